Context: an optimization exercise on an open-source flow, tuned for small area. The choices shown serve that exercise and are no tape-out recipe.
RTL that was checked went through simulation tests only; none was proved equivalent to the original.
The runs stand in the order in which they began. Some may have run side by side, so a run need not build on the results above it, and the first need not be the original design.
Some runs may be left out. An edit can pass the tests and still lose a function that they never use.
Only the layout flow was run in runs 3, 4, 8 and 9; the RTL was not checked for function there. The clock port is modelled as an ideal driver; clocking choices that lean on that would not hold on a real chip.

## design/flow/design.v

```verilog
`default_nettype none
package denise_pkg;
  typedef enum logic [3:0] {
    OP_NONE,
    OP_STRHOR,
    OP_CLXCON,
    OP_SPRPOS,
    OP_SPRCTL,
    OP_SPRDATA,
    OP_SPRDATB,
    OP_COLOR,
    OP_CLXDAT_RD,
    OP_ID_RD
  } reg_op_e;
  typedef struct packed {
    reg_op_e     op;
    logic [4:0]  idx;
    logic [15:0] data;
  } bus_cmd_t;
  typedef struct packed {
    logic [1:0] pix;
  } spr_pix_t;
  typedef logic [4-1:0] clx_grp_t;
endpackage
`default_nettype wire
`timescale 1ns/1ps
`default_nettype none
module reg_decoder
(
  input  logic                    clk,
  input  logic                    reset,
  input  logic [7:0]              rga,
  input  logic [15:0]             db_in,
  output denise_pkg::bus_cmd_t                cmd,
  output logic [8-1:0] spr_sel
);
  localparam logic [8:0] A_CLXDAT   = 9'h00E;
  localparam logic [8:0] A_STRHOR   = 9'h03C;
  localparam logic [8:0] A_ID       = 9'h07C;
  localparam logic [8:0] A_CLXCON   = 9'h098;
  localparam logic [8:0] A_SPR_BASE = 9'h140;
  localparam logic [8:0] A_COLOR    = 9'h180;
  logic [7:0]              rga_q;
  logic [15:0]             db_q;
  denise_pkg::reg_op_e                 op_next;
  logic [8-1:0] sel_next;
  always_ff @(posedge clk) begin
    if (reset) begin
      rga_q <= '0;
    end else begin
      rga_q <= rga;
    end
    db_q <= db_in;
  end
  always_comb begin
    op_next  = denise_pkg::OP_NONE;
    sel_next = '0;
    if (rga_q == A_CLXDAT[8:1]) begin
      op_next = denise_pkg::OP_CLXDAT_RD;
    end else if (rga_q == A_STRHOR[8:1]) begin
      op_next = denise_pkg::OP_STRHOR;
    end else if (rga_q == A_ID[8:1]) begin
      op_next = denise_pkg::OP_ID_RD;
    end else if (rga_q == A_CLXCON[8:1]) begin
      op_next = denise_pkg::OP_CLXCON;
    end else if (rga_q[7:5] == A_SPR_BASE[8:6]) begin
      case (rga_q[1:0])
        2'd0:    op_next = denise_pkg::OP_SPRPOS;
        2'd1:    op_next = denise_pkg::OP_SPRCTL;
        2'd2:    op_next = denise_pkg::OP_SPRDATA;
        default: op_next = denise_pkg::OP_SPRDATB;
      endcase
      sel_next[rga_q[4:2]] = 1'b1;
    end else if (rga_q[7:5] == A_COLOR[8:6]) begin
      op_next = denise_pkg::OP_COLOR;
    end
  end
  always_ff @(posedge clk) begin
    if (reset) begin
      cmd.op  <= denise_pkg::OP_NONE;
      spr_sel <= '0;
    end else begin
      cmd.op  <= op_next;
      spr_sel <= sel_next;
    end
    cmd.idx  <= rga_q[4:0];
    cmd.data <= db_q;
  end
endmodule
`default_nettype wire
`timescale 1ns/1ps
`default_nettype none
module beam_counter
(
  input  logic              clk,
  input  logic              reset,
  input  denise_pkg::bus_cmd_t          cmd,
  output logic [9-1:0] hpos,
  output logic              line_start
);
  always_ff @(posedge clk) begin
    if (reset) begin
      hpos       <= '0;
      line_start <= 1'b0;
    end else begin
      if (cmd.op == denise_pkg::OP_STRHOR) begin
        hpos <= 9'd2;
      end else begin
        hpos <= hpos + 1'b1;
      end
      line_start <= (hpos == 9'd32);
    end
  end
endmodule
`default_nettype wire
`timescale 1ns/1ps
`default_nettype none
module sprite_channel
#(
  parameter int SPR_NUM = 0
) (
  input  logic               clk,
  input  logic               reset,
  input  denise_pkg::bus_cmd_t           cmd,
  input  logic               sel,
  input  logic [9-1:0] hpos,
  output logic [1:0]         pix
);
  logic [9-1:0]     start;
  logic                   armed;
  logic [16-1:0] data_a;
  logic [16-1:0] data_b;
  logic [3:0]             run_cnt;
  logic                   match;
  logic                   shift_en;
  assign match    = armed && (hpos == start);
  assign shift_en = match || (run_cnt != 4'd0);
  always_ff @(posedge clk) begin
    if (reset) begin
      start   <= '0;
      armed   <= 1'b0;
      run_cnt <= '0;
      pix     <= '0;
    end else begin
      if (sel && cmd.op == denise_pkg::OP_SPRPOS) begin
        start[8:1] <= cmd.data[7:0];
      end
      if (sel && cmd.op == denise_pkg::OP_SPRCTL) begin
        start[0] <= cmd.data[0];
        armed    <= 1'b0;
      end else if (sel && cmd.op == denise_pkg::OP_SPRDATA) begin
        armed <= 1'b1;
      end
      if (match) begin
        run_cnt <= 4'd1;
      end else if (shift_en) begin
        run_cnt <= run_cnt + 1'b1;
      end
      if (shift_en) begin
        pix <= {data_b[16-1], data_a[16-1]};
      end else begin
        pix <= 2'b00;
      end
    end
  end
  always_ff @(posedge clk) begin
    if (sel && cmd.op == denise_pkg::OP_SPRDATA) begin
      data_a <= cmd.data;
    end else if (shift_en) begin
      data_a <= {data_a[16-2:0], data_a[16-1]};
    end
    if (sel && cmd.op == denise_pkg::OP_SPRDATB) begin
      data_b <= cmd.data;
    end else if (shift_en) begin
      data_b <= {data_b[16-2:0], data_b[16-1]};
    end
  end
endmodule
`default_nettype wire
`timescale 1ns/1ps
`default_nettype none
module sprite_priority
(
  input  logic                               clk,
  input  logic                               reset,
  input  denise_pkg::bus_cmd_t                           cmd,
  input  logic [2*8-1:0]          pix,
  output logic [5-1:0]             clut_idx,
  output denise_pkg::clx_grp_t                           clx_grp
);
  logic [4-1:0]  ensp;
  logic [5-1:0] idx_next;
  denise_pkg::clx_grp_t               grp_next;
  always_ff @(posedge clk) begin
    if (reset) begin
      ensp <= '0;
    end else if (cmd.op == denise_pkg::OP_CLXCON) begin
      ensp <= cmd.data[15:12];
    end
  end
  always_comb begin
    idx_next = '0;
    for (int k = 4 - 1; k >= 0; k--) begin
      if (pix[4*k +: 2] != 2'b00) begin
        idx_next = {1'b1, 2'(k), pix[4*k +: 2]};
      end else if (pix[4*k+2 +: 2] != 2'b00) begin
        idx_next = {1'b1, 2'(k), pix[4*k+2 +: 2]};
      end
    end
  end
  always_comb begin
    grp_next = '0;
    for (int k = 0; k < 4; k++) begin
      grp_next[k] = (pix[4*k +: 2] != 2'b00) ||
                    ((pix[4*k+2 +: 2] != 2'b00) && ensp[k]);
    end
  end
  always_ff @(posedge clk) begin
    if (reset) begin
      clx_grp <= '0;
    end else begin
      clx_grp <= grp_next;
    end
    clut_idx <= idx_next;
  end
endmodule
`default_nettype wire
`timescale 1ns/1ps
`default_nettype none
module register_readback
(
  input  logic        clk,
  input  logic        reset,
  input  denise_pkg::bus_cmd_t    cmd,
  input  denise_pkg::clx_grp_t    clx_grp,
  output logic [15:0] db_out,
  output logic        db_oen
);
  logic [5:0] clx_q;
  logic [5:0] clx_new;
  assign clx_new = {clx_grp[2] & clx_grp[3],
                    clx_grp[1] & clx_grp[3],
                    clx_grp[1] & clx_grp[2],
                    clx_grp[0] & clx_grp[3],
                    clx_grp[0] & clx_grp[2],
                    clx_grp[0] & clx_grp[1]};
  always_ff @(posedge clk) begin
    if (reset) begin
      clx_q <= '0;
    end else if (cmd.op == denise_pkg::OP_CLXDAT_RD) begin
      clx_q <= '0;
    end else begin
      clx_q <= clx_q | clx_new;
    end
  end
  always_ff @(posedge clk) begin
    if (cmd.op == denise_pkg::OP_CLXDAT_RD) begin
      db_out <= {1'b0, clx_q, 9'b0};
    end else if (cmd.op == denise_pkg::OP_ID_RD) begin
      db_out <= 16'hFFFC;
    end
  end
  always_ff @(posedge clk) begin
    if (reset) begin
      db_oen <= 1'b0;
    end else begin
      db_oen <= (cmd.op == denise_pkg::OP_CLXDAT_RD) || (cmd.op == denise_pkg::OP_ID_RD);
    end
  end
endmodule
`default_nettype wire
`timescale 1ns/1ps
`default_nettype none
module color_output
(
  input  logic                   clk,
  input  logic                   reset,
  input  denise_pkg::bus_cmd_t               cmd,
  input  logic [5-1:0] clut_idx,
  input  logic                   line_start,
  output logic [3:0]             red,
  output logic [3:0]             green,
  output logic [3:0]             blue,
  output logic                   sol
);
  logic [12-1:0] clut_mem [32];
  logic [12-1:0] clut_rd;
  logic [12-1:0] rgb_q;
  logic [1:0]        sol_dly;
  always_ff @(posedge clk) begin
    if (cmd.op == denise_pkg::OP_COLOR) begin
      clut_mem[cmd.idx] <= cmd.data[12-1:0];
    end
  end
  always_ff @(posedge clk) begin
    clut_rd <= clut_mem[clut_idx];
  end
  always_ff @(posedge clk) begin
    if (reset) begin
      rgb_q   <= '0;
      sol_dly <= '0;
      sol     <= 1'b0;
    end else begin
      rgb_q   <= clut_rd;
      sol_dly <= {sol_dly[0], line_start};
      sol     <= sol_dly[1];
    end
  end
  assign red   = rgb_q[11:8];
  assign green = rgb_q[7:4];
  assign blue  = rgb_q[3:0];
endmodule
`default_nettype wire
`timescale 1ns/1ps
`default_nettype none
module denise_top
(
  input  logic        clk,
  input  logic        reset,
  input  logic [7:0]  rga,
  input  logic [15:0] db_in,
  output logic [15:0] db_out,
  output logic        db_oen,
  output logic [3:0]  red,
  output logic [3:0]  green,
  output logic [3:0]  blue,
  output logic        sol
);
  denise_pkg::bus_cmd_t                    cmd;
  logic [8-1:0]     spr_sel;
  logic [9-1:0]          hpos;
  logic                        line_start;
  logic [2*8-1:0]   spr_pix;
  logic [5-1:0]      clut_idx;
  denise_pkg::clx_grp_t                    clx_grp;
  reg_decoder u_dec (
    .clk     (clk),
    .reset   (reset),
    .rga     (rga),
    .db_in   (db_in),
    .cmd     (cmd),
    .spr_sel (spr_sel)
  );
  beam_counter u_beam (
    .clk        (clk),
    .reset      (reset),
    .cmd        (cmd),
    .hpos       (hpos),
    .line_start (line_start)
  );
  for (genvar i = 0; i < 8; i++) begin : g_spr
    sprite_channel #(
      .SPR_NUM (i)
    ) u_spr (
      .clk   (clk),
      .reset (reset),
      .cmd   (cmd),
      .sel   (spr_sel[i]),
      .hpos  (hpos),
      .pix   (spr_pix[2*i +: 2])
    );
  end
  sprite_priority u_prio (
    .clk      (clk),
    .reset    (reset),
    .cmd      (cmd),
    .pix      (spr_pix),
    .clut_idx (clut_idx),
    .clx_grp  (clx_grp)
  );
  register_readback u_rdbk (
    .clk     (clk),
    .reset   (reset),
    .cmd     (cmd),
    .clx_grp (clx_grp),
    .db_out  (db_out),
    .db_oen  (db_oen)
  );
  color_output u_color (
    .clk        (clk),
    .reset      (reset),
    .cmd        (cmd),
    .clut_idx   (clut_idx),
    .line_start (line_start),
    .red        (red),
    .green      (green),
    .blue       (blue),
    .sol        (sol)
  );
endmodule
`default_nettype wire
```

## design/flow/run.sh

```bash
#!/bin/bash
# synth_recipe.tcl (not shown) runs the flow's synth.tcl, then flattens the netlist and writes it again
# the make line also repeats each setting of config.mk as NAME=value (left out here)
make -C /OpenROAD-flow-scripts/flow DESIGN_CONFIG=/design/flow/config.mk WORK_HOME=/design/flow/orfs CLKGATE_MAP_FILE= SYNTH_SCRIPT=/design/flow/synth_recipe.tcl finish
```

## design/flow/config.mk

```make
export PLATFORM = sky130hd
export DESIGN_NAME = denise_top
export DESIGN_NICKNAME = denise_top
export VERILOG_FILES = /design/flow/design.v
export SDC_FILE = /design/flow/constraint.sdc
export NUM_CORES = 4
export LEC_CHECK = 0
export CAP_MARGIN = 20
export CORE_MARGIN = 2
export CORE_UTILIZATION = 40
export SLEW_MARGIN = 20
```

## design/flow/constraint.sdc

```tcl
create_clock -name core_clock -period 4.0 [get_ports {clk}]
set_input_delay 0.8000 -clock core_clock [delete_from_list [all_inputs] [get_ports {clk}]]
set_output_delay 0.8000 -clock core_clock [all_outputs]
set_load 0.01 [all_outputs]
```

==> flow_summary.toml, run 1 <==
[timing]
relSlewSlack_pct = 27.0
worst_pin_slew_ns = 1.10
clock_skew_ns = 0.0257
maxSlewViolCount = 0
period_minus_slack_ns = 2.97
finalHoldViolations = 0
setup_viol = 0
fmax_ghz = 0.336
fin_tns_setup_ns = 0
rsz0062_at_grt = "false"
fin_crit_sh_pct = 74.4

[final_layout]
fillCellCount = 7702
regArea_mm2 = 0.0243
antenna_cells = 0
final_nets = 2538
area.growth.synth_to_final_pct = 13.3
drive_gt1_share_pct = 17.0
final_area_mm2 = 0.0402
final_cells = 3728
multi_input_area_mm2 = 0.0104

[floorplan]
fp.coreArea_mm2 = 0.0882
initial_utilization_pct = 40.3
die_area_mm2 = 0.0912
dieWidth_um = 302
rows = 109
die_h_um = 302
ios = 56

[drt]
top_layer = "met4"
routed-wl-met2_um = 42400
via_count = 19700
wl_met3_um = 3120
drt-met1-wl_um = 36100
wire_per_inst_um = 22.5
initialDrtViolationCount = 1607
via_per_inst = 5.29
drc = 0
antenna_left = 0
wl_um = 83700
dr.pass1.iters = 5

[place]
routabilityCongestion = 0.808
dpl_cell_area_mm2 = 0.0373
place_inst = 3557
place_hpwl_um = 50000
place.port_buffers = 53

[logic_synthesis]
synth_edf_count = 646
avgSynthCellArea_um2 = 14.6
synthFlopType = "edfxtp_1"
syn_inst = 2433
synth.area.top_cells = "edfxtp_1 (55%), dfxtp_1 (14%), mux2_2 (6.3%), mux2i_1 (6.0%), xnor2_1 (2.0%)"
ys_ff_latch = 889
synthArstFlopShare_pct = 0
synth.distinct_cells = 51
syn_area_mm2 = 0.0355
synth.most_common_cell = "edfxtp_1"
yosys.area.top_type = "edfxtp_1"
ys_warn_count = 13
synthDominantCellAreaShare_pct = 54.6
synth_common_cells = "edfxtp_1 (646), dfxtp_1 (243), mux2i_1 (212)"
seq_area_frac_synth_pct = 68.3

[grt]
grt-ovfl-total = 0
antenna_found_initial = 0
track_usage_pct = 18.3
grt_pass1_vias = 20200
grt_pass1_wl_um = 126000
grt_max_degree = 116

[worst_setup_path]
r2r_setup_slack_ns = 1.03
crit_path_start_kind = "register"
arrival_ns = 3.21
required_ns = 4.24
critPathCaptureType = "register"
regToRegStartpoint = "u_dec.cmd[21]$_SDFF_PP0_"
critPathLaunch = "u_dec.cmd[21]$_SDFF_PP0_"
critPathCapture = "u_color.clut_mem[18][1]$_DFFE_PP_"
r2r_cells = 4
crit_fanout = 12
rr_endpoint = "u_color.clut_mem[18][1]$_DFFE_PP_"
critPathKind = "register to register"

[clock_tree]
insertion_delay_ns = 0.64
cts_tree = "built"
h-tree-depth = 3
clock_sinks = 889
cts_resized = 0
numCtsBuffers = 92
holdBufCountCts = 0
cts_setup_buffers = 0
root_buffer = "clkbuf_16"
cts_buffer_depth = 3
clk_pin_slew_ns = 0.06

[flow_run]
drv_cap = 0

[min_path]
hp-class = "register to register"

[status]
outcome = "timing/DRC/antenna clean"
==> state kept, by name (all words and copies together), names as in the netlist, 12 cells and up <==
| name | flops |
|---|---|
| g_spr.u_spr.data_b | 128 |
| u_color.rgb_q | 12 |
| u_dec.cmd | 25 |
| u_dec.db_q | 16 |
| g_spr.u_spr.run_cnt | 32 |
| u_color.clut_mem | 384 |
| g_spr.u_spr.pix | 16 |
| g_spr.u_spr.data_a | 128 |
| u_color.clut_rd | 12 |
| g_spr.u_spr.start | 72 |
==> critical path, cell delays in order (launching register included) <==
cell	delay (ns)
dfxtp_1	0.66
nand2_1	0.23
nor3_1	0.27
nand2_1	0.45
nor2_1	0.97
==> routing by layer <==
layer | up-vias | track usage (%)
li1 | 9123 | -
met3 | 119 | 2.34
met2 | 468 | 32.1
met4 | 0 | 5.32
met1 | 10000 | 23.8
met5 | - | 0
==> worst min path at each step <==
stage               cells past startpoint  slack, ns                    from                     to
floorplan                               0       0.31   u_dec.db_q[0]$_DFF_P_   u_dec.cmd[0]$_DFF_P_
global placement                        0       0.31  u_dec.db_q[15]$_DFF_P_  u_dec.cmd[15]$_DFF_P_
detailed placement                      0       0.31  u_dec.db_q[15]$_DFF_P_  u_dec.cmd[15]$_DFF_P_
CTS                                     0       0.33   u_dec.db_q[9]$_DFF_P_   u_dec.cmd[9]$_DFF_P_
global route                            0       0.33  u_dec.db_q[13]$_DFF_P_  u_dec.cmd[13]$_DFF_P_
finish                                  0       0.32   u_dec.db_q[9]$_DFF_P_   u_dec.cmd[9]$_DFF_P_
==> placed cells by master, fill, tap and decap left out, types with 7 or more instances in the layout <==
cell type / Yosys / final
a31oi_1: 14 / 14
mux2_1: 59 / 59
nand3_1: 103 / 103
xor2_1: 24 / 24
ha_1: 26 / 26
dfxtp_1: 243 / 230
clkdlybuf4s50_1: 0 / 52
inv_1: 38 / 38
nor4_1: 11 / 11
edfxtp_1: 646 / 646
a22o_1: 24 / 24
buf_4: 21 / 50
a22oi_1: 49 / 49
o21ai_0: 8 / 8
nor3b_1: 30 / 30
nor3_1: 35 / 35
nand2b_1: 8 / 8
nand4_1: 30 / 30
nand2_1: 134 / 134
mux2_2: 198 / 198
clkinv_1: 0 / 16
clkinv_2: 0 / 19
clkbuf_16: 0 / 93
mux2i_1: 212 / 212
nor2_1: 108 / 107
clkbuf_1: 87 / 19
dfxtp_2: 0 / 8
a21oi_1: 108 / 108
nand2_2: 9 / 9
nor2b_1: 34 / 32
nand2_4: 7 / 7
xnor2_1: 81 / 81
==> cell families after synthesis <==
kind of cell / count (synthesis) / share of synthesized area [%]
adder cells (fa/ha/maj): 26 / 0.916
AO/OA/AOI/OAI: 215 / 3.79
XOR/XNOR: 105 / 2.59
flip-flops: 889 / 68.3
other: 1 / 0.0106
buffers and inverters: 186 / 2.43
multiplexers: 469 / 14.1
AND/OR/NAND/NOR: 542 / 7.84
==> cell type report <==
type / instances / area share, %
timing repair buffer: 106 / 2.40
sequential: 889 / 60.4
clock buffer: 119 / 6.19
tap: 1165 / 3.62
multi-input combinational: 1359 / 25.9
inverter: 38 / 0.355
clock inverter: 52 / 1.14
==> stage by stage <==
| stage | setup slack, ns | util [%] | hold WS [ns] |
|---|---|---|---|
| after floorplan | 1.91 | - | 0.310 |
| after global placement | 1.15 | 42.3 | 0.315 |
| after detailed placement | 1.07 | 42.3 | 0.313 |
| after CTS | 1.08 | 45.6 | 0.325 |
| after global routing | 0.840 | 45.6 | 0.330 |
| final | 1.03 | 45.6 | 0.323 |
Power of run 1 is not shown: the default activity estimate is doubtful for this run.
==> run 2: changes to the inputs <==
==> design/flow/design.v (replaced) <==
`default_nettype none
package denise_pkg;
  typedef struct packed {
    logic [5:0]  code;
    logic [15:0] data;
  } bus_cmd_t;
endpackage
`default_nettype wire
`timescale 1ns/1ps
`default_nettype none
module reg_decoder
(
  input  logic                 clk,
  input  logic                 reset,
  input  logic [7:0]           rga,
  input  logic [15:0]          db_in,
  output logic [5:0]           code1,
  output logic [15:0]          db_q,
  output denise_pkg::bus_cmd_t cmd
);
  logic [5:0]  code_in;
  always_comb begin
    code_in = 6'd0;
    if (rga == 8'h07)        code_in = 6'd3;
    else if (rga == 8'h1E)   code_in = 6'd1;
    else if (rga == 8'h3E) code_in = 6'd4;
    else if (rga == 8'h4C)   code_in = 6'd2;
    else if (rga[7:5] == 3'b101)  code_in = {1'b1, rga[4:0]};
    else if (rga[7:5] == 3'b110) begin
      if (rga[4:0] == 5'd0)
        code_in = 6'b010000;
      else if (rga[4] && rga[1:0] != 2'b00)
        code_in = {2'b01, rga[3:0]};
    end
  end
  always_ff @(posedge clk) begin
    if (reset) begin
      code1    <= 6'd0;
      cmd.code <= 6'd0;
    end else begin
      code1    <= code_in;
      cmd.code <= code1;
    end
    db_q     <= db_in;
    cmd.data <= db_q;
  end
endmodule
`default_nettype wire
`timescale 1ns/1ps
`default_nettype none
module beam_counter
(
  input  logic               clk,
  input  logic               reset,
  input  denise_pkg::bus_cmd_t cmd,
  output logic [9-1:0] hpos,
  output logic               line_start
);
  always_ff @(posedge clk) begin
    if (reset) begin
      hpos       <= '0;
      line_start <= 1'b0;
    end else begin
      if (cmd.code == 6'd1) begin
        hpos <= 9'd2;
      end else begin
        hpos <= hpos + 1'b1;
      end
      line_start <= (hpos == 9'd32);
    end
  end
endmodule
`default_nettype wire
`timescale 1ns/1ps
`default_nettype none
module sprite_channel
#(
  parameter int SPR_NUM = 0
) (
  input  logic               clk,
  input  logic               reset,
  input  denise_pkg::bus_cmd_t cmd,
  input  logic [9-1:0] hpos,
  output logic [1:0]         pix
);
  logic [9-1:0]     start;
  logic                   armed;
  logic [16-1:0] data_a;
  logic [16-1:0] data_b;
  logic [3:0]             run_cnt;
  logic                   match;
  logic                   shift_en;
  logic                   sel;
  logic                   wr_pos, wr_ctl, wr_data, wr_datb;
  assign sel     = cmd.code[5] && (cmd.code[4:2] == 3'(SPR_NUM));
  assign wr_pos  = sel && (cmd.code[1:0] == 2'd0);
  assign wr_ctl  = sel && (cmd.code[1:0] == 2'd1);
  assign wr_data = sel && (cmd.code[1:0] == 2'd2);
  assign wr_datb = sel && (cmd.code[1:0] == 2'd3);
  assign match    = armed && (hpos == start);
  assign shift_en = match || (run_cnt != 4'd0);
  assign pix      = shift_en ? {data_b[16-1], data_a[16-1]} : 2'b00;
  always_ff @(posedge clk) begin
    if (reset) begin
      start   <= '0;
      armed   <= 1'b0;
      run_cnt <= '0;
    end else begin
      if (wr_pos) begin
        start[8:1] <= cmd.data[7:0];
      end
      if (wr_ctl) begin
        start[0] <= cmd.data[0];
        armed    <= 1'b0;
      end else if (wr_data) begin
        armed <= 1'b1;
      end
      if (match) begin
        run_cnt <= 4'd1;
      end else if (shift_en) begin
        run_cnt <= run_cnt + 1'b1;
      end
    end
  end
  always_ff @(posedge clk) begin
    if (wr_data) begin
      data_a <= cmd.data;
    end else if (shift_en) begin
      data_a <= {data_a[16-2:0], data_a[16-1]};
    end
    if (wr_datb) begin
      data_b <= cmd.data;
    end else if (shift_en) begin
      data_b <= {data_b[16-2:0], data_b[16-1]};
    end
  end
endmodule
`default_nettype wire
`timescale 1ns/1ps
`default_nettype none
module sprite_priority
(
  input  logic                      clk,
  input  logic                      reset,
  input  logic [5:0]                code1,
  input  logic [15:0]               data1,
  input  logic [2*8-1:0] pix,
  output logic [3:0]                idx,
  output logic [4-1:0]     grp
);
  logic [4-1:0] ensp;
  logic [3:0]            idx_next;
  logic [4-1:0] grp_next;
  always_ff @(posedge clk) begin
    if (reset) begin
      ensp <= '0;
    end else if (code1 == 6'd2) begin
      ensp <= data1[15:12];
    end
  end
  always_comb begin
    idx_next = '0;
    for (int k = 4 - 1; k >= 0; k--) begin
      if (pix[4*k +: 2] != 2'b00) begin
        idx_next = {2'(k), pix[4*k +: 2]};
      end else if (pix[4*k+2 +: 2] != 2'b00) begin
        idx_next = {2'(k), pix[4*k+2 +: 2]};
      end
    end
  end
  always_comb begin
    for (int k = 0; k < 4; k++) begin
      grp_next[k] = (pix[4*k +: 2] != 2'b00) ||
                    ((pix[4*k+2 +: 2] != 2'b00) && ensp[k]);
    end
  end
  always_ff @(posedge clk) begin
    if (reset) begin
      grp <= '0;
    end else begin
      grp <= grp_next;
    end
    idx <= idx_next;
  end
endmodule
`default_nettype wire
`timescale 1ns/1ps
`default_nettype none
module register_readback
(
  input  logic                 clk,
  input  logic                 reset,
  input  logic [5:0]           code1,
  input  denise_pkg::bus_cmd_t cmd,
  input  logic [3:0]           grp,
  output logic [15:0]          db_out,
  output logic                 db_oen
);
  logic [5:0] clx_q;
  logic [5:0] clx_new;
  logic [5:0] clx_base;
  logic [5:0] rd_q;
  logic       id_q;
  logic       rd1, rd2, id2;
  assign rd1 = (code1 == 6'd3);
  assign rd2 = (cmd.code == 6'd3);
  assign id2 = (cmd.code == 6'd4);
  assign clx_new = {grp[2] & grp[3],
                    grp[1] & grp[3],
                    grp[1] & grp[2],
                    grp[0] & grp[3],
                    grp[0] & grp[2],
                    grp[0] & grp[1]};
  assign clx_base = rd2 ? 6'd0 : clx_q;
  always_ff @(posedge clk) begin
    if (reset) begin
      clx_q <= '0;
    end else if (rd1) begin
      clx_q <= clx_base;
    end else begin
      clx_q <= clx_base | clx_new;
    end
  end
  always_ff @(posedge clk) begin
    if (rd2) begin
      rd_q <= clx_q;
    end
    if (rd2 || id2) begin
      id_q <= id2;
    end
  end
  always_ff @(posedge clk) begin
    if (reset) begin
      db_oen <= 1'b0;
    end else begin
      db_oen <= rd2 || id2;
    end
  end
  assign db_out = {id_q, rd_q | {6{id_q}}, {7{id_q}}, 2'b00};
endmodule
`default_nettype wire
`timescale 1ns/1ps
`default_nettype none
module color_output
(
  input  logic                 clk,
  input  logic                 reset,
  input  denise_pkg::bus_cmd_t cmd,
  input  logic [3:0]           idx,
  input  logic                 line_start,
  output logic [3:0]           red,
  output logic [3:0]           green,
  output logic [3:0]           blue,
  output logic                 sol
);
  logic [12-1:0] clut_mem [16];
  logic [3:0]        idx_q;
  logic [12-1:0] clut_rd;
  logic [12-1:0] rgb_q;
  logic [1:0]        sol_dly;
  always_ff @(posedge clk) begin
    for (int e = 0; e < 16; e++) begin
      if ((e[1:0] != 2'b00 || e == 0) && cmd.code[5:4] == 2'b01 && cmd.code[3:0] == 4'(e)) begin
        clut_mem[e] <= cmd.data[12-1:0];
      end
    end
  end
  always_ff @(posedge clk) begin
    idx_q   <= idx;
    clut_rd <= (idx_q[1:0] == 2'b00) ? clut_mem[0] : clut_mem[idx_q];
    rgb_q   <= clut_rd;
  end
  always_ff @(posedge clk) begin
    if (reset) begin
      sol_dly <= '0;
      sol     <= 1'b0;
    end else begin
      sol_dly <= {sol_dly[0], line_start};
      sol     <= sol_dly[1];
    end
  end
  assign red   = rgb_q[11:8];
  assign green = rgb_q[7:4];
  assign blue  = rgb_q[3:0];
endmodule
`default_nettype wire
`timescale 1ns/1ps
`default_nettype none
module denise_top
(
  input  logic        clk,
  input  logic        reset,
  input  logic [7:0]  rga,
  input  logic [15:0] db_in,
  output logic [15:0] db_out,
  output logic        db_oen,
  output logic [3:0]  red,
  output logic [3:0]  green,
  output logic [3:0]  blue,
  output logic        sol
);
  denise_pkg::bus_cmd_t      cmd;
  logic [5:0]                code1;
  logic [15:0]               data1;
  logic [9-1:0]        hpos;
  logic                      line_start;
  logic [2*8-1:0] spr_pix;
  logic [3:0]                idx;
  logic [4-1:0]     grp;
  reg_decoder u_dec (
    .clk   (clk),
    .reset (reset),
    .rga   (rga),
    .db_in (db_in),
    .code1 (code1),
    .db_q  (data1),
    .cmd   (cmd)
  );
  beam_counter u_beam (
    .clk        (clk),
    .reset      (reset),
    .cmd        (cmd),
    .hpos       (hpos),
    .line_start (line_start)
  );
  for (genvar i = 0; i < 8; i++) begin : g_spr
    sprite_channel #(
      .SPR_NUM (i)
    ) u_spr (
      .clk   (clk),
      .reset (reset),
      .cmd   (cmd),
      .hpos  (hpos),
      .pix   (spr_pix[2*i +: 2])
    );
  end
  sprite_priority u_prio (
    .clk   (clk),
    .reset (reset),
    .code1 (code1),
    .data1 (data1),
    .pix   (spr_pix),
    .idx   (idx),
    .grp   (grp)
  );
  register_readback u_rdbk (
    .clk    (clk),
    .reset  (reset),
    .code1  (code1),
    .cmd    (cmd),
    .grp    (grp),
    .db_out (db_out),
    .db_oen (db_oen)
  );
  color_output u_color (
    .clk        (clk),
    .reset      (reset),
    .cmd        (cmd),
    .idx        (idx),
    .line_start (line_start),
    .red        (red),
    .green      (green),
    .blue       (blue),
    .sol        (sol)
  );
endmodule
`default_nettype wire
==> run 2 against run 1 <==
Effect of this change:
- final cell count shrank 25%
- area after synthesis shrank 27%
- utilization grew 0.17 points
- via count shrank 24%
- clock-buffer cell count shrank 24
- synthesized cell count shrank 24%
- fmax grew 1.2%
- global-route usage is essentially flat
- register-to-register slack gained 0.04 ns
- worst setup slack gained 0.036 ns
- non-clock buffer count shrank 13
- critical path depth grew 1
==> flow_summary.toml, run 2 <==
[status]
outcome = "timing/DRC/antenna clean"

[timing]
setup_viol = 0
clock_skew_ns = 0.0276
fin_ws_ns = 1.06
rsz0062_at_grt = "false"
finalHoldViolations = 0
worst_pin_slew_ns = 1.14
fin_tns_setup_ns = 0
period_minus_slack_ns = 2.94
maxSlewViolCount = 0
relSlewSlack_pct = 23.7
timing.hold.ws_ns = 0.322
fin_crit_sh_pct = 73.5
fmax_ghz = 0.340

[clock_tree]
cts_buffer_depth = 3
h-tree-depth = 3
numCtsBuffers = 67
insertion_delay_ns = 0.62
root_buffer = "clkbuf_16"
holdBufCountCts = 0
clk_pin_slew_ns = 0.06
clock_sinks = 635
cts_tree = "built"
cts_resized = 0
cts_setup_buffers = 0

[logic_synthesis]
seq_area_frac_synth_pct = 65.6
synth_edf_count = 419
synthDominantCellAreaShare_pct = 48.8
synth_comb_area_leader = "multiplexers"
synth.area.top_cells = "edfxtp_1 (49%), dfxtp_1 (17%), mux2_2 (11%), xnor2_1 (2.6%), nor2_1 (2.0%)"
synth_adder_area_share_pct = 0.873
ys_warn_count = 14
synthMuxAreaShare_pct = 12.7
synthFlopType = "edfxtp_1"
yosys.area_share.simple_pct = 8.57
synth.distinct_cells = 66
syn_area_mm2 = 0.0258
synthXorXnorAreaFrac_pct = 3.64
synth.most_common_cell = "edfxtp_1"
avgSynthCellArea_um2 = 13.9
synth_common_cells = "edfxtp_1 (419), mux2_2 (250), dfxtp_1 (216)"
ys_ff_latch = 635
syn_inst = 1852
synth-compound-area-share_pct = 5.90
synthArstFlopShare_pct = 0
yosys.area.top_type = "edfxtp_1"

[drt]
antenna_left = 0
dr.pass1.iters = 5
wl_um = 60700
wire_per_inst_um = 21.6
via_count = 15100
initialDrtViolationCount = 1291
drc = 0
via_per_inst = 5.37

[final_layout]
top_register = "u_color.clut_mem"
final_nets = 1944
final_cell_mix = "edfxtp_1 (419), mux2_2 (250), dfxtp_1 (204)"
antenna_cells = 0
area.growth.synth_to_final_pct = 13.8
largest_reg_flops = 156
drive_gt1_share_pct = 23.7
final_common_cell = "edfxtp_1"
largestRegisters = "u_color.clut_mem: 156 flops, g_spr.u_spr.data_a: 128 flops, g_spr.u_spr.data_b: 128 flops"
final_area_mm2 = 0.0293

[floorplan]
rows = 93
fp.coreArea_mm2 = 0.0641
die_h_um = 258
initial_utilization_pct = 40.2
die_area_mm2 = 0.0665
dieWidth_um = 258
ios = 56

[place]
place.port_buffers = 53
place_hpwl_um = 35800
routabilityCongestion = 0.822
dp_slack_ns = 1.06
dpl_cell_area_mm2 = 0.0272

[worst_setup_path]
critPathKind = "register to register"
arrival_ns = 3.13
worst_path_most_repeated_cell = "nand2_1"
slowest_delay_ns = 0.62
worstPathCellList = "nand2b_1, nor2_1, buf_4, nand2_1, nand2_1"
crit_fanout = 17
cp_num_buf_inv = 1
cpMaxStageDelayCell = "nand2_1"
critPathCaptureType = "register"
crit_path_start_kind = "register"
required_ns = 4.19
critPathTopFamily = "simple AND/OR/NAND/NOR gates"

[flow_run]
drv_cap = 0

[grt]
antenna_found_initial = 0
grt-ovfl-total = 0
grt_pass1_wl_um = 92300
grt_max_degree = 99
grt_pass1_vias = 15000
track_usage_pct = 18.3

[min_path]
hp-class = "register to register"
run 2: changes by cell type after synthesis, moves of 31 or more:
cell,change
a22oi_1,-45
mux2_1,-58
mux2i_1,-168
nand3_1,-54
a221oi_1,+31
edfxtp_1,-227
a21oi_1,-50
mux2_2,+52
run 2: final timing paths:
kind | start | end | slack (ns) | depth (start not counted)
worst max-delay path | u_dec.cmd[18]$_SDFF_PP0_ | g_spr[2].u_spr.data_a[5]$_DFFE_PP_ | 1.06 | 5
worst min-delay path | u_color.clut_rd[10]$_DFF_P_ | u_color.rgb_q[10]$_DFF_P_ | 0.32 | 0
worst max register to register | u_dec.cmd[18]$_SDFF_PP0_ | g_spr[2].u_spr.data_a[5]$_DFFE_PP_ | 1.06 | 5
worst min register to register | u_color.clut_rd[10]$_DFF_P_ | u_color.rgb_q[10]$_DFF_P_ | 0.32 | 0
run 2: routing by layer:
layer	GRT usage [%]	part of all wire [%]
met1	24.6	45
met3	3.35	5.2
met4	7.02	3.1
met5	0	0
met2	29.5	47
run 2: worst reg2reg max path, delay by kind of cell, from the launching register on:
kind	cells	cell delay, ns
buf+inv	1	0.20
simple gates	4	1.78
flops	1	0.54
run 2: logic make-up (layout without fill, tap and decap cells):
kind of cell,after synthesis,count (layout)
mux,295,295
buf+inv,146,245
xor+xnor,99,99
flops,635,635
simple gates,447,447
other cells,1,2
compound gates,211,211
fa+ha+maj,18,18
run 2: final cells by class:
type                    instances  area (um^2)
clock buffers                  95         1930
clock inverters                26          225
fillers                      5581        34800
inverters                      31          116
multi-input cells            1072         8250
flip-flops and latches        635        16900
well taps                     855         1070
repair buffers                 93          828
run 2: metrics by stage:
step           utilization [%]  cells
5_1_grt                   45.8   2807
3_5_place_dp              42.4   2686
4_1_cts                   45.8   2807
3_3_place_gp              42.4   2685
6_report                  45.8   2807
2_1_floorplan                -   1853
Power of run 2 is not shown: the default activity estimate is doubtful for this run.
==> run 3: changes to the inputs <==
--- a/design/flow/design.v
+++ b/design/flow/design.v
@@ -122,17 +122,23 @@
       end
     end
   end
+  logic [16-1:0] na, nb;
+  logic                   ld_a, rot_a, hold_a, ld_b, rot_b, hold_b;
+  assign data_a = ~na;
+  assign data_b = ~nb;
+  assign ld_a   = wr_data;
+  assign rot_a  = shift_en && !wr_data;
+  assign hold_a = !shift_en && !wr_data;
+  assign ld_b   = wr_datb;
+  assign rot_b  = shift_en && !wr_datb;
+  assign hold_b = !shift_en && !wr_datb;
   always_ff @(posedge clk) begin
-    if (wr_data) begin
-      data_a <= cmd.data;
-    end else if (shift_en) begin
-      data_a <= {data_a[16-2:0], data_a[16-1]};
-    end
-    if (wr_datb) begin
-      data_b <= cmd.data;
-    end else if (shift_en) begin
-      data_b <= {data_b[16-2:0], data_b[16-1]};
-    end
+    na <= ~(({16{ld_a}}   & cmd.data) |
+            ({16{rot_a}}  & {data_a[16-2:0], data_a[16-1]}) |
+            ({16{hold_a}} & data_a));
+    nb <= ~(({16{ld_b}}   & cmd.data) |
+            ({16{rot_b}}  & {data_b[16-2:0], data_b[16-1]}) |
+            ({16{hold_b}} & data_b));
   end
 endmodule
 `default_nettype wire
--- a/design/flow/config.mk
+++ b/design/flow/config.mk
@@ -5,7 +5,9 @@
 export SDC_FILE = /design/flow/constraint.sdc
 export NUM_CORES = 4
 export LEC_CHECK = 0
+export ABC_AREA = 1
 export CAP_MARGIN = 20
 export CORE_MARGIN = 2
 export CORE_UTILIZATION = 40
+export CTS_BUF_LIST = sky130_fd_sc_hd__clkbuf_8
 export SLEW_MARGIN = 20
==> run 3 against run 2 <==
Effect of this change:
- critical path depth rose by 12
- clock-buffer cell count rose by 39
- die area fell by 4.3%
- worst setup slack got worse by 0.15 ns
- final cell count rose by 26%
- global-route usage rose by 2.3 points
- design area fell by 4.6%
- hold slack improved by 0.00084 ns
- via count rose by 27%
- first-iteration DRC count fell by 2.9%
- wire length rose by 9.1%
- sequential share of layout area fell by 6.4 points
==> flow_summary.toml, run 3 <==
[status]
outcome = "timing/DRC/antenna clean"

[worst_setup_path]
arrival_ns = 3.69
critPathCaptureType = "register"
required_ns = 4.60
worstPathCellList = "inv_1, nand2_1, nand4_1, nor2_1, nand4_1, nand2_2, o21ai_1, nand2_1, nand2_1, nand2_1, nand2_1, nand2_1, nand2_1, nand2_1, nand2_1, nand2_1, nand2_1"
worst_path_most_repeated_cell = "nand2_1"
crit_fanout = 37
crit_path_start_kind = "register"
critPathKind = "register to register"
cpMaxStageDelayCell = "dfxtp_1"
slowest_delay_ns = 0.66

[logic_synthesis]
avgSynthCellArea_um2 = 9.38
synthFlopType = "dfxtp_1"
syn_area_mm2 = 0.0247
synth.most_common_cell = "dfxtp_1"
synth_edf_count = 163
synth.distinct_cells = 43
synth.area.top_cells = "dfxtp_1 (38%), edfxtp_1 (20%), a211oi_1 (7.7%), nor2_1 (6.0%), nor3_1 (5.4%)"
seq_area_frac_synth_pct = 58.2
synth_common_cells = "dfxtp_1 (472), nor2_1 (397), nor3_1 (266)"
synthDominantCellAreaShare_pct = 38.3
ys_ff_latch = 635
syn_inst = 2630
ys_warn_count = 14
yosys.area.top_type = "dfxtp_1"
synthArstFlopShare_pct = 0

[drt]
wl_um = 66200
dr.pass1.iters = 7
via_per_inst = 5.44
via_count = 19200
antenna_left = 0
drc = 0
initialDrtViolationCount = 1254
wire_per_inst_um = 18.8

[floorplan]
fp.coreArea_mm2 = 0.0614
die_h_um = 252
initial_utilization_pct = 40.2
die_area_mm2 = 0.0637
dieWidth_um = 252
rows = 91
ios = 56

[final_layout]
top_register = "u_color.clut_mem"
final_common_cell = "dfxtp_1"
fillCellCount = 5755
final_util_pct = 45.6
drive_gt1_share_pct = 10.1
largest_reg_flops = 156
final_nets = 2692
area.growth.synth_to_final_pct = 13.5
largestRegisters = "u_color.clut_mem: 156 flops, g_spr.u_spr.na: 128 flops, g_spr.u_spr.nb: 128 flops"
final_area_mm2 = 0.0280
antenna_cells = 0
final_cell_mix = "dfxtp_1 (464), nor2_1 (374), nor3_1 (266)"

[timing]
fmax_ghz = 0.324
setup_viol = 0
relSlewSlack_pct = 22.4
worst_pin_slew_ns = 1.16
clock_skew_ns = 0.0515
period_minus_slack_ns = 3.08
rsz0062_at_grt = "false"
maxSlewViolCount = 0
fin_crit_sh_pct = 77.1
finalHoldViolations = 0
timing.hold.ws_ns = 0.323
fin_tns_setup_ns = 0

[clock_tree]
cts_setup_buffers = 0
insertion_delay_ns = 0.73
root_buffer = "clkbuf_8"
holdBufCountCts = 0
numCtsBuffers = 102
h-tree-depth = 3
cts_resized = 0
cts_tree = "built"
cts_buffer_depth = 3
clock_sinks = 635
clk_pin_slew_ns = 0.06

[place]
place_hpwl_um = 41400
routabilityCongestion = 0.893
dpl_cell_area_mm2 = 0.0257
place.port_buffers = 53

[min_path]
hp-class = "register to register"

[grt]
track_usage_pct = 20.6
grt-ovfl-total = 0
antenna_found_initial = 0
grt_pass1_vias = 18100
grt_max_degree = 57
grt_pass1_wl_um = 102000

[flow_run]
drv_cap = 0
[run 3: cell count changes after synthesis, sizes merged, moves of 68 or more]
cell,previous run,this run
inv,31,165
nor3,49,266
dfxtp,216,472
nand2,107,215
mux2,251,0
edfxtp,419,163
xnor2,84,16
a211oi,3,252
nor2,144,402
[run 3: per-layer routing]
metal / global-route usage, % / up-vias / wire, um
li1: - / 9299 / -
met1: 27.5 / 9276 / 30200
met2: 34.2 / 479 / 31200
met4: 7.03 / 0 / 1580
met5: 0 / - / 0
met3: 3.13 / 104 / 3210
[run 3: area by class of cell]
type                            instances  area, um^2  share of cell area, %
Sequential cell                       635       14400                   51.3
Inverter                              167         629                   2.25
Multi-Input combinational cell       1646        8960                   32.0
Clock inverter                         56         349                   1.25
Tap cell                              790         988                   3.53
Clock buffer                          134        1840                   6.59
Timing Repair Buffer                   96         848                   3.03
[run 3: cell families (layout without fill, tap and decap cells)]
logic type / after synthesis / after routing / share of synthesized area [%]
AO/OA/AOI/OAI: 533 / 533 / 14.6
XOR/XNOR: 50 / 50 / 1.78
adder cells (fa/ha/maj): 18 / 18 / 0.913
buffers and inverters: 350 / 453 / 5.83
flip-flops: 635 / 635 / 58.2
other: 1 / 2 / 0.0152
AND/OR/NAND/NOR: 1043 / 1043 / 18.7
[run 3: final timing paths]
check	startpoint	endpoint	slack, ns	depth (start not counted)
max	u_beam.hpos[1]$_SDFF_PP0_	u_prio.idx[1]$_DFF_P_	0.92	17
min	u_dec.db_q[2]$_DFF_P_	u_dec.cmd[2]$_DFF_P_	0.32	0
max reg2reg	u_beam.hpos[1]$_SDFF_PP0_	u_prio.idx[1]$_DFF_P_	0.92	17
min reg2reg	u_dec.db_q[2]$_DFF_P_	u_dec.cmd[2]$_DFF_P_	0.32	0
[run 3: stage by stage]
| stage | instances | setup WS (ns) |
|---|---|---|
| after floorplan | 2631 | 2.05 |
| after global placement | 3334 | 1.03 |
| after detailed placement | 3334 | 0.983 |
| after CTS | 3524 | 0.914 |
| after global routing | 3524 | 0.656 |
| final | 3524 | 0.916 |
[run 3: worst max-delay path: cells and delay by family (launching register included)]
family                 cells  cell delay, ns
and+or+nand+nor           15            1.81
DFF                        1            0.66
AOI/OAI and AO/OA          1            0.28
buffers and inverters      1            0.19
Power of run 3 is not shown: the default activity estimate is doubtful for this run.
==> run 4: changes to the inputs <==
--- a/design/flow/config.mk
+++ b/design/flow/config.mk
@@ -9,5 +9,7 @@
 export CAP_MARGIN = 20
 export CORE_MARGIN = 2
 export CORE_UTILIZATION = 40
-export CTS_BUF_LIST = sky130_fd_sc_hd__clkbuf_8
+export CTS_BUF_LIST = sky130_fd_sc_hd__clkbuf_16
+export CTS_CLUSTER_DIAMETER = 100
+export CTS_CLUSTER_SIZE = 30
 export SLEW_MARGIN = 20
==> run 4 against run 3 <==
Effect of this change:
- critical endpoint is now g_spr[0].u_spr.nb[15]$_DFF_P_
- clock-buffer cell count is 108 lower
- non-clock buffer count stayed put
- fmax is 1.3% higher
- design area is 5.0% lower
- sequential share of layout area is 2.7 points higher
- register-to-register slack better by 0.04 ns
- global-route usage is 0.70 points lower
==> flow_summary.toml, run 4 <==
[timing]
fin_crit_sh_pct = 76.1
period_minus_slack_ns = 3.04
worst_pin_slew_ns = 1.15
fmax_ghz = 0.328
clock_skew_ns = 0.0365
rsz0062_at_grt = "false"
fin_tns_setup_ns = 0
relSlewSlack_pct = 23.4
setup_viol = 0
maxSlewViolCount = 0
finalHoldViolations = 0

[logic_synthesis]
avgSynthCellArea_um2 = 9.38
synth.area.top_cells = "dfxtp_1 (38%), edfxtp_1 (20%), a211oi_1 (7.7%), nor2_1 (6.0%), nor3_1 (5.4%)"
synth_common_cells = "dfxtp_1 (472), nor2_1 (397), nor3_1 (266)"
synth_edf_count = 163
seq_area_frac_synth_pct = 58.2
synthArstFlopShare_pct = 0
synthDominantCellAreaShare_pct = 38.3
syn_inst = 2630
synth.distinct_cells = 43
synth.most_common_cell = "dfxtp_1"
syn_area_mm2 = 0.0247
synthFlopType = "dfxtp_1"
yosys.area.top_type = "dfxtp_1"
ys_warn_count = 14
ys_ff_latch = 635

[floorplan]
initial_utilization_pct = 40.2
dieWidth_um = 252
die_h_um = 252
die_area_mm2 = 0.0637
rows = 91
fp.coreArea_mm2 = 0.0614
ios = 56

[clock_tree]
numCtsBuffers = 26
holdBufCountCts = 0
clk_pin_slew_ns = 0.11
clock_sinks = 635
cts_buffer_depth = 3
cts_resized = 0
cts_tree = "built"
insertion_delay_ns = 0.63
cts_setup_buffers = 0
root_buffer = "clkbuf_16"
h-tree-depth = 1

[place]
dpl_cell_area_mm2 = 0.0257
place_hpwl_um = 41400
place.port_buffers = 53
routabilityCongestion = 0.893

[grt]
grt_max_degree = 57
grt-ovfl-total = 0
track_usage_pct = 19.9
grt_pass1_vias = 17300
antenna_found_initial = 0
grt_pass1_wl_um = 100000

[final_layout]
multi_input_area_mm2 = 0.00896
top_register = "u_color.clut_mem"
regArea_mm2 = 0.0144
antenna_cells = 0
largest_reg_flops = 156
fillCellCount = 5830
largestRegisters = "u_color.clut_mem: 156 flops, g_spr.u_spr.na: 128 flops, g_spr.u_spr.nb: 128 flops"
final_area_mm2 = 0.0266
drive_gt1_share_pct = 6.18
final_nets = 2616
final_cell_mix = "dfxtp_1 (464), nor2_1 (374), nor3_1 (266)"
final_common_cell = "dfxtp_1"
area.growth.synth_to_final_pct = 7.82

[worst_setup_path]
crit_fanout = 21
critPathKind = "register to register"
critPathCaptureType = "register"
crit_path_start_kind = "register"
cpMaxStageDelayCell = "dfxtp_1"
arrival_ns = 3.50
critPathTopFamily = "simple AND/OR/NAND/NOR gates"
cp_num_buf_inv = 2
required_ns = 4.46
worstPathCellList = "inv_1, a221oi_1, nand4_1, nand2_2, buf_4, o21ai_2, nor2_1, a211oi_1"
slowest_delay_ns = 0.80

[drt]
via_per_inst = 5.51
drc = 0
initialDrtViolationCount = 1338
via_count = 18600
dr.pass1.iters = 5
wl_um = 64600
antenna_left = 0
wire_per_inst_um = 19.1

[min_path]
hp-class = "register to register"

[status]
outcome = "timing/DRC/antenna clean"

[flow_run]
drv_cap = 0
## run 4: area by class of cell
type / instances / share of cell area, %
Clock inverter: 18 / 0.579
Sequential cell: 635 / 54.0
Clock buffer: 26 / 2.45
Timing Repair Buffer: 96 / 3.19
Multi-Input combinational cell: 1646 / 33.7
Inverter: 167 / 2.37
Tap cell: 790 / 3.72
## run 4: final timing paths
check	depth (start not counted)	start	endpoint	slack, ns
hold reg to reg	0	u_color.clut_rd[8]$_DFF_P_	u_color.rgb_q[8]$_DFF_P_	0.33
setup reg to reg	8	u_beam.hpos[5]$_SDFF_PP0_	g_spr[0].u_spr.nb[15]$_DFF_P_	0.96
setup / recovery	8	u_beam.hpos[5]$_SDFF_PP0_	g_spr[0].u_spr.nb[15]$_DFF_P_	0.96
hold / removal	0	u_color.clut_rd[8]$_DFF_P_	u_color.rgb_q[8]$_DFF_P_	0.33
## run 4: per-layer routing
layer  global-route usage [%]  vias to the layer above  share of wire, %
met5                        0                        -                 0
met4                     4.31                        0               2.1
met3                     1.70                       66               3.4
met2                     33.8                      357                47
met1                     27.7                     9107                47
li1                         -                     9076                 -
## run 4: per-stage QoR
stage / cells / hold slack [ns] / util (%) / worst slack [ns]
6_report: 3378 / 0.329 / 43.3 / 0.956
4_1_cts: 3378 / 0.334 / 43.3 / 0.963
2_1_floorplan: 2631 / 0.310 / - / 2.05
3_5_place_dp: 3334 / 0.312 / 42.0 / 0.983
3_3_place_gp: 3334 / 0.313 / 41.9 / 1.03
5_1_grt: 3378 / 0.341 / 43.3 / 0.651
## run 4: cell families after synthesis
family,share of synthesized area [%]
and+or+nand+nor,18.7
xor gates and xnor gates,1.78
buffers and inverters,5.83
other,0.0152
DFF,58.2
AOI/OAI and AO/OA,14.6
adders and majority gates,0.913
Power of run 4 is not shown: the default activity estimate is doubtful for this run.
==> run 5: changes to the inputs <==
--- a/design/flow/design.v
+++ b/design/flow/design.v
@@ -99,6 +99,8 @@
   assign wr_datb = sel && (cmd.code[1:0] == 2'd3);
   assign match    = armed && (hpos == start);
   assign shift_en = match || (run_cnt != 4'd0);
+  logic run_fb;
+  assign run_fb = run_cnt[3] ^ run_cnt[0] ^ (run_cnt[2:0] == 3'd0);
   assign pix      = shift_en ? {data_b[16-1], data_a[16-1]} : 2'b00;
   always_ff @(posedge clk) begin
     if (reset) begin
@@ -118,7 +120,7 @@
       if (match) begin
         run_cnt <= 4'd1;
       end else if (shift_en) begin
-        run_cnt <= run_cnt + 1'b1;
+        run_cnt <= {run_cnt[2:0], run_fb};
       end
     end
   end
@@ -196,53 +198,41 @@
 (
   input  logic                 clk,
   input  logic                 reset,
-  input  logic [5:0]           code1,
   input  denise_pkg::bus_cmd_t cmd,
   input  logic [3:0]           grp,
   output logic [15:0]          db_out,
   output logic                 db_oen
 );
+  logic [3:0] grp_q;
   logic [5:0] clx_q;
   logic [5:0] clx_new;
   logic [5:0] clx_base;
-  logic [5:0] rd_q;
-  logic       id_q;
-  logic       rd1, rd2, id2;
-  assign rd1 = (code1 == 6'd3);
-  assign rd2 = (cmd.code == 6'd3);
-  assign id2 = (cmd.code == 6'd4);
-  assign clx_new = {grp[2] & grp[3],
-                    grp[1] & grp[3],
-                    grp[1] & grp[2],
-                    grp[0] & grp[3],
-                    grp[0] & grp[2],
-                    grp[0] & grp[1]};
-  assign clx_base = rd2 ? 6'd0 : clx_q;
+  logic       rd_clx, rd_id;
+  logic       oen_clx, oen_id;
+  assign rd_clx = (cmd.code == 6'd3);
+  assign rd_id  = (cmd.code == 6'd4);
+  assign clx_new = {grp_q[2] & grp_q[3],
+                    grp_q[1] & grp_q[3],
+                    grp_q[1] & grp_q[2],
+                    grp_q[0] & grp_q[3],
+                    grp_q[0] & grp_q[2],
+                    grp_q[0] & grp_q[1]};
+  assign clx_base = oen_clx ? 6'd0 : clx_q;
   always_ff @(posedge clk) begin
     if (reset) begin
-      clx_q <= '0;
-    end else if (rd1) begin
-      clx_q <= clx_base;
+      grp_q   <= '0;
+      clx_q   <= '0;
+      oen_clx <= 1'b0;
+      oen_id  <= 1'b0;
     end else begin
-      clx_q <= clx_base | clx_new;
+      grp_q   <= grp;
+      clx_q   <= rd_clx ? clx_base : (clx_base | clx_new);
+      oen_clx <= rd_clx;
+      oen_id  <= rd_id;
     end
   end
-  always_ff @(posedge clk) begin
-    if (rd2) begin
-      rd_q <= clx_q;
-    end
-    if (rd2 || id2) begin
-      id_q <= id2;
-    end
-  end
-  always_ff @(posedge clk) begin
-    if (reset) begin
-      db_oen <= 1'b0;
-    end else begin
-      db_oen <= rd2 || id2;
-    end
-  end
-  assign db_out = {id_q, rd_q | {6{id_q}}, {7{id_q}}, 2'b00};
+  assign db_oen = oen_clx | oen_id;
+  assign db_out = {oen_id, clx_q | {6{oen_id}}, {7{oen_id}}, 2'b00};
 endmodule
 `default_nettype wire
 `timescale 1ns/1ps
@@ -271,9 +261,16 @@
       end
     end
   end
+  logic [12-1:0] pair_rd [4];
+  always_comb begin
+    pair_rd[0] = clut_mem[0];
+    for (int p = 1; p < 4; p++) begin
+      pair_rd[p] = clut_mem[{idx_q[3:2], 2'(p)}];
+    end
+  end
   always_ff @(posedge clk) begin
     idx_q   <= idx;
-    clut_rd <= (idx_q[1:0] == 2'b00) ? clut_mem[0] : clut_mem[idx_q];
+    clut_rd <= pair_rd[idx_q[1:0]];
     rgb_q   <= clut_rd;
   end
   always_ff @(posedge clk) begin
@@ -352,7 +349,6 @@
   register_readback u_rdbk (
     .clk    (clk),
     .reset  (reset),
-    .code1  (code1),
     .cmd    (cmd),
     .grp    (grp),
     .db_out (db_out),
==> design/flow/flow/run.sh (new file) <==
#!/bin/bash
# Own layout flow: the standard flow (standard.sh), with two changes:
#  - synthesis is synth_recipe.tcl unchanged except that Yosys's abc call
#    uses flow/area.abc (an area-oriented mapping script) instead of ORFS's
#    script; flip-flops are mapped before abc, so registers are unchanged;
#  - ports are buffered with sky130_fd_sc_hd__buf_1 instead of the
#    default port buffer cell.
set -euo pipefail
HERE=$(pwd)
cat > "$HERE/own_synth.tcl" <<EOT
proc abc {args} {
  set i [lsearch -exact \$args -script]
  if { \$i >= 0 } { lset args [expr {\$i + 1}] $HERE/flow/area.abc }
  yosys abc {*}\$args
}
source $HERE/synth_recipe.tcl
EOT
sed -e "s|SYNTH_SCRIPT=[^ ]*|SYNTH_SCRIPT=$HERE/own_synth.tcl BUFFER_PORTS_ARGS=\"-buffer_cell sky130_fd_sc_hd__buf_1\"|" standard.sh > own_standard.sh
bash own_standard.sh > "$HERE/own_flow.log" 2>&1
==> design/flow/flow/area.abc (new file) <==
strash
dch -f
amap
topo
stime -c
buffer -c
upsize -c
dnsize -c
==> design/flow/standard.sh (new file) <==
#!/bin/bash
# synth_recipe.tcl (not shown) runs the flow's synth.tcl, then flattens the netlist and writes it again
# the make line also repeats each setting of config.mk as NAME=value (left out here)
make -C /OpenROAD-flow-scripts/flow DESIGN_CONFIG=/design/flow/config.mk WORK_HOME=/design/flow/orfs CLKGATE_MAP_FILE= SYNTH_SCRIPT=/design/flow/synth_recipe.tcl "${@:-finish}"
--- a/design/flow/config.mk
+++ b/design/flow/config.mk
@@ -5,11 +5,10 @@
 export SDC_FILE = /design/flow/constraint.sdc
 export NUM_CORES = 4
 export LEC_CHECK = 0
-export ABC_AREA = 1
 export CAP_MARGIN = 20
 export CORE_MARGIN = 2
 export CORE_UTILIZATION = 40
 export CTS_BUF_LIST = sky130_fd_sc_hd__clkbuf_16
 export CTS_CLUSTER_DIAMETER = 100
-export CTS_CLUSTER_SIZE = 30
+export CTS_CLUSTER_SIZE = 24
 export SLEW_MARGIN = 20
removed: design/flow/run.sh
==> run 5 against run 4 <==
Effect of this change:
- critical path depth up 11
- still clean on timing, DRC and antenna
- sequential share of layout area grew 3.0 points
- via count is 8.6% lower
- design area decreased by 5.9%
- clock skew down 0.014 ns
- utilization up 0.27 points
- wire length down 10%
- hold slack lost 0.063 ns
- largest cell class unchanged
==> flow_summary.toml, run 5 <==
[clock_tree]
root_buffer = "clkbuf_16"
cts_setup_buffers = 0
cts_buffer_depth = 3
clock_sinks = 633
h-tree-depth = 1
insertion_delay_ns = 0.62
clk_pin_slew_ns = 0.09
cts_tree = "built"
numCtsBuffers = 30
holdBufCountCts = 0
cts_resized = 0

[logic_synthesis]
synthDominantCellAreaShare_pct = 41.4
synthFlopType = "dfxtp_1"
yosys.area.top_type = "dfxtp_1"
synth.distinct_cells = 48
syn_inst = 2160
ys_warn_count = 15
synth_common_cells = "dfxtp_1 (477), inv_1 (366), a222oi_1 (292)"
seq_area_frac_synth_pct = 61.7
synth.most_common_cell = "dfxtp_1"
syn_area_mm2 = 0.0231
synth.area.top_cells = "dfxtp_1 (41%), edfxtp_1 (20%), a222oi_1 (13%), inv_1 (6.0%), nor2_1 (3.9%)"
avgSynthCellArea_um2 = 10.7
synth_edf_count = 156
ys_ff_latch = 633
synthArstFlopShare_pct = 0

[worst_setup_path]
cpMaxStageDelayCell = "nor4b_2"
rr_endpoint = "u_prio.idx[0]$_DFF_P_"
crit_fanout = 14
regToRegStartpoint = "u_beam.hpos[0]$_SDFF_PP0_"
slowest_delay_ns = 0.50
worst_path_most_repeated_cell = "a21oi_1"
arrival_ns = 3.86
critPathCaptureType = "register"
critPathKind = "register to register"
r2r_setup_slack_ns = 0.67
required_ns = 4.53
r2r_cells = 19
crit_path_start_kind = "register"
worstPathCellList = "inv_2, a21oi_1, o221ai_1, a2111o_1, nor4b_2, nor2_1, nor2_1, nand2_1, a21oi_1, a21oi_1, nor2_1, a21oi_1, nor2_1, a21oi_1, nor2_1, a21oi_1, nor2_1, a21oi_1, o21ai_1"

[floorplan]
ios = 56
fp.coreArea_mm2 = 0.0574
die_area_mm2 = 0.0596
initial_utilization_pct = 40.2
rows = 88
die_h_um = 244
dieWidth_um = 244

[timing]
finalHoldViolations = 0
fin_ws_ns = 0.673
period_minus_slack_ns = 3.33
fin_crit_sh_pct = 83.2
worst_pin_slew_ns = 1.11
relSlewSlack_pct = 25.7
maxSlewViolCount = 0
rsz0062_at_grt = "false"
fmax_ghz = 0.301
setup_viol = 0
clock_skew_ns = 0.0220
fin_tns_setup_ns = 0

[final_layout]
final_nets = 2196
largestRegisters = "u_color.clut_mem: 156 flops, g_spr.u_spr.na: 128 flops, g_spr.u_spr.nb: 128 flops"
antenna_cells = 0
area.growth.synth_to_final_pct = 8.45
final_common_cell = "dfxtp_1"
drive_gt1_share_pct = 7.15
largest_reg_flops = 156
final_cell_mix = "dfxtp_1 (469), inv_1 (377), a222oi_1 (292)"
top_register = "u_color.clut_mem"

[place]
dp_slack_ns = 0.713
routabilityCongestion = 0.809
place_hpwl_um = 35300
place.port_buffers = 53

[drt]
initialDrtViolationCount = 2694
via_count = 17000
antenna_left = 0
via_per_inst = 5.77
wl_um = 57900
dr.pass1.iters = 11
wire_per_inst_um = 19.7
drc = 0

[grt]
grt_pass1_wl_um = 90500
use_met1_pct = 25.9
antenna_found_initial = 0
grt_max_degree = 85
grt-ovfl-total = 0
grt_busiest_layer = "met2"
track_usage_pct = 18.9
use_met2_pct = 31.5
grt_use_met3_pct = 2.43
grt_pass1_vias = 16100

[status]
outcome = "timing/DRC/antenna clean"

[min_path]
holdCritStartpoint = "db_in[0]"
worst_hold_path.endpoint = "u_dec.db_q[0]$_DFF_P_"
hold_path_depth = 1
hp-class = "input port to register"

[flow_run]
drv_cap = 0
## run 5: stage by stage
stage	area (um^2)	util, %	cells	hold WS (ns)
after floorplan	23100	-	2161	0.310
after global placement	24200	42.1	2899	0.312
after detailed placement	24200	42.1	2899	0.313
after CTS	25000	43.6	2945	0.240
after global routing	25000	43.6	2947	0.249
final	25000	43.6	2947	0.267
## run 5: final cells by class
class / instances / area (um^2)
Multi-Input combinational cell: 1004 / 6860
Sequential cell: 633 / 14200
Tap cell: 765 / 957
Inverter: 381 / 1430
Timing Repair Buffer: 118 / 691
Clock buffer: 30 / 751
Clock inverter: 16 / 80.1
Fill cell: 5290 / 32400
## run 5: worst max path at each step
| stage | startpoint | to | slack, ns | cells past startpoint |
|---|---|---|---|---|
| 2_1_floorplan | u_beam.hpos[0]$_SDFF_PP0_ | u_prio.idx[0]$_DFF_P_ | 1.38 | 18 |
| 3_3_place_gp | u_beam.hpos[4]$_SDFF_PP0_ | u_prio.idx[0]$_DFF_P_ | 0.80 | 15 |
| 3_5_place_dp | u_beam.hpos[2]$_SDFF_PP0_ | u_prio.idx[0]$_DFF_P_ | 0.71 | 17 |
| 4_1_cts | u_beam.hpos[2]$_SDFF_PP0_ | u_prio.idx[0]$_DFF_P_ | 0.68 | 17 |
| 5_1_grt | u_beam.hpos[5]$_SDFF_PP0_ | u_prio.idx[0]$_DFF_P_ | 0.32 | 17 |
| 6_report | u_beam.hpos[0]$_SDFF_PP0_ | u_prio.idx[0]$_DFF_P_ | 0.67 | 19 |
## run 5: cell families (layout without fill, tap and decap cells)
family,count (synthesis),in the layout,synth area share (%)
other,1,2,0.0163
buffers and inverters,524,545,8.75
adder cells (fa/ha/maj),2,2,0.109
AND/OR/NAND/NOR,427,427,8.67
AO/OA/AOI/OAI,573,573,20.7
flip-flops,633,633,61.7
## run 5: critical path, delay by kind of cell, from the launching register on
kind	cells	cell delay [ns]
AND/OR/NAND/NOR	8	1.39
AO/OA/AOI/OAI	10	1.24
flip-flops	1	0.47
buffers and inverters	1	0.17
## run 5: routing by layer
layer / up-vias / wire length (um)
li1: 7968 / -
met1: 8334 / 25500
met2: 626 / 27300
met3: 82 / 3810
met4: 0 / 1380
met5: - / 0
Power of run 5 is not shown: the default activity estimate is doubtful for this run.
==> run 6: changes to the inputs <==
--- a/design/flow/flow/run.sh
+++ b/design/flow/flow/run.sh
@@ -15,5 +15,5 @@
 }
 source $HERE/synth_recipe.tcl
 EOT
-sed -e "s|SYNTH_SCRIPT=[^ ]*|SYNTH_SCRIPT=$HERE/own_synth.tcl BUFFER_PORTS_ARGS=\"-buffer_cell sky130_fd_sc_hd__buf_1\"|" standard.sh > own_standard.sh
+sed -e "s|SYNTH_SCRIPT=[^ ]*|SYNTH_SCRIPT=$HERE/own_synth.tcl BUFFER_PORTS_ARGS=\"-buffer_cell sky130_fd_sc_hd__buf_1\" REMOVE_ABC_BUFFERS=1|" standard.sh > own_standard.sh
 bash own_standard.sh > "$HERE/own_flow.log" 2>&1
--- a/design/flow/config.mk
+++ b/design/flow/config.mk
@@ -11,4 +11,5 @@
 export CTS_BUF_LIST = sky130_fd_sc_hd__clkbuf_16
 export CTS_CLUSTER_DIAMETER = 100
 export CTS_CLUSTER_SIZE = 24
+export GPL_TIMING_DRIVEN = 0
 export SLEW_MARGIN = 20
==> run 6 against run 5 <==
Effect of this change:
- flip-flop and latch count stayed put
- area after synthesis stayed put
- register-to-register slack got worse by 0.36 ns
- wire length up 2.0%
- synthesized cell count unchanged
- utilization is essentially flat
- critical path type unchanged
==> flow_summary.toml, run 6 <==
[status]
outcome = "timing/DRC/antenna clean"

[clock_tree]
cts_tree = "built"
root_buffer = "clkbuf_16"
cts_setup_buffers = 0
clk_pin_slew_ns = 0.10
insertion_delay_ns = 0.61
h-tree-depth = 1
cts_buffer_depth = 3
numCtsBuffers = 30
clock_sinks = 633

[worst_setup_path]
r2r_setup_slack_ns = 0.31
worst_path_most_repeated_cell = "a21oi_1"
crit_path_start_kind = "register"
slowest_delay_ns = 0.54
cp_num_buf_inv = 2
worstPathCellList = "inv_2, a22oi_1, o221ai_1, nand4b_1, nor4_4, nor2_1, inv_2, nand2_1, nand2_1, a21oi_1, a21oi_1, nor2_1, a21oi_1, nor2_1, a21oi_1, nor2_1, a21oi_1, nor2_1, a21oi_1, o21ai_1"
critPathKind = "register to register"
critPathTopFamily = "simple AND/OR/NAND/NOR gates"
crit_fanout = 15
arrival_ns = 4.18
required_ns = 4.49
r2r_cells = 20
rr_endpoint = "u_prio.idx[1]$_DFF_P_"
cpMaxStageDelayCell = "dfxtp_1"
critPathCaptureType = "register"
regToRegStartpoint = "u_beam.hpos[1]$_SDFF_PP0_"

[floorplan]
die_h_um = 244
initial_utilization_pct = 40.2
fp.coreArea_mm2 = 0.0574
die_area_mm2 = 0.0596
rows = 88
dieWidth_um = 244
ios = 56

[timing]
period_minus_slack_ns = 3.69
fin_crit_sh_pct = 92.2
finalHoldViolations = 0
timing.hold.ws_ns = 0.275
setup_viol = 0
rsz0062_at_grt = "false"
maxSlewViolCount = 0
clock_skew_ns = 0.0217
fmax_ghz = 0.271
relSlewSlack_pct = 28.1
fin_tns_setup_ns = 0
worst_pin_slew_ns = 1.07

[place]
place_inst = 2856
dpl_cell_area_mm2 = 0.0241
place.port_buffers = 53
routabilityCongestion = 0.811
place_hpwl_um = 36400

[min_path]
worst_hold_path.endpoint = "u_dec.db_q[4]$_DFF_P_"
hold_path_depth = 1
holdCritStartpoint = "db_in[4]"
hp-class = "input port to register"

[logic_synthesis]
syn_area_mm2 = 0.0231
synth.distinct_cells = 48
seq_area_frac_synth_pct = 61.7
synthFlopType = "dfxtp_1"
avgSynthCellArea_um2 = 10.7
synthDominantCellAreaShare_pct = 41.4
ys_warn_count = 15
synth.area.top_cells = "dfxtp_1 (41%), edfxtp_1 (20%), a222oi_1 (13%), inv_1 (6.0%), nor2_1 (3.9%)"
ys_ff_latch = 633
yosys.area.top_type = "dfxtp_1"
syn_inst = 2160
synth_edf_count = 156
synthArstFlopShare_pct = 0
synth.most_common_cell = "dfxtp_1"
synth_common_cells = "dfxtp_1 (477), inv_1 (366), a222oi_1 (292)"

[final_layout]
area.growth.synth_to_final_pct = 8.36
antenna_cells = 0
fillCellCount = 5357
top_register = "u_color.clut_mem"
final_cell_mix = "dfxtp_1 (464), inv_1 (375), a222oi_1 (292)"
final_nets = 2152
final_cells = 2900
largest_reg_flops = 156
regArea_mm2 = 0.0143
final_area_mm2 = 0.0250
largestRegisters = "u_color.clut_mem: 156 flops, g_spr.u_spr.na: 128 flops, g_spr.u_spr.nb: 128 flops"
final_common_cell = "dfxtp_1"
drive_gt1_share_pct = 6.60
multi_input_area_mm2 = 0.00694

[grt]
grt-ovfl-total = 0
grt_pass1_vias = 16000
grt_max_degree = 46
grt_pass1_wl_um = 90900
antenna_found_initial = 0
track_usage_pct = 19.2

[drt]
wire_per_inst_um = 20.4
via_per_inst = 5.84
initialDrtViolationCount = 3056
dr.pass1.iters = 12
drc = 0
via_count = 16900
wl_um = 59100
antenna_left = 0

[flow_run]
drv_cap = 0
[run 6: cell counts after synthesis]
No cell type changed its count.
[run 6: cell families after synthesis]
family	count (synthesis)	synth area share (%)
and+or+nand+nor	427	8.67
DFF	633	61.7
adders and majority gates	2	0.109
AOI/OAI and AO/OA	573	20.7
other	1	0.0163
buffers and inverters	524	8.75
[run 6: worst max path at each step]
stage                                          from                        end  slack (ns)  depth (start not counted)
final                     u_beam.hpos[1]$_SDFF_PP0_      u_prio.idx[1]$_DFF_P_        0.31                         20
after global routing      u_beam.hpos[7]$_SDFF_PP0_      u_prio.idx[0]$_DFF_P_       0.003                         20
after CTS                 u_beam.hpos[8]$_SDFF_PP0_      u_prio.idx[0]$_DFF_P_        0.12                         19
after detailed placement  u_beam.hpos[8]$_SDFF_PP0_      u_prio.idx[0]$_DFF_P_       -0.13                         19
after global placement                        reset  u_beam.hpos[7]$_SDFF_PP0_       -3.24                          4
after floorplan           u_beam.hpos[0]$_SDFF_PP0_      u_prio.idx[0]$_DFF_P_        1.31                         18
[run 6: layout make-up]
cell class,instances,area share [%]
clock buffers,31,3.10
inverters,381,5.72
multi-input cells,1004,27.8
flip-flops and latches,633,57.1
well taps,765,3.83
clock inverters,12,0.230
repair buffers,74,2.26
[run 6: metrics by stage]
step / worst slack (ns) / util [%]
2_1_floorplan: 1.31 / -
3_3_place_gp: -3.24 / 41.2
3_5_place_dp: -0.135 / 42.0
4_1_cts: 0.125 / 43.5
5_1_grt: 0.00276 / 43.6
6_report: 0.313 / 43.6
[run 6: repair_timing]
action                                  CTS  global route
hold buffers                              0             0
endpoints found under the setup margin    2             2
gates resized for setup                   1             2
[run 6: worst register-to-register path, stage by stage, from the launching register on]
cell and delay, ns:
dfxtp_1 0.54, inv_2 0.23, a22oi_1 0.23, o221ai_1 0.12, nand4b_1 0.28, nor4_4 0.35, nor2_1 0.23, inv_2 0.14
nand2_1 0.13, nand2_1 0.10, a21oi_1 0.07, a21oi_1 0.12, nor2_1 0.05, a21oi_1 0.14, nor2_1 0.06, a21oi_1 0.24
nor2_1 0.08, a21oi_1 0.16, nor2_1 0.06, a21oi_1 0.15, o21ai_1 0.10
[run 6: layer usage]
layer	GRT usage (%)	routed length, um	part of all wire [%]	vias to the layer above
li1	-	-	-	7878
met1	25.5	25400	43	8371
met2	33.2	28900	49	608
met3	2.16	3530	6.0	73
met4	4.90	1330	2.2	0
met5	0	0	0	-
Power of run 6 is not shown: the default activity estimate is doubtful for this run.
==> run 7: changes to the inputs <==
==> design/flow/flow/area.abc (replaced) <==
strash
dch -f
amap -m
topo
stime -c
==> design/flow/config.mk (replaced) <==
export PLATFORM = sky130hd
export DESIGN_NAME = denise_top
export DESIGN_NICKNAME = denise_top
export VERILOG_FILES = /design/flow/design.v
export SDC_FILE = /design/flow/constraint.sdc
export NUM_CORES = 4
export LEC_CHECK = 0
export CAP_MARGIN = 0
export CORE_MARGIN = 2
export CORE_UTILIZATION = 35
export CTS_BUF_LIST = sky130_fd_sc_hd__clkbuf_16
export CTS_CLUSTER_DIAMETER = 100
export CTS_CLUSTER_SIZE = 24
export GPL_TIMING_DRIVEN = 0
export SLEW_MARGIN = 0
==> run 7 against run 6 <==
Effect of this change:
- synthesized cell count is 7.4% lower
- final cell count is 2.0% higher
- sequential share of layout area is 0.066 points lower
- area after synthesis is 2.9% lower
- critical endpoint is now u_prio.idx[0]$_DFF_P_
- global-route usage is 2.5 points lower
- critical path type unchanged
- clock-buffer cell count stayed put
- utilization is 4.0 points lower
==> flow_summary.toml, run 7 <==
[status]
outcome = "timing/DRC/antenna clean"

[timing]
maxSlewViolCount = 0
setup_viol = 0
finalHoldViolations = 0
rsz0062_at_grt = "true"
fin_ws_ns = 0.297
clock_skew_ns = 0.0186
fin_crit_sh_pct = 92.6
relSlewSlack_pct = 8.13
period_minus_slack_ns = 3.70
fmax_ghz = 0.270
worst_pin_slew_ns = 1.37

[worst_setup_path]
critPathLaunch = "u_beam.hpos[3]$_SDFF_PP0_"
cp.depth = 16
arrival_ns = 4.19
r2r_cells = 16
critPathKind = "register to register"
cp_num_buf_inv = 1
slowest_delay_ns = 0.52
critPathTopFamily = "compound AO/OA/AOI/OAI gates"
regToRegStartpoint = "u_beam.hpos[3]$_SDFF_PP0_"
cpMaxStageDelayCell = "a2111o_1"
crit_fanout = 14
rr_endpoint = "u_prio.idx[0]$_DFF_P_"
critPathCapture = "u_prio.idx[0]$_DFF_P_"
required_ns = 4.49
critPathCaptureType = "register"
crit_path_start_kind = "register"
r2r_setup_slack_ns = 0.30
worst_path_most_repeated_cell = "a21oi_1"
worstPathCellList = "clkinvlp_4, a2111o_1, nor4b_4, nor2_2, o22ai_2, a21oi_1, a21oi_1, nor2_1, a21oi_1, nor2_1, a21oi_1, nor2_1, a21oi_1, nor2_1, a21oi_1, o21ai_0"

[min_path]
hp-class = "input port to register"

[logic_synthesis]
avgSynthCellArea_um2 = 11.2
synth_common_cells = "dfxtp_1 (477), clkinv_1 (336), a222oi_1 (275)"
synth.most_common_cell = "dfxtp_1"
ys_ff_latch = 633
synthDominantCellAreaShare_pct = 42.7
seq_area_frac_synth_pct = 63.6
synthArstFlopShare_pct = 0
synth.distinct_cells = 37
synth.area.top_cells = "dfxtp_1 (43%), edfxtp_1 (21%), a222oi_1 (12%), clkinv_1 (5.6%), nor2_1 (4.0%)"
synthFlopType = "dfxtp_1"
synth_edf_count = 156
ys_warn_count = 15
syn_inst = 2001
syn_area_mm2 = 0.0224
yosys.area.top_type = "dfxtp_1"

[floorplan]
rows = 92
die_h_um = 257
die_area_mm2 = 0.0660
initial_utilization_pct = 35.4
fp.coreArea_mm2 = 0.0632
ios = 56
dieWidth_um = 257

[final_layout]
area.growth.synth_to_final_pct = 11.7
final_cells = 2959
top_register = "u_color.clut_mem"
final_common_cell = "dfxtp_1"
fillCellCount = 6052
final_util_pct = 39.6
largestRegisters = "u_color.clut_mem: 156 flops, g_spr.u_spr.na: 128 flops, g_spr.u_spr.nb: 128 flops"
antenna_cells = 0
final_cell_mix = "dfxtp_1 (461), clkinv_1 (329), a222oi_1 (275)"
largest_reg_flops = 156
final_nets = 2129
drive_gt1_share_pct = 5.02

[flow_run]
drv_cap = 0

[drt]
wire_per_inst_um = 19.4
drc = 0
via_count = 16700
initialDrtViolationCount = 2403
via_per_inst = 5.64
antenna_left = 0
dr.pass1.iters = 11
wl_um = 57400

[clock_tree]
root_buffer = "clkbuf_16"
numCtsBuffers = 30
clock_sinks = 633
clk_pin_slew_ns = 0.10
cts_tree = "built"
h-tree-depth = 1
cts_buffer_depth = 3
insertion_delay_ns = 0.61

[place]
place_hpwl_um = 36300
routabilityCongestion = 0.801
dp_slack_ns = -0.688
place_inst = 2913
place.port_buffers = 53

[grt]
grt_pass1_wl_um = 88200
grt_max_degree = 40
grt-ovfl-total = 0
grt_pass1_vias = 15600
track_usage_pct = 16.7
antenna_found_initial = 2
run 7: cell count changes in the layout (fill, tap and decap cells not counted), sizes merged, moves of 18 or more:
cell,change
inv,-373
clkinv,+328
a31oi,-36
nand2,+23
a21oi,+21
a221oi,+18
run 7: cell families (layout without fill, tap and decap cells):
family	count (synthesis)	after routing	synth area share, %
AOI/OAI and AO/OA	570	570	21.1
adders and majority gates	2	2	0.112
buffers and inverters	346	457	5.97
DFF	633	633	63.6
other	1	2	0.0168
and+or+nand+nor	449	449	9.16
run 7: worst min-delay path by stage:
stage	start	to	slack (ns)	cells after the start
6_report	db_in[3]	u_dec.db_q[3]$_DFF_P_	0.27	1
5_1_grt	db_in[14]	u_dec.db_q[14]$_DFF_P_	0.25	1
2_1_floorplan	u_prio.idx[0]$_DFF_P_	u_color.idx_q[0]$_DFF_P_	0.31	0
3_3_place_gp	u_dec.db_q[1]$_DFF_P_	u_dec.cmd[1]$_DFF_P_	0.31	0
4_1_cts	db_in[3]	u_dec.db_q[3]$_DFF_P_	0.24	1
3_5_place_dp	u_dec.db_q[0]$_DFF_P_	u_dec.cmd[0]$_DFF_P_	0.31	0
run 7: cell type report:
cell class | count | area (um^2) | share of cell area, %
well taps | 846 | 1060 | 4.23
multi-input cells | 1023 | 6960 | 27.8
clock buffers | 31 | 776 | 3.10
flip-flops and latches | 633 | 14300 | 57.0
clock inverters | 13 | 57.6 | 0.230
inverters | 336 | 1280 | 5.11
repair buffers | 77 | 616 | 2.46
run 7: stage by stage:
stage	setup TNS, ns	hold slack [ns]	instance area, um^2
floorplan	0	0.310	22300
global placement	-241.09	0.311	23600
detailed placement	-3.23	0.312	24100
CTS	0	0.240	24900
global route	-1.82	0.251	25000
finish	0	0.274	25000
run 7: routing by layer:
layer  global-route usage (%)  share of wire (%)
met5                        0                  0
met4                     4.38                2.5
met3                     1.97                6.3
met2                     28.1                 47
met1                     22.9                 44
run 7: what timing repair did:
item | 4_1_cts | 5_1_grt
resized for setup | 10 | 17
setup buffers | 0 | 0
hold endpoints to repair | 0 | 0
hold buffers | 0 | 0
pin swaps | 0 | 1
endpoints found under the setup margin | 34 | 59
Power of run 7 is not shown: the default activity estimate is doubtful for this run.
==> run 8: changes to the inputs <==
--- a/design/flow/design.v
+++ b/design/flow/design.v
@@ -261,16 +261,23 @@
       end
     end
   end
-  logic [12-1:0] pair_rd [4];
+  logic [15:0]       rd_sel;
+  logic [12-1:0] rd_val;
   always_comb begin
-    pair_rd[0] = clut_mem[0];
-    for (int p = 1; p < 4; p++) begin
-      pair_rd[p] = clut_mem[{idx_q[3:2], 2'(p)}];
+    rd_val = '0;
+    for (int e = 0; e < 16; e++) begin
+      if (e == 0)
+        rd_sel[e] = (idx_q[1:0] == 2'b00);
+      else if (e[1:0] != 2'b00)
+        rd_sel[e] = (idx_q == 4'(e));
+      else
+        rd_sel[e] = 1'b0;
+      rd_val = rd_val | ({12{rd_sel[e]}} & clut_mem[e]);
     end
   end
   always_ff @(posedge clk) begin
     idx_q   <= idx;
-    clut_rd <= pair_rd[idx_q[1:0]];
+    clut_rd <= rd_val;
     rgb_q   <= clut_rd;
   end
   always_ff @(posedge clk) begin
--- a/design/flow/flow/run.sh
+++ b/design/flow/flow/run.sh
@@ -15,5 +15,5 @@
 }
 source $HERE/synth_recipe.tcl
 EOT
-sed -e "s|SYNTH_SCRIPT=[^ ]*|SYNTH_SCRIPT=$HERE/own_synth.tcl BUFFER_PORTS_ARGS=\"-buffer_cell sky130_fd_sc_hd__buf_1\" REMOVE_ABC_BUFFERS=1|" standard.sh > own_standard.sh
+sed -e "s|SYNTH_SCRIPT=[^ ]*|SYNTH_SCRIPT=$HERE/own_synth.tcl BUFFER_PORTS_ARGS=\"-buffer_cell sky130_fd_sc_hd__buf_1\"|" standard.sh > own_standard.sh
 bash own_standard.sh > "$HERE/own_flow.log" 2>&1
==> design/flow/flow/area.abc (replaced) <==
strash
dch -f
amap -m
topo
stime -c
buffer -c
==> run 8 against run 7 <==
Effect of this change:
- synthesized cell count increased by 5.3%
- non-clock buffer count rose by 115
- design area rose by 5.6%
- register-to-register slack worse by 0.04 ns
- via count is 3.2% higher
- worst setup slack got worse by 0.041 ns
- utilization is 0.93 points lower
- largest cell class unchanged
- critical path depth fell by 7
- final cell count grew 4.6%
- hold slack worse by 0.0053 ns
- fmax shrank 1.1%
==> flow_summary.toml, run 8 <==
[floorplan]
rows = 96
dieWidth_um = 266
die_area_mm2 = 0.0710
initial_utilization_pct = 35.3
die_h_um = 266
fp.coreArea_mm2 = 0.0683
ios = 56

[grt]
grt_use_met3_pct = 1.82
grt_max_degree = 26
grt-ovfl-total = 0
track_usage_pct = 17.4
grt_busiest_layer = "met2"
use_met1_pct = 23.7
grt_pass1_wl_um = 96600
use_met2_pct = 29.6
antenna_found_initial = 0
grt_pass1_vias = 16600

[final_layout]
largestRegisters = "u_color.clut_mem: 156 flops, g_spr.u_spr.na: 128 flops, g_spr.u_spr.nb: 128 flops"
antenna_cells = 0
final_nets = 2226
multi_input_area_mm2 = 0.00693
largest_reg_flops = 156
top_register = "u_color.clut_mem"
final_cell_mix = "dfxtp_1 (477), inv_1 (339), a222oi_1 (291)"
regArea_mm2 = 0.0142
drive_gt1_share_pct = 12.6
final_common_cell = "dfxtp_1"
fillCellCount = 6465
area.growth.synth_to_final_pct = 9.50

[timing]
fin_tns_setup_ns = 0
maxSlewViolCount = 0
setup_viol = 0
relSlewSlack_pct = 6.28
clock_skew_ns = 0.0237
fin_crit_sh_pct = 93.6
finalHoldViolations = 0
period_minus_slack_ns = 3.74
rsz0062_at_grt = "false"
worst_pin_slew_ns = 1.40
fmax_ghz = 0.267

[worst_setup_path]
critPathKind = "register to register"
regToRegStartpoint = "u_dec.cmd[18]$_SDFF_PP0_"
crit_fanout = 10
critPathCaptureType = "register"
arrival_ns = 4.25
required_ns = 4.51
crit_path_start_kind = "register"
rr_endpoint = "g_spr[5].u_spr.na[8]$_DFF_P_"
r2r_cells = 9
r2r_setup_slack_ns = 0.26

[logic_synthesis]
synth.area.top_cells = "dfxtp_1 (40%), edfxtp_1 (19%), a222oi_1 (12%), clkbuf_8 (6.2%), inv_1 (5.1%)"
avgSynthCellArea_um2 = 11.4
synthFlopType = "dfxtp_1"
syn_area_mm2 = 0.0241
yosys.area.top_type = "dfxtp_1"
synthArstFlopShare_pct = 0
syn_inst = 2107
synth_common_cells = "dfxtp_1 (477), inv_1 (328), a222oi_1 (291)"
seq_area_frac_synth_pct = 59.0
synth.most_common_cell = "dfxtp_1"
ys_ff_latch = 633
synth_edf_count = 156
ys_warn_count = 14
synthDominantCellAreaShare_pct = 39.6
synth.distinct_cells = 48

[drt]
wire_per_inst_um = 20.5
drc = 0
initialDrtViolationCount = 2704
wl_um = 63500
via_count = 17200
via_per_inst = 5.57
dr.pass1.iters = 12
antenna_left = 0

[clock_tree]
insertion_delay_ns = 0.63
cts_tree = "built"
cts_buffer_depth = 3
h-tree-depth = 1
clk_pin_slew_ns = 0.09
clock_sinks = 633
cts_setup_buffers = 0
holdBufCountCts = 0
numCtsBuffers = 31
root_buffer = "clkbuf_16"

[status]
outcome = "timing/DRC/antenna clean"

[min_path]
holdCritStartpoint = "db_in[2]"
worst_hold_path.endpoint = "u_dec.db_q[2]$_DFF_P_"
hold_path_depth = 1
hp-class = "input port to register"

[place]
routabilityCongestion = 0.842
place.port_buffers = 53
place_hpwl_um = 43000

[flow_run]
drv_cap = 0
==> run 8: cell count changes in the layout (fill, tap and decap cells not counted), sizes merged, moves of 16 or more <==
cell / before / now
inv: 13 / 342
clkinv: 335 / 11
clkbuf: 31 / 144
nor2b: 37 / 0
and2b: 0 / 36
a21oi: 94 / 72
a222oi: 275 / 291
a22o: 17 / 1
==> run 8: layer usage <==
| layer | share of wire, % | up-vias | wire, um |
|---|---|---|---|
| met5 | 0 | - | 0 |
| met2 | 48 | 655 | 30200 |
| met1 | 44 | 8501 | 27900 |
| met4 | 1.9 | 0 | 1180 |
| li1 | - | 7988 | - |
| met3 | 6.6 | 83 | 4200 |
==> run 8: worst max-delay path by stage <==
stage | slack, ns | cells past startpoint | start | endpoint
after floorplan | 0.69 | 9 | u_dec.cmd[18]$_SDFF_PP0_ | g_spr[5].u_spr.na[10]$_DFF_P_
after global placement | 0.06 | 17 | u_beam.hpos[1]$_SDFF_PP0_ | u_prio.idx[0]$_DFF_P_
after detailed placement | 0.11 | 17 | u_beam.hpos[1]$_SDFF_PP0_ | u_prio.idx[0]$_DFF_P_
after CTS | 0.05 | 17 | u_beam.hpos[1]$_SDFF_PP0_ | u_prio.idx[0]$_DFF_P_
after global routing | 0.04 | 17 | u_beam.hpos[7]$_SDFF_PP0_ | u_prio.idx[1]$_DFF_P_
final | 0.26 | 9 | u_dec.cmd[18]$_SDFF_PP0_ | g_spr[5].u_spr.na[8]$_DFF_P_
==> run 8: repair_timing <==
action                                 in CTS  in global routing
gates resized for setup                     0                  6
setup endpoints to repair                   0                 14
endpoints found under the hold margin       0                  0
==> run 8: metrics by stage <==
step | setup WS (ns) | area [um^2] | std cells | utilization, % | hold WS [ns]
floorplan | 0.686 | 24100 | 2108 | - | 0.310
global route | 0.0430 | 26400 | 3094 | 38.6 | 0.230
detailed placement | 0.112 | 25500 | 3046 | 37.3 | 0.312
CTS | 0.0490 | 26400 | 3093 | 38.6 | 0.234
finish | 0.256 | 26400 | 3094 | 38.6 | 0.268
global placement | 0.0635 | 25400 | 3043 | 37.2 | 0.310
==> run 8: kinds of logic after synthesis <==
logic type,count (synthesis),synth area share [%]
buf+inv,473,12.5
other cells,1,0.0156
compound gates,535,18.7
fa+ha+maj,2,0.104
flops,633,59.0
simple gates,463,9.66
==> run 8: area by class of cell <==
| type | instances | area share [%] |
|---|---|---|
| sequential | 633 | 53.9 |
| multi-input combinational | 1002 | 26.2 |
| buffer | 135 | 6.57 |
| inverter | 338 | 4.81 |
| tap | 882 | 4.18 |
| clock buffer | 31 | 2.94 |
| timing repair buffer | 57 | 0.896 |
| clock inverter | 16 | 0.460 |
==> run 8: critical path, stage by stage, from the launching register on <==
cell and delay (ns):
dfxtp_1 0.39, inv_1 0.07, or2_2 0.28, dlygate4sd3_1 0.66
or3_2 0.47, dlygate4sd3_1 0.73, nor2_4 0.27, nor2_1 0.17
clkbuf_8 0.22, a222oi_1 0.34
Power of run 8 is not shown: the default activity estimate is doubtful for this run.
==> run 9: changes to the inputs <==
--- a/design/flow/flow/run.sh
+++ b/design/flow/flow/run.sh
@@ -15,5 +15,5 @@
 }
 source $HERE/synth_recipe.tcl
 EOT
-sed -e "s|SYNTH_SCRIPT=[^ ]*|SYNTH_SCRIPT=$HERE/own_synth.tcl BUFFER_PORTS_ARGS=\"-buffer_cell sky130_fd_sc_hd__buf_1\"|" standard.sh > own_standard.sh
+sed -e "s|SYNTH_SCRIPT=[^ ]*|SYNTH_SCRIPT=$HERE/own_synth.tcl BUFFER_PORTS_ARGS=\"-buffer_cell sky130_fd_sc_hd__buf_1\" REMOVE_ABC_BUFFERS=1|" standard.sh > own_standard.sh
 bash own_standard.sh > "$HERE/own_flow.log" 2>&1
==> design/flow/flow/area.abc (replaced) <==
strash
dch -f
amap -m
topo
stime -c
==> run 9 against run 8 <==
Effect of this change:
- first-iteration DRC count down 4.5%
- wire length down 9.6%
- non-clock buffer count shrank 112
- synthesized cell count is 5.9% lower
- flip-flop and latch count is the same
- fmax about the same
- clock-buffer cell count up 1
- highest routed layer unchanged
- final cell count fell by 4.9%
- worst setup slack gained 0.0026 ns
==> flow_summary.toml, run 9 <==
[timing]
fin_tns_setup_ns = 0
period_minus_slack_ns = 3.74
maxSlewViolCount = 0
worst_pin_slew_ns = 1.35
clock_skew_ns = 0.0181
setup_viol = 0
fin_crit_sh_pct = 93.5
finalHoldViolations = 0
fmax_ghz = 0.267
relSlewSlack_pct = 9.34

[logic_synthesis]
synth.area.top_cells = "dfxtp_1 (43%), edfxtp_1 (21%), a222oi_1 (13%), clkinv_1 (5.7%), nor2_1 (4.1%)"
ys_warn_count = 14
synth.distinct_cells = 41
ys_ff_latch = 633
avgSynthCellArea_um2 = 11.2
synth_edf_count = 156
yosys.area.top_type = "dfxtp_1"
seq_area_frac_synth_pct = 63.9
synthArstFlopShare_pct = 0
synth.most_common_cell = "dfxtp_1"
synth_common_cells = "dfxtp_1 (477), clkinv_1 (338), a222oi_1 (291)"
syn_area_mm2 = 0.0223
syn_inst = 1982
synthFlopType = "dfxtp_1"
synthDominantCellAreaShare_pct = 42.9

[final_layout]
largest_reg_flops = 156
final_cell_mix = "dfxtp_1 (462), clkinv_1 (330), a222oi_1 (291)"
final_common_cell = "dfxtp_1"
fillCellCount = 6049
drive_gt1_share_pct = 5.10
antenna_cells = 0
final_cells = 2942
regArea_mm2 = 0.0143
largestRegisters = "u_color.clut_mem: 156 flops, g_spr.u_spr.na: 128 flops, g_spr.u_spr.nb: 128 flops"
final_nets = 2113
area.growth.synth_to_final_pct = 11.6
top_register = "u_color.clut_mem"
multi_input_area_mm2 = 0.00684

[grt]
grt_pass1_vias = 15500
grt_max_degree = 56
track_usage_pct = 16.6
grt-ovfl-total = 0
antenna_found_initial = 0
grt_pass1_wl_um = 87400

[worst_setup_path]
worst_path_most_repeated_cell = "a21oi_1"
arrival_ns = 4.23
crit_path_start_kind = "register"
worstPathCellList = "clkinv_2, a2111oi_2, nor4bb_4, nor2_1, clkinv_1, nand2_1, nand2_1, a21oi_1, a21oi_1, nor2_1, a21oi_1, nor2_1, a21oi_1, nor2_1, a21oi_1, nor2_1, a21oi_1, o21ai_0"
r2r_cells = 18
r2r_setup_slack_ns = 0.26
cpMaxStageDelayCell = "dfxtp_2"
rr_endpoint = "u_prio.idx[0]$_DFF_P_"
critPathTopFamily = "compound AO/OA/AOI/OAI gates"
critPathKind = "register to register"
critPathCaptureType = "register"
regToRegStartpoint = "u_beam.hpos[6]$_SDFF_PP0_"
crit_fanout = 12
cp_num_buf_inv = 2
slowest_delay_ns = 0.53
required_ns = 4.48

[floorplan]
initial_utilization_pct = 35.4
ios = 56
dieWidth_um = 256
fp.coreArea_mm2 = 0.0630
rows = 92
die_area_mm2 = 0.0657
die_h_um = 256

[drt]
drc = 0
dr.pass1.iters = 9
wl_um = 57400
via_count = 16600
via_per_inst = 5.63
wire_per_inst_um = 19.5
antenna_left = 0
initialDrtViolationCount = 2583

[clock_tree]
clock_sinks = 633
numCtsBuffers = 30
h-tree-depth = 1
root_buffer = "clkbuf_16"
insertion_delay_ns = 0.61
holdBufCountCts = 0
cts_buffer_depth = 3
clk_pin_slew_ns = 0.10
cts_tree = "built"

[status]
outcome = "timing/DRC/antenna clean"

[min_path]
hp-class = "input port to register"
worst_hold_path.endpoint = "u_dec.db_q[2]$_DFF_P_"
hold_path_depth = 1
holdCritStartpoint = "db_in[2]"

[flow_run]
drv_cap = 0

[place]
place_hpwl_um = 36000
place_inst = 2897
routabilityCongestion = 0.817
place.port_buffers = 53
[run 9: cell count changes after synthesis, sizes merged, moves of 5 or more]
cell         before  now
and2b            36    0
dlygate4sd3       7    0
or2b              5    0
nand2b            0    5
inv             328    0
clkbuf          113    0
nor2b             0   36
clkinv           10  338
[run 9: stage by stage]
stage          hold WS [ns]  setup slack (ns)  area [um^2]  utilization, %
5_1_grt               0.258           -0.0299        24900            39.5
3_5_place_dp          0.312            -0.656        23900            38.0
2_1_floorplan         0.310              1.09        22200               -
3_3_place_gp          0.311             -3.80        23500            37.3
4_1_cts               0.245            0.0135        24800            39.4
6_report              0.279             0.259        24900            39.5
[run 9: worst max-delay path by stage]
| stage | startpoint | to | depth (start not counted) |
|---|---|---|---|
| floorplan | u_beam.hpos[5]$_SDFF_PP0_ | u_prio.idx[0]$_DFF_P_ | 20 |
| global placement | reset | g_spr[4].u_spr.run_cnt[1]$_SDFFE_PP0N_ | 4 |
| detailed placement | u_beam.hpos[4]$_SDFF_PP0_ | u_prio.idx[1]$_DFF_P_ | 17 |
| CTS | u_beam.hpos[7]$_SDFF_PP0_ | u_prio.idx[1]$_DFF_P_ | 17 |
| global route | u_beam.hpos[4]$_SDFF_PP0_ | u_prio.idx[0]$_DFF_P_ | 20 |
| finish | u_beam.hpos[6]$_SDFF_PP0_ | u_prio.idx[0]$_DFF_P_ | 18 |
[run 9: repair_timing]
action                                  4_1_cts  5_1_grt
endpoints found under the hold margin         0        0
gates resized for setup                      15        9
setup buffers                                 0        2
endpoints found under the setup margin       99       46
[run 9: area by class of cell]
| cell class | count | area share (%) |
|---|---|---|
| clock buffers | 32 | 3.22 |
| clock inverters | 11 | 0.191 |
| inverters | 338 | 5.17 |
| multi-input cells | 1002 | 27.5 |
| flip-flops and latches | 633 | 57.3 |
| well taps | 846 | 4.26 |
| repair buffers | 80 | 2.30 |
[run 9: kinds of logic (layout without fill, tap and decap cells)]
family | Yosys count | after routing | share of synthesized area, %
simple gates | 463 | 463 | 9.67
buf+inv | 348 | 461 | 6.03
other cells | 1 | 2 | 0.0168
flops | 633 | 633 | 63.9
compound gates | 535 | 535 | 20.3
fa+ha+maj | 2 | 2 | 0.112
[run 9: per-layer routing]
metal / up-vias / track usage (%) / part of all wire, %
met5: - / 0 / 0
met4: 0 / 4.65 / 2.5
met3: 87 / 2.02 / 7.1
met2: 624 / 28.0 / 47
met1: 8023 / 22.3 / 43
li1: 7819 / - / -
Power of run 9 is not shown: the default activity estimate is doubtful for this run.
==> run 10: changes to the inputs <==
--- a/design/flow/design.v
+++ b/design/flow/design.v
@@ -81,6 +81,7 @@
   input  logic               reset,
   input  denise_pkg::bus_cmd_t cmd,
   input  logic [9-1:0] hpos,
+  input  logic [7:0]         pos_data,
   output logic [1:0]         pix
 );
   logic [9-1:0]     start;
@@ -103,17 +104,20 @@
   assign run_fb = run_cnt[3] ^ run_cnt[0] ^ (run_cnt[2:0] == 3'd0);
   assign pix      = shift_en ? {data_b[16-1], data_a[16-1]} : 2'b00;
   always_ff @(posedge clk) begin
+    if (wr_pos || reset) begin
+      start[8:1] <= pos_data;
+    end
+    if (wr_ctl || reset) begin
+      start[0] <= pos_data[0];
+    end
+  end
+  always_ff @(posedge clk) begin
     if (reset) begin
-      start   <= '0;
       armed   <= 1'b0;
       run_cnt <= '0;
     end else begin
-      if (wr_pos) begin
-        start[8:1] <= cmd.data[7:0];
-      end
       if (wr_ctl) begin
-        start[0] <= cmd.data[0];
-        armed    <= 1'b0;
+        armed <= 1'b0;
       end else if (wr_data) begin
         armed <= 1'b1;
       end
@@ -317,6 +321,8 @@
   logic [2*8-1:0] spr_pix;
   logic [3:0]                idx;
   logic [4-1:0]     grp;
+  logic [7:0]                pos_data;
+  assign pos_data = reset ? 8'd0 : cmd.data[7:0];
   reg_decoder u_dec (
     .clk   (clk),
     .reset (reset),
@@ -340,8 +346,9 @@
       .clk   (clk),
       .reset (reset),
       .cmd   (cmd),
-      .hpos  (hpos),
-      .pix   (spr_pix[2*i +: 2])
+      .hpos     (hpos),
+      .pos_data (pos_data),
+      .pix      (spr_pix[2*i +: 2])
     );
   end
   sprite_priority u_prio (
--- a/design/flow/flow/run.sh
+++ b/design/flow/flow/run.sh
@@ -15,5 +15,5 @@
 }
 source $HERE/synth_recipe.tcl
 EOT
-sed -e "s|SYNTH_SCRIPT=[^ ]*|SYNTH_SCRIPT=$HERE/own_synth.tcl BUFFER_PORTS_ARGS=\"-buffer_cell sky130_fd_sc_hd__buf_1\" REMOVE_ABC_BUFFERS=1|" standard.sh > own_standard.sh
+sed -e "s|SYNTH_SCRIPT=[^ ]*|SYNTH_SCRIPT=$HERE/own_synth.tcl BUFFER_PORTS_ARGS=\"-buffer_cell sky130_fd_sc_hd__buf_1\" REMOVE_ABC_BUFFERS=1 CTS_ARGS=\"-sink_clustering_enable -repair_clock_nets -sink_clustering_size 30 -sink_clustering_max_diameter 60 -buf_list sky130_fd_sc_hd__clkbuf_16 -dont_use_dummy_load\"|" standard.sh > own_standard.sh
 bash own_standard.sh > "$HERE/own_flow.log" 2>&1
==> design/flow/flow/area.abc (replaced) <==
strash
fraig
dch -f
amap -m
topo
stime -c
--- a/design/flow/config.mk
+++ b/design/flow/config.mk
@@ -9,7 +9,7 @@
 export CORE_MARGIN = 2
 export CORE_UTILIZATION = 35
 export CTS_BUF_LIST = sky130_fd_sc_hd__clkbuf_16
-export CTS_CLUSTER_DIAMETER = 100
-export CTS_CLUSTER_SIZE = 24
+export CTS_CLUSTER_DIAMETER = 60
+export CTS_CLUSTER_SIZE = 30
 export GPL_TIMING_DRIVEN = 0
 export SLEW_MARGIN = 0
==> run 10 against run 9 <==
Effect of this change:
- critical path depth up 3
- clock-buffer cell count is 7 higher
- register-to-register slack got worse by 0.11 ns
- hold slack better by 0.012 ns
- utilization is 0.34 points lower
- design area shrank 1.2%
- synthesized cell count fell by 8.6%
- worst setup slack lost 0.11 ns
- critical path type unchanged
- highest routed layer unchanged
==> flow_summary.toml, run 10 <==
[final_layout]
largestRegisters = "u_color.clut_mem: 156 flops, g_spr.u_spr.na: 128 flops, g_spr.u_spr.nb: 128 flops"
final_cell_mix = "dfxtp_1 (389), clkinv_1 (298), a222oi_1 (295)"
regArea_mm2 = 0.0150
top_register = "u_color.clut_mem"
final_common_cell = "dfxtp_1"
drive_gt1_share_pct = 4.89
largest_reg_flops = 156
antenna_cells = 0
final_area_mm2 = 0.0246
multi_input_area_mm2 = 0.00608
fillCellCount = 5936
final_util_pct = 39.1
area.growth.synth_to_final_pct = 11.1
final_nets = 1931

[drt]
wire_per_inst_um = 19.8
via_count = 15400
wl_um = 54500
antenna_left = 0
drc = 0
initialDrtViolationCount = 2466
via_per_inst = 5.61
dr.pass1.iters = 7

[logic_synthesis]
synthDominantCellAreaShare_pct = 36.7
yosys.area.top_type = "dfxtp_1"
syn_area_mm2 = 0.0221
seq_area_frac_synth_pct = 67.7
synth.distinct_cells = 38
synthArstFlopShare_pct = 0
synthFlopType = "dfxtp_1"
synth_common_cells = "dfxtp_1 (405), clkinv_1 (305), a222oi_1 (295)"
syn_inst = 1812
synth.most_common_cell = "dfxtp_1"
ys_ff_latch = 633
ys_warn_count = 14
avgSynthCellArea_um2 = 12.2
synth.area.top_cells = "dfxtp_1 (37%), edfxtp_1 (31%), a222oi_1 (13%), clkinv_1 (5.2%), nor2_1 (3.4%)"
synth_edf_count = 228

[worst_setup_path]
cpMaxStageDelayCell = "or4_1"
worst_path_most_repeated_cell = "a21oi_1"
critPathTopFamily = "compound AO/OA/AOI/OAI gates"
worstPathCellList = "inv_4, nor2_1, a221oi_1, o2111ai_1, or4_1, a2111oi_4, nor2_2, clkinv_1, nand2_1, nand2_1, a21oi_1, a21oi_1, nor2_1, a21oi_1, nor2_1, a21oi_1, nor2_1, a21oi_1, nor2_1, a21oi_1, o21ai_0"
crit_fanout = 18
regToRegStartpoint = "u_beam.hpos[0]$_SDFF_PP0_"
critPathLaunch = "u_beam.hpos[0]$_SDFF_PP0_"
required_ns = 4.48
arrival_ns = 4.33
critPathCaptureType = "register"
crit_path_start_kind = "register"
slowest_delay_ns = 0.49
cp_num_buf_inv = 2
critPathKind = "register to register"

[timing]
relSlewSlack_pct = 8.25
period_minus_slack_ns = 3.85
finalHoldViolations = 0
fin_ws_ns = 0.145
timing.hold.ws_ns = 0.291
setup_viol = 0
clock_skew_ns = 0.0824
fmax_ghz = 0.259
rsz0062_at_grt = "true"
worst_pin_slew_ns = 1.37
fin_crit_sh_pct = 96.4
maxSlewViolCount = 0

[clock_tree]
cts_setup_buffers = 0
root_buffer = "clkbuf_16"
insertion_delay_ns = 0.60
numCtsBuffers = 39
h-tree-depth = 2
cts_buffer_depth = 3
cts_tree = "built"
holdBufCountCts = 0
clk_pin_slew_ns = 0.10
clock_sinks = 633

[place]
place.port_buffers = 53
place_hpwl_um = 33100
dpl_cell_area_mm2 = 0.0234
dp_slack_ns = -0.829
routabilityCongestion = 0.829

[floorplan]
die_h_um = 255
ios = 56
fp.coreArea_mm2 = 0.0627
dieWidth_um = 255
rows = 92
die_area_mm2 = 0.0652
initial_utilization_pct = 35.2

[grt]
grt_max_degree = 46
grt_pass1_vias = 14500
grt_pass1_wl_um = 82700
antenna_found_initial = 0
track_usage_pct = 16.4
grt-ovfl-total = 0

[status]
outcome = "timing/DRC/antenna clean"

[min_path]
hp-class = "input port to register"
holdCritStartpoint = "db_in[14]"

[flow_run]
drv_cap = 0
==> run 10: worst paths after layout <==
path,depth (start not counted),slack [ns],end
min,1,0.29,u_dec.db_q[14]$_DFF_P_
min reg2reg,0,0.32,u_color.rgb_q[0]$_DFF_P_
max,21,0.15,u_prio.idx[1]$_DFF_P_
max reg2reg,21,0.15,u_prio.idx[1]$_DFF_P_
==> run 10: kinds of logic (layout without fill, tap and decap cells) <==
| family | Yosys count | after routing | synth area share (%) |
|---|---|---|---|
| other | 1 | 2 | 0.0170 |
| and+or+nand+nor | 403 | 403 | 8.58 |
| buffers and inverters | 315 | 403 | 5.52 |
| adders and majority gates | 2 | 2 | 0.113 |
| AOI/OAI and AO/OA | 458 | 458 | 18.1 |
| DFF | 633 | 633 | 67.7 |
==> run 10: final cells by class <==
| type | instances | area share [%] |
|---|---|---|
| repair buffers | 59 | 1.26 |
| multi-input cells | 865 | 24.8 |
| inverters | 305 | 4.71 |
| clock buffers | 39 | 3.97 |
| flip-flops and latches | 633 | 61.0 |
| well taps | 846 | 4.31 |
==> run 10: repair_timing <==
action,CTS,global route
resized for setup,26,12
gates cloned,0,0
setup endpoints to repair,196,20
hold endpoints to repair,0,0
==> run 10: metal layers <==
metal	wire length (um)	global-route usage [%]
met5	0	0
met2	27200	28.7
met4	1540	6.18
met3	3020	1.99
met1	22800	20.8
==> run 10: worst reg2reg max path, delay by kind of cell, from the launching register on <==
family | cells | cell delay (ns)
DFF | 1 | 0.35
buffers and inverters | 2 | 0.35
and+or+nand+nor | 9 | 1.25
AOI/OAI and AO/OA | 10 | 1.84
==> run 10: through the flow <==
stage / cells / setup TNS, ns
floorplan: 1803 / 0
global placement: 2702 / -133.12
detailed placement: 2708 / -31.02
CTS: 2747 / 0
global route: 2747 / -0.0253
finish: 2747 / 0
Power of run 10 is not shown: the default activity estimate is doubtful for this run.
==> run 11: changes to the inputs <==
--- a/design/flow/flow/run.sh
+++ b/design/flow/flow/run.sh
@@ -15,5 +15,5 @@
 }
 source $HERE/synth_recipe.tcl
 EOT
-sed -e "s|SYNTH_SCRIPT=[^ ]*|SYNTH_SCRIPT=$HERE/own_synth.tcl BUFFER_PORTS_ARGS=\"-buffer_cell sky130_fd_sc_hd__buf_1\" REMOVE_ABC_BUFFERS=1 CTS_ARGS=\"-sink_clustering_enable -repair_clock_nets -sink_clustering_size 30 -sink_clustering_max_diameter 60 -buf_list sky130_fd_sc_hd__clkbuf_16 -dont_use_dummy_load\"|" standard.sh > own_standard.sh
+sed -e "s|SYNTH_SCRIPT=[^ ]*|SYNTH_SCRIPT=$HERE/own_synth.tcl BUFFER_PORTS_ARGS=\"-buffer_cell sky130_fd_sc_hd__buf_1\" REMOVE_ABC_BUFFERS=1|" standard.sh > own_standard.sh
 bash own_standard.sh > "$HERE/own_flow.log" 2>&1
--- a/design/flow/config.mk
+++ b/design/flow/config.mk
@@ -9,7 +9,7 @@
 export CORE_MARGIN = 2
 export CORE_UTILIZATION = 35
 export CTS_BUF_LIST = sky130_fd_sc_hd__clkbuf_16
-export CTS_CLUSTER_DIAMETER = 60
-export CTS_CLUSTER_SIZE = 30
+export CTS_CLUSTER_DIAMETER = 100
+export CTS_CLUSTER_SIZE = 24
 export GPL_TIMING_DRIVEN = 0
 export SLEW_MARGIN = 0
==> run 11 against run 10 <==
Effect of this change:
- design area decreased by 0.43%
- hold slack worse by 0.033 ns
- flip-flop and latch count unchanged
- worst setup slack better by 0.15 ns
- final cell count increased by 0.40%
- sequential share of layout area is 0.27 points higher
- global-route usage down 0.12 points
- utilization decreased by 0.17 points
- register-to-register slack improved by 0.15 ns
- wire length barely moved
==> flow_summary.toml, run 11 <==
[final_layout]
largestRegisters = "u_color.clut_mem: 156 flops, g_spr.u_spr.na: 128 flops, g_spr.u_spr.nb: 128 flops"
final_common_cell = "dfxtp_1"
largest_reg_flops = 156
antenna_cells = 0
final_nets = 1925
area.growth.synth_to_final_pct = 10.6
final_cell_mix = "dfxtp_1 (388), clkinv_1 (298), a222oi_1 (295)"
drive_gt1_share_pct = 4.71
top_register = "u_color.clut_mem"

[timing]
relSlewSlack_pct = 5.92
maxSlewViolCount = 0
finalHoldViolations = 0
rsz0062_at_grt = "false"
setup_viol = 0
clock_skew_ns = 0.0421
fmax_ghz = 0.270
fin_crit_sh_pct = 92.7
worst_pin_slew_ns = 1.41
timing.hold.ws_ns = 0.258
period_minus_slack_ns = 3.71

[grt]
grt_max_degree = 46
track_usage_pct = 16.3
grt-ovfl-total = 0
grt_pass1_wl_um = 82900
antenna_found_initial = 0
grt_pass1_vias = 14500

[drt]
antenna_left = 0
dr.pass1.iters = 11
drc = 0
routed-wl-met2_um = 27500
drt-met1-wl_um = 22500
initialDrtViolationCount = 2647
wl_met3_um = 3180
wire_per_inst_um = 19.8
wl_um = 54500
via_per_inst = 5.60
top_layer = "met4"
via_count = 15400

[status]
outcome = "timing/DRC/antenna clean"

[logic_synthesis]
syn_inst = 1812
avgSynthCellArea_um2 = 12.2
synth_adder_area_share_pct = 0.113
synthArstFlopShare_pct = 0
synth.most_common_cell = "dfxtp_1"
synth_comb_area_leader = "compound AO/OA/AOI/OAI gates"
synthXorXnorAreaFrac_pct = 0
synthFlopType = "dfxtp_1"
synth-compound-area-share_pct = 18.1
synth_edf_count = 228
seq_area_frac_synth_pct = 67.7
synthMuxAreaShare_pct = 0
synth_common_cells = "dfxtp_1 (405), clkinv_1 (305), a222oi_1 (295)"
synth.distinct_cells = 38
synth.area.top_cells = "dfxtp_1 (37%), edfxtp_1 (31%), a222oi_1 (13%), clkinv_1 (5.2%), nor2_1 (3.4%)"
yosys.area_share.simple_pct = 8.58
ys_warn_count = 14
ys_ff_latch = 633
yosys.area.top_type = "dfxtp_1"
synthDominantCellAreaShare_pct = 36.7
syn_area_mm2 = 0.0221

[worst_setup_path]
crit_fanout = 5
r2r_cells = 20
required_ns = 4.51
r2r_setup_slack_ns = 0.29
crit_path_start_kind = "register"
arrival_ns = 4.22
critPathKind = "register to register"
critPathCaptureType = "register"

[floorplan]
fp.coreArea_mm2 = 0.0627
die_h_um = 255
dieWidth_um = 255
die_area_mm2 = 0.0652
rows = 92
ios = 56
initial_utilization_pct = 35.2

[clock_tree]
insertion_delay_ns = 0.63
numCtsBuffers = 30
cts_tree = "built"
h-tree-depth = 1
holdBufCountCts = 0
cts_buffer_depth = 3
clk_pin_slew_ns = 0.10
clock_sinks = 633
root_buffer = "clkbuf_16"

[place]
routabilityCongestion = 0.829
place.port_buffers = 53
place_hpwl_um = 33100

[flow_run]
drv_cap = 0

[min_path]
hp-class = "input port to register"
hold_path_depth = 1
-- run 11: final cells by class --
cell class | instances | area [um^2]
clock buffers | 30 | 751
clock inverters | 17 | 88.8
fillers | 5946 | 38300
inverters | 305 | 1160
multi-input cells | 865 | 6080
flip-flops and latches | 633 | 15000
well taps | 846 | 1060
repair buffers | 62 | 333
-- run 11: kinds of logic after synthesis --
logic type,Yosys count
flip-flops,633
AO/OA/AOI/OAI,458
AND/OR/NAND/NOR,403
buffers and inverters,315
adder cells (fa/ha/maj),2
other,1
-- run 11: worst max-delay path, stage by stage (launching register included) --
cell and delay (ns):
dfxtp_1 0.42, clkinv_4 0.10, a221oi_1 0.27, o2111ai_1 0.16, or4_1 0.49, a2111oi_4 0.32, nor2_2 0.18, clkinv_1 0.16
nand2_1 0.13, nand2_1 0.09, a21oi_1 0.08, a21oi_1 0.13, nor2_1 0.05, a21oi_1 0.18, nor2_1 0.07, a21oi_1 0.13
nor2_1 0.07, a21oi_2 0.19, nor2_1 0.08, a21oi_1 0.19, o21ai_0 0.12
-- run 11: timing repair --
item / 4_1_cts / 5_1_grt
endpoints found under the setup margin: 196 / 66
setup buffers: 0 / 3
resized for setup: 25 / 15
-- run 11: worst paths after layout --
check,from,end
setup / recovery,u_beam.hpos[0]$_SDFF_PP0_,u_prio.idx[1]$_DFF_P_
hold / removal,db_in[14],u_dec.db_q[14]$_DFF_P_
setup reg to reg,u_beam.hpos[0]$_SDFF_PP0_,u_prio.idx[1]$_DFF_P_
hold reg to reg,u_dec.db_q[3]$_DFF_P_,u_dec.cmd[3]$_DFF_P_
-- run 11: metrics by stage --
stage	worst slack [ns]	utilization [%]	cell area [um^2]	std cells	TNS [ns]
floorplan	0.746	-	22000	1803	0
global placement	-1.44	37.1	23300	2702	-133.12
detailed placement	-0.829	37.4	23400	2708	-31.02
CTS	0.0481	38.8	24400	2755	0
global route	0.0191	39.0	24500	2758	0
finish	0.293	39.0	24500	2758	0
-- run 11: routing by layer --
metal	track usage, %	up-vias
li1	-	7220
met1	20.8	7587
met2	29.2	544
met3	1.77	81
met4	4.43	0
met5	0	-
Power of run 11 is not shown: the default activity estimate is doubtful for this run.
==> run 12: changes to the inputs <==
--- a/design/flow/flow/run.sh
+++ b/design/flow/flow/run.sh
@@ -15,5 +15,5 @@
 }
 source $HERE/synth_recipe.tcl
 EOT
-sed -e "s|SYNTH_SCRIPT=[^ ]*|SYNTH_SCRIPT=$HERE/own_synth.tcl BUFFER_PORTS_ARGS=\"-buffer_cell sky130_fd_sc_hd__buf_1\" REMOVE_ABC_BUFFERS=1|" standard.sh > own_standard.sh
+sed -e "s|SYNTH_SCRIPT=[^ ]*|SYNTH_SCRIPT=$HERE/own_synth.tcl BUFFER_PORTS_ARGS=\"-buffer_cell sky130_fd_sc_hd__buf_1\" REMOVE_ABC_BUFFERS=1 CTS_ARGS=\"-sink_clustering_enable -repair_clock_nets -sink_clustering_size 30 -sink_clustering_max_diameter 150 -buf_list sky130_fd_sc_hd__clkbuf_16 -dont_use_dummy_load\"|" standard.sh > own_standard.sh
 bash own_standard.sh > "$HERE/own_flow.log" 2>&1
==> run 12 against run 11 <==
Effect of this change:
- sequential share of layout area is 0.61 points higher
- via count is 0.62% lower
- largest cell class unchanged
- final cell count is 0.87% lower
- highest routed layer unchanged
- wire length is 0.42% lower
==> flow_summary.toml, run 12 <==
[clock_tree]
clock_sinks = 633
insertion_delay_ns = 0.62
root_buffer = "clkbuf_16"
cts_tree = "built"
clk_pin_slew_ns = 0.11
cts_buffer_depth = 3
numCtsBuffers = 25
holdBufCountCts = 0
h-tree-depth = 1

[worst_setup_path]
arrival_ns = 4.25
crit_path_start_kind = "register"
critPathKind = "register to register"
worstPathCellList = "clkinvlp_4, a2111oi_1, nor4bb_1, nor3b_1, o22ai_1, nor2_1, a21oi_2, nor2_1, a21oi_1, o21ai_0"
required_ns = 4.49
crit_fanout = 12
cpMaxStageDelayCell = "a2111oi_1"
worst_path_most_repeated_cell = "nor2_1"
slowest_delay_ns = 0.69
r2r_setup_slack_ns = 0.23
critPathCaptureType = "register"

[drt]
via_per_inst = 5.61
initialDrtViolationCount = 2814
wire_per_inst_um = 19.8
wl_um = 54300
dr.pass1.iters = 10
drc = 0
via_count = 15300
antenna_left = 0

[logic_synthesis]
ys_ff_latch = 633
synth_common_cells = "dfxtp_1 (405), clkinv_1 (305), a222oi_1 (295)"
syn_area_mm2 = 0.0221
synth.distinct_cells = 38
syn_inst = 1812
seq_area_frac_synth_pct = 67.7
avgSynthCellArea_um2 = 12.2
synth.area.top_cells = "dfxtp_1 (37%), edfxtp_1 (31%), a222oi_1 (13%), clkinv_1 (5.2%), nor2_1 (3.4%)"
synthDominantCellAreaShare_pct = 36.7
synth_edf_count = 228
ys_warn_count = 14
synth.most_common_cell = "dfxtp_1"
synthArstFlopShare_pct = 0
yosys.area.top_type = "dfxtp_1"
synthFlopType = "dfxtp_1"

[grt]
grt_pass1_vias = 14400
track_usage_pct = 16.2
use_met1_pct = 20.8
grt-ovfl-total = 0
grt_pass1_wl_um = 82400
grt_use_met3_pct = 1.75
antenna_found_initial = 0
grt_max_degree = 46
grt_busiest_layer = "met2"
use_met2_pct = 28.9

[place]
place.port_buffers = 53
routabilityCongestion = 0.829
dpl_cell_area_mm2 = 0.0234
place_hpwl_um = 33100

[floorplan]
rows = 92
die_area_mm2 = 0.0652
fp.coreArea_mm2 = 0.0627
ios = 56
dieWidth_um = 255
die_h_um = 255
initial_utilization_pct = 35.2

[timing]
setup_viol = 0
clock_skew_ns = 0.110
relSlewSlack_pct = 5.44
maxSlewViolCount = 0
finalHoldViolations = 0
fin_tns_setup_ns = 0
worst_pin_slew_ns = 1.41
period_minus_slack_ns = 3.77
fmax_ghz = 0.266
fin_crit_sh_pct = 94.2
rsz0062_at_grt = "true"

[final_layout]
antenna_cells = 0
top_register = "u_color.clut_mem"
largestRegisters = "u_color.clut_mem: 156 flops, g_spr.u_spr.na: 128 flops, g_spr.u_spr.nb: 128 flops"
final_nets = 1918
final_area_mm2 = 0.0242
final_cell_mix = "dfxtp_1 (389), clkinv_1 (298), a222oi_1 (295)"
largest_reg_flops = 156
area.growth.synth_to_final_pct = 9.52
final_common_cell = "dfxtp_1"
drive_gt1_share_pct = 4.08

[min_path]
hp-class = "input port to register"

[flow_run]
drv_cap = 0

[status]
outcome = "timing/DRC/antenna clean"
## run 12: cell counts after synthesis
Identical to the previous run, type by type.
## run 12: metrics by stage
| step | hold WS, ns | instances | utilization (%) | setup slack [ns] |
|---|---|---|---|---|
| finish | 0.270 | 2734 | 38.6 | 0.234 |
| global route | 0.245 | 2734 | 38.6 | -0.0831 |
| CTS | 0.237 | 2733 | 38.5 | -0.0442 |
| detailed placement | 0.312 | 2708 | 37.4 | -0.829 |
| global placement | 0.310 | 2702 | 37.1 | -1.44 |
| floorplan | 0.310 | 1803 | - | 0.746 |
## run 12: layout make-up
cell class	instances	area [um^2]
inverters	305	1160
multi-input cells	865	6070
well taps	846	1060
repair buffers	60	318
fillers	5965	38500
clock buffers	25	626
flip-flops and latches	633	15000
## run 12: final timing paths
check                                                from                endpoint  cells after the start
worst max-delay path            u_beam.hpos[6]$_SDFF_PP0_   u_prio.idx[1]$_DFF_P_                     10
worst min-delay path                            db_in[14]  u_dec.db_q[14]$_DFF_P_                      1
worst max register to register  u_beam.hpos[6]$_SDFF_PP0_   u_prio.idx[1]$_DFF_P_                     10
worst min register to register     u_dec.db_q[11]$_DFF_P_   u_dec.cmd[11]$_DFF_P_                      0
## run 12: cell families (layout without fill, tap and decap cells)
family	after synthesis	in the layout	synth area share, %
DFF	633	633	67.7
other	1	2	0.0170
adders and majority gates	2	2	0.113
and+or+nand+nor	403	403	8.58
buffers and inverters	315	390	5.52
AOI/OAI and AO/OA	458	458	18.1
## run 12: what timing repair did
item | 4_1_cts | 5_1_grt
resized for setup | 20 | 16
gates cloned | 0 | 0
setup endpoints to repair | 196 | 91
endpoints found under the hold margin | 0 | 0
setup buffers | 0 | 1
pin swaps | 0 | 1
## run 12: critical path: cells and delay by family (launching register included)
| kind | cells | cell delay (ns) |
|---|---|---|
| compound gates | 5 | 1.55 |
| buf+inv | 1 | 0.38 |
| flops | 1 | 0.63 |
| simple gates | 4 | 1.18 |
## run 12: metal layers
metal  up-vias  part of all wire, %
li1       7173                    -
met1      7586                   41
met2       510                   51
met3        68                  5.8
met4         0                  2.4
met5         -                    0
Power of run 12 is not shown: the default activity estimate is doubtful for this run.
==> run 13: changes to the inputs <==
--- a/design/flow/config.mk
+++ b/design/flow/config.mk
@@ -12,4 +12,5 @@
 export CTS_CLUSTER_DIAMETER = 100
 export CTS_CLUSTER_SIZE = 24
 export GPL_TIMING_DRIVEN = 0
+export PLACE_DENSITY = 0.75
 export SLEW_MARGIN = 0
==> run 13 against run 12 <==
Effect of this change:
- area after synthesis did not move
- non-clock buffer count decreased by 3
- synthesized cell count stayed put
- die area unchanged
- critical path depth rose by 7
- via count rose by 1.8%
- worst setup slack better by 0.047 ns
- largest cell class unchanged
==> flow_summary.toml, run 13 <==
[logic_synthesis]
seq_area_frac_synth_pct = 67.7
synth-compound-area-share_pct = 18.1
ys_ff_latch = 633
avgSynthCellArea_um2 = 12.2
synth.most_common_cell = "dfxtp_1"
yosys.area.top_type = "dfxtp_1"
synth_comb_area_leader = "compound AO/OA/AOI/OAI gates"
synth_common_cells = "dfxtp_1 (405), clkinv_1 (305), a222oi_1 (295)"
yosys.area_share.simple_pct = 8.58
syn_inst = 1812
synth.distinct_cells = 38
synthFlopType = "dfxtp_1"
synthArstFlopShare_pct = 0
synthXorXnorAreaFrac_pct = 0
synth.area.top_cells = "dfxtp_1 (37%), edfxtp_1 (31%), a222oi_1 (13%), clkinv_1 (5.2%), nor2_1 (3.4%)"
synthMuxAreaShare_pct = 0
syn_area_mm2 = 0.0221
synth_adder_area_share_pct = 0.113
synth_edf_count = 228
synthDominantCellAreaShare_pct = 36.7
ys_warn_count = 14

[final_layout]
regArea_mm2 = 0.0150
final_nets = 1915
fillCellCount = 5835
top_register = "u_color.clut_mem"
final_area_mm2 = 0.0241
final_cells = 2731
final_common_cell = "dfxtp_1"
largest_reg_flops = 156
largestRegisters = "u_color.clut_mem: 156 flops, g_spr.u_spr.na: 128 flops, g_spr.u_spr.nb: 128 flops"
drive_gt1_share_pct = 3.77
antenna_cells = 0
multi_input_area_mm2 = 0.00607
final_cell_mix = "dfxtp_1 (389), clkinv_1 (298), a222oi_1 (295)"
area.growth.synth_to_final_pct = 9.23

[place]
place_inst = 2704
place.port_buffers = 53
dpl_cell_area_mm2 = 0.0234
place_hpwl_um = 32300
routabilityCongestion = 0.829

[flow_run]
drv_cap = 0

[worst_setup_path]
required_ns = 4.42
cp_num_buf_inv = 1
critPathTopFamily = "compound AO/OA/AOI/OAI gates"
r2r_cells = 17
cpMaxStageDelayCell = "dfxtp_1"
worst_path_most_repeated_cell = "a21oi_1"
slowest_delay_ns = 0.57
critPathKind = "register to register"
crit_fanout = 12
arrival_ns = 4.14
cp.depth = 17
crit_path_start_kind = "register"
critPathCaptureType = "register"
worstPathCellList = "clkinv_2, a221oi_1, o2111ai_1, nor4_4, nor3b_2, o22ai_1, a21oi_1, a21oi_1, nor2_1, a21oi_1, nor2_1, a21oi_1, nor2_1, a21oi_2, nor2_1, a21oi_1, o21ai_0"

[timing]
fmax_ghz = 0.269
clock_skew_ns = 0.0766
rsz0062_at_grt = "false"
setup_viol = 0
relSlewSlack_pct = 3.73
finalHoldViolations = 0
maxSlewViolCount = 0
worst_pin_slew_ns = 1.44
fin_crit_sh_pct = 93.0
period_minus_slack_ns = 3.72

[clock_tree]
clk_pin_slew_ns = 0.12
numCtsBuffers = 25
cts_buffer_depth = 3
root_buffer = "clkbuf_16"
clock_sinks = 633
insertion_delay_ns = 0.62
cts_tree = "built"
h-tree-depth = 1
holdBufCountCts = 0

[grt]
grt_pass1_vias = 14800
grt-ovfl-total = 0
grt_pass1_wl_um = 79600
track_usage_pct = 15.4
grt_max_degree = 33
antenna_found_initial = 0

[drt]
initialDrtViolationCount = 2922
via_per_inst = 5.72
antenna_left = 0
dr.pass1.iters = 9
wl_um = 52300
via_count = 15600
drc = 0
wire_per_inst_um = 19.2

[floorplan]
die_area_mm2 = 0.0652
ios = 56
die_h_um = 255
dieWidth_um = 255
fp.coreArea_mm2 = 0.0627
initial_utilization_pct = 35.2
rows = 92

[status]
outcome = "timing/DRC/antenna clean"

[min_path]
hp-class = "input port to register"
hold_path_depth = 1
-- run 13: final timing paths --
| kind | startpoint | to | slack (ns) |
|---|---|---|---|
| worst max register to register | u_beam.hpos[1]$_SDFF_PP0_ | u_prio.idx[0]$_DFF_P_ | 0.28 |
| worst min register to register | u_dec.db_q[5]$_DFF_P_ | u_dec.cmd[5]$_DFF_P_ | 0.33 |
| worst max-delay path | u_beam.hpos[1]$_SDFF_PP0_ | u_prio.idx[0]$_DFF_P_ | 0.28 |
| worst min-delay path | db_in[11] | u_dec.db_q[11]$_DFF_P_ | 0.27 |
-- run 13: stage by stage --
step | setup WS (ns) | hold slack [ns] | TNS (ns) | utilization (%)
floorplan | 0.746 | 0.310 | 0 | -
global placement | -1.31 | 0.313 | -123.28 | 37.1
detailed placement | -0.832 | 0.312 | -36.64 | 37.2
CTS | 0.0339 | 0.250 | 0 | 38.4
global route | 0.0339 | 0.251 | 0 | 38.5
finish | 0.281 | 0.275 | 0 | 38.5
-- run 13: repair_timing --
item / in CTS / in global routing
setup buffers: 0 / 0
endpoints found under the setup margin: 186 / 86
pin swaps: 0 / 0
resized for setup: 22 / 13
-- run 13: area by class of cell --
class                           instances  share of cell area [%]
Multi-Input combinational cell        865                    25.1
Sequential cell                       633                    62.0
Clock buffer                           25                    2.59
Tap cell                              846                    4.38
Inverter                              305                    4.80
Timing Repair Buffer                   57                    1.07
-- run 13: logic make-up (layout without fill, tap and decap cells) --
family / after synthesis / after routing
other cells: 1 / 2
compound gates: 458 / 458
simple gates: 403 / 403
buf+inv: 315 / 387
fa+ha+maj: 2 / 2
flops: 633 / 633
-- run 13: layer usage --
metal	share of wire [%]	track usage, %	vias to the layer above
met3	8.3	2.04	86
met1	39	19.0	7614
met5	0	0	-
met2	50	27.8	739
li1	-	-	7179
met4	2.8	5.21	0
Power of run 13 is not shown: the default activity estimate is doubtful for this run.
==> run 14: changes to the inputs <==
--- a/design/flow/flow/run.sh
+++ b/design/flow/flow/run.sh
@@ -15,5 +15,5 @@
 }
 source $HERE/synth_recipe.tcl
 EOT
-sed -e "s|SYNTH_SCRIPT=[^ ]*|SYNTH_SCRIPT=$HERE/own_synth.tcl BUFFER_PORTS_ARGS=\"-buffer_cell sky130_fd_sc_hd__buf_1\" REMOVE_ABC_BUFFERS=1 CTS_ARGS=\"-sink_clustering_enable -repair_clock_nets -sink_clustering_size 30 -sink_clustering_max_diameter 150 -buf_list sky130_fd_sc_hd__clkbuf_16 -dont_use_dummy_load\"|" standard.sh > own_standard.sh
+sed -e "s|SYNTH_SCRIPT=[^ ]*|SYNTH_SCRIPT=$HERE/own_synth.tcl BUFFER_PORTS_ARGS=\"-buffer_cell sky130_fd_sc_hd__buf_1\" REMOVE_ABC_BUFFERS=1 CTS_ARGS=\"-sink_clustering_enable -repair_clock_nets -sink_clustering_size 30 -sink_clustering_max_diameter 150 -buf_list sky130_fd_sc_hd__clkbuf_16 -root_buf sky130_fd_sc_hd__clkbuf_8 -dont_use_dummy_load\"|" standard.sh > own_standard.sh
 bash own_standard.sh > "$HERE/own_flow.log" 2>&1
--- a/design/flow/config.mk
+++ b/design/flow/config.mk
@@ -12,5 +12,5 @@
 export CTS_CLUSTER_DIAMETER = 100
 export CTS_CLUSTER_SIZE = 24
 export GPL_TIMING_DRIVEN = 0
-export PLACE_DENSITY = 0.75
+export PLACE_DENSITY = 0.85
 export SLEW_MARGIN = 0
==> run 14 against run 13 <==
Effect of this change:
- still clean on timing, DRC and antenna
- global-route usage fell by 0.63 points
- register-to-register slack about the same
- first-iteration DRC count rose by 2.1%
- wire length decreased by 4.2%
- fmax is 0.20% higher
- utilization is 0.12 points lower
- highest routed layer unchanged
==> flow_summary.toml, run 14 <==
[status]
outcome = "timing/DRC/antenna clean"

[worst_setup_path]
crit_path_start_kind = "register"
critPathTopFamily = "simple AND/OR/NAND/NOR gates"
worstPathCellList = "clkinv_2, a21oi_1, o211ai_1, a2111oi_0, nor4bb_1, nor3b_1, nor2_1, a222oi_1"
r2r_cells = 8
critPathKind = "register to register"
required_ns = 4.53
arrival_ns = 4.24
cp_num_buf_inv = 1
critPathCaptureType = "register"
cpMaxStageDelayCell = "nor2_1"
slowest_delay_ns = 0.79
crit_fanout = 19
cp.depth = 8

[clock_tree]
insertion_delay_ns = 0.70
h-tree-depth = 1
cts_setup_buffers = 0
numCtsBuffers = 25
clk_pin_slew_ns = 0.11
cts_buffer_depth = 3
cts_tree = "built"
clock_sinks = 633
root_buffer = "clkbuf_8"

[timing]
setup_viol = 0
fin_ws_ns = 0.288
timing.hold.ws_ns = 0.189
rsz0062_at_grt = "false"
finalHoldViolations = 0
period_minus_slack_ns = 3.71
worst_pin_slew_ns = 1.38
fmax_ghz = 0.269
fin_crit_sh_pct = 92.8
maxSlewViolCount = 0
clock_skew_ns = 0.0906
relSlewSlack_pct = 7.60

[grt]
use_met2_pct = 25.6
antenna_found_initial = 1
track_usage_pct = 14.8
grt_max_degree = 35
grt_pass1_vias = 14200
use_met1_pct = 19.1
grt_pass1_wl_um = 76900
grt-ovfl-total = 0
grt_use_met3_pct = 1.65
grt_busiest_layer = "met2"

[logic_synthesis]
yosys.area.top_type = "dfxtp_1"
ys_ff_latch = 633
synth_edf_count = 228
synthMuxAreaShare_pct = 0
synthDominantCellAreaShare_pct = 36.7
syn_inst = 1812
synth_common_cells = "dfxtp_1 (405), clkinv_1 (305), a222oi_1 (295)"
synthXorXnorAreaFrac_pct = 0
synthArstFlopShare_pct = 0
synth_comb_area_leader = "compound AO/OA/AOI/OAI gates"
synth.area.top_cells = "dfxtp_1 (37%), edfxtp_1 (31%), a222oi_1 (13%), clkinv_1 (5.2%), nor2_1 (3.4%)"
synthFlopType = "dfxtp_1"
ys_warn_count = 14
yosys.area_share.simple_pct = 8.58
synth.distinct_cells = 38
synth.most_common_cell = "dfxtp_1"
synth_adder_area_share_pct = 0.113
syn_area_mm2 = 0.0221
synth-compound-area-share_pct = 18.1
seq_area_frac_synth_pct = 67.7
avgSynthCellArea_um2 = 12.2

[drt]
wl_um = 50100
dr.pass1.iters = 10
drc = 0
via_per_inst = 5.67
initialDrtViolationCount = 2984
wire_per_inst_um = 18.3
antenna_left = 0
via_count = 15500

[final_layout]
drive_gt1_share_pct = 3.66
fillCellCount = 5853
largestRegisters = "u_color.clut_mem: 156 flops, g_spr.u_spr.na: 128 flops, g_spr.u_spr.nb: 128 flops"
final_util_pct = 38.4
final_cell_mix = "dfxtp_1 (388), clkinv_1 (298), a222oi_1 (295)"
final_cells = 2731
final_common_cell = "dfxtp_1"
top_register = "u_color.clut_mem"
largest_reg_flops = 156
area.growth.synth_to_final_pct = 8.90
final_nets = 1914

[floorplan]
ios = 56
dieWidth_um = 255
die_area_mm2 = 0.0652
initial_utilization_pct = 35.2
rows = 92
die_h_um = 255
fp.coreArea_mm2 = 0.0627

[min_path]
hold_path_depth = 1
hp-class = "input port to register"

[place]
routabilityCongestion = 0.836
place_inst = 2704
place_hpwl_um = 31100
dp_slack_ns = -0.404
place.port_buffers = 53

[flow_run]
drv_cap = 0
==> run 14: metal layers <==
| metal | routed length (um) | up-vias |
|---|---|---|
| met2 | 24700 | 736 |
| met3 | 4300 | 108 |
| met5 | 0 | - |
| met1 | 19500 | 7470 |
| li1 | - | 7165 |
| met4 | 1660 | 0 |
==> run 14: layout make-up <==
type	instances	area [um^2]	share of cell area, %
sequential	633	15000	62.2
tap	846	1060	4.40
timing repair buffer	56	235	0.977
inverter	305	1160	4.82
clock buffer	25	592	2.46
multi-input combinational	865	6040	25.1
antenna	1	2.50	0.0104
==> run 14: path summary, 6_finish.rpt <==
kind                                                  start                            end  slack (ns)
worst min register to register  u_color.clut_rd[10]$_DFF_P_      u_color.rgb_q[10]$_DFF_P_        0.33
worst max-delay path              u_beam.hpos[5]$_SDFF_PP0_  g_spr[2].u_spr.na[15]$_DFF_P_        0.29
worst max register to register    u_beam.hpos[5]$_SDFF_PP0_  g_spr[2].u_spr.na[15]$_DFF_P_        0.29
worst min-delay path                               db_in[3]          u_dec.db_q[3]$_DFF_P_        0.19
==> run 14: cell families after synthesis <==
family | count (synthesis)
and+or+nand+nor | 403
adders and majority gates | 2
buffers and inverters | 315
AOI/OAI and AO/OA | 458
other | 1
DFF | 633
==> run 14: stage by stage <==
stage	setup TNS [ns]	cell area, um^2
2_1_floorplan	0	22000
3_3_place_gp	-79.56	23300
3_5_place_dp	-3.75	23300
4_1_cts	0	24000
5_1_grt	0	24100
6_report	0	24100
==> run 14: timing repair <==
action / 4_1_cts / 5_1_grt
hold endpoints to repair: 0 / 0
cloned: 0 / 0
setup endpoints to repair: 65 / 128
pin swaps: 0 / 0
gates resized for setup: 14 / 19
hold buffers: 0 / 0
Power of run 14 is not shown: the default activity estimate is doubtful for this run.

[separate check: timing with driven ports]
The results above use ideal ports. As a check the final layouts listed here were re-extracted and re-timed, cells and wires unchanged.
Step 1 sets driving cells, clkbuf_16 on the clock port and buf_2 on the other inputs (assumed; they add their load-dependent delay and slew).
Step 2 times the ports against the registers' clock, not the clock port: input delays grow and output delays shrink by t, the midpoint of the rising clock arrivals with the driver on.
a / b / c = ideal / step 1 / step 2; a / b = the first two.
run | t (ns) | setup slack, ns | hold slack, ns | clock arrival spread, ns
run 1 | 0.690 | 1.026 / 1.026 / 1.026 | 0.323 / 0.323 / 0.323 | 0.027 / 0.027
run 2 | 0.665 | 1.062 / 1.062 / 1.062 | 0.322 / 0.322 / 0.322 | 0.027 / 0.027
run 3 | 0.760 | 0.916 / 0.911 / 0.916 | 0.323 / 0.323 / 0.323 | 0.055 / 0.055
run 4 | 0.671 | 0.956 / 0.956 / 0.956 | 0.329 / 0.329 / 0.329 | 0.039 / 0.038
run 5 | 0.665 | 0.673 / 0.673 / 0.673 | 0.267 / 0.235 / 0.330 | 0.024 / 0.023
run 6 | 0.663 | 0.313 / 0.313 / 0.313 | 0.275 / 0.241 / 0.330 | 0.022 / 0.022
run 7 | 0.661 | 0.297 / 0.297 / 0.297 | 0.274 / 0.241 / 0.330 | 0.021 / 0.021
run 8 | 0.673 | 0.256 / 0.256 / 0.256 | 0.268 / 0.235 / 0.324 | 0.024 / 0.025
run 9 | 0.659 | 0.259 / 0.259 / 0.259 | 0.279 / 0.239 / 0.331 | 0.018 / 0.019
run 10 | 0.625 | 0.145 / 0.145 / 0.145 | 0.291 / 0.250 / 0.323 | 0.084 / 0.084
run 11 | 0.668 | 0.293 / 0.293 / 0.293 | 0.258 / 0.221 / 0.329 | 0.047 / 0.047
run 12 | 0.624 | 0.234 / 0.234 / 0.234 | 0.270 / 0.232 / 0.333 | 0.116 / 0.116
run 13 | 0.635 | 0.281 / 0.281 / 0.281 | 0.275 / 0.245 / 0.333 | 0.080 / 0.081
run 14 | 0.703 | 0.288 / 0.288 / 0.288 | 0.189 / 0.182 / 0.326 | 0.097 / 0.097
After both steps setup and hold are still met in every run listed.
